Context: an optimization exercise on an open-source flow, tuned for a short achievable clock period and few clock cycles. The choices shown serve that exercise and are no tape-out recipe.
The RTL was checked by simulation tests, not by an equivalence proof against the original design.
Order is by start time. A run may have started before the one above it ended, and the first run may already hold edits.
Not every run is shown, and edits may drop behaviour that the tests do not exercise.

## run.sh

```bash
#!/bin/bash
# synth_recipe.tcl (not shown) runs the flow's synth.tcl, then flattens the netlist and writes it again
# the make line also repeats each setting of config.mk as NAME=value (left out here)
make -C /OpenROAD-flow-scripts/flow DESIGN_CONFIG=/design/flow/config.mk WORK_HOME=/design/flow/orfs CLKGATE_MAP_FILE= SYNTH_SCRIPT=/design/flow/synth_recipe.tcl finish
```

## config.mk

```make
export PLATFORM = sky130hd
export DESIGN_NAME = tinker_top
export DESIGN_NICKNAME = tinker_top
export VERILOG_FILES = /design/flow/design.v
export SDC_FILE = /design/flow/constraint.sdc
export NUM_CORES = 8
export LEC_CHECK = 0
export CAP_MARGIN = 20
export CORE_MARGIN = 2
export CORE_UTILIZATION = 25
export PLACE_DENSITY = 0.4
export SLEW_MARGIN = 20
```

## constraint.sdc

```tcl
create_clock -name core_clock -period 10.0 [get_ports {clk}]
set_input_delay 2.0000 -clock core_clock [delete_from_list [all_inputs] [get_ports {clk}]]
set_output_delay 2.0000 -clock core_clock [all_outputs]
set_load 0.01 [all_outputs]
```

## design.v

```verilog
package tinker_pkg;
    typedef logic [63:0] word_t;      
    typedef logic [31:0] addr_t;      
    typedef logic [31:0] instr_t;     
    typedef logic [4:0]  reg_idx_t;   
    typedef logic [11:0] literal_t;   
    typedef enum logic [4:0] {
        op_and     = 5'h00,
        op_or      = 5'h01,
        op_xor     = 5'h02,
        op_not     = 5'h03,
        op_shftr   = 5'h04,
        op_shftri  = 5'h05,
        op_shftl   = 5'h06,
        op_shftli  = 5'h07,
        op_br      = 5'h08,   
        op_brr_rd  = 5'h09,   
        op_brr_l   = 5'h0a,   
        op_brnz    = 5'h0b,   
        op_brgt    = 5'h0e,   
        op_halt    = 5'h0f,
        op_load    = 5'h10,   
        op_nop_mov = 5'h11,   
        op_mov_l   = 5'h12,   
        op_store   = 5'h13,   
        op_add     = 5'h18,
        op_addi    = 5'h19,
        op_sub     = 5'h1a,
        op_subi    = 5'h1b
    } opcode_t;
    typedef enum logic [1:0] {
        fwd_rf,      
        fwd_exmem,   
        fwd_memwb    
    } fwd_sel_t;
    typedef enum logic {
        core_run,
        core_halted
    } core_state_t;
    typedef struct packed {
        logic reg_write;
        logic mem_read;
        logic mem_write;
        logic mem_to_reg;
        logic halt;
    } ctrl_t;
    typedef struct packed {
        ctrl_t    ctrl;
        opcode_t  opcode;
        reg_idx_t rd;
        reg_idx_t rs;
        reg_idx_t rt;
        literal_t literal;
        word_t    rd_val;
        word_t    rs_val;
        word_t    rt_val;
    } idex_t;
    typedef struct packed {
        ctrl_t    ctrl;
        word_t    alu_result;   
        word_t    store_data;
        reg_idx_t dest;
    } exmem_t;
    typedef struct packed {
        ctrl_t    ctrl;
        word_t    load_data;
        word_t    alu_result;
        reg_idx_t dest;
    } memwb_t;
    typedef struct packed {
        logic     write;
        reg_idx_t dest;
        word_t    data;
    } wb_t;
    typedef struct packed {
        logic  read;
        logic  write;
        addr_t addr;
        word_t wdata;
    } dmem_req_t;
    localparam instr_t NOP_INSTR = 32'h8800_0000;   
endpackage
module fetch_stage #(
    parameter tinker_pkg::addr_t pc_reset_addr = 32'h2000
) (
    input  logic   clk,
    input  logic   reset,
    input  logic   stall,           
    input  logic   take_branch,
    input  tinker_pkg::addr_t  branch_target,
    input  logic   halt_seen,       
    output tinker_pkg::addr_t  imem_addr,
    input  tinker_pkg::instr_t imem_data,
    output tinker_pkg::addr_t  ifid_pc,
    output tinker_pkg::instr_t ifid_instr
);
    tinker_pkg::core_state_t state;
    tinker_pkg::addr_t       pc;
    tinker_pkg::addr_t       pc_next;
    assign imem_addr = pc;   
    always_comb begin
        pc_next = pc + 32'd4;
        if (state == tinker_pkg::core_halted || stall || halt_seen)
            pc_next = pc;
        else if (take_branch)
            pc_next = branch_target;
    end
    always_ff @(posedge clk or posedge reset) begin
        if (reset) begin
            state      <= tinker_pkg::core_run;
            pc         <= pc_reset_addr;
            ifid_pc    <= pc_reset_addr;
            ifid_instr <= tinker_pkg::NOP_INSTR;
        end else begin
            pc <= pc_next;
            if (state == tinker_pkg::core_run && !stall) begin
                ifid_pc <= pc;
                if (halt_seen) begin
                    state      <= tinker_pkg::core_halted;   
                    ifid_instr <= tinker_pkg::NOP_INSTR;     
                end else if (take_branch)
                    ifid_instr <= tinker_pkg::NOP_INSTR;     
                else
                    ifid_instr <= imem_data;
            end
        end
    end
endmodule
module reg_file (
    input  logic     clk,
    input  logic     reset,
    input  tinker_pkg::reg_idx_t rd_idx,
    input  tinker_pkg::reg_idx_t rs_idx,
    input  tinker_pkg::reg_idx_t rt_idx,
    output tinker_pkg::word_t    rd_val,
    output tinker_pkg::word_t    rs_val,
    output tinker_pkg::word_t    rt_val,
    input  tinker_pkg::wb_t      wb
);
    tinker_pkg::word_t regs [32];
    always_ff @(posedge clk or posedge reset) begin
        if (reset) begin
            for (int i = 0; i < 31; i++)
                regs[i] <= '0;
            regs[31] <= 64'h8_0000;   
        end else if (wb.write) begin
            regs[wb.dest] <= wb.data;
        end
    end
    function automatic logic [63:0] read_port(logic [4:0] idx);
        if (wb.write && wb.dest == idx)
            read_port = wb.data;
        else
            read_port = regs[idx];
    endfunction
    always_comb begin
        rd_val = read_port(rd_idx);
        rs_val = read_port(rs_idx);
        rt_val = read_port(rt_idx);
    end
endmodule
module decode_stage (
    input  logic     clk,
    input  logic     reset,
    input  tinker_pkg::addr_t    ifid_pc,
    input  tinker_pkg::instr_t   ifid_instr,
    output tinker_pkg::reg_idx_t rd_idx,
    output tinker_pkg::reg_idx_t rs_idx,
    output tinker_pkg::reg_idx_t rt_idx,
    input  tinker_pkg::word_t    rd_val,
    input  tinker_pkg::word_t    rs_val,
    input  tinker_pkg::word_t    rt_val,
    input  logic     exmem_write,     
    input  tinker_pkg::reg_idx_t exmem_dest,
    output logic     stall,
    output logic     take_branch,
    output tinker_pkg::addr_t    branch_target,
    output logic     halt_seen,
    output tinker_pkg::idex_t    idex
);
    tinker_pkg::opcode_t  opcode;
    tinker_pkg::literal_t literal;
    tinker_pkg::ctrl_t    ctrl;
    logic     taken;    
    logic     use_hit;
    logic     br_rd, br_rs, br_rt;   
    logic     br_hit;
    assign opcode  = tinker_pkg::opcode_t'(ifid_instr[31:27]);
    assign rd_idx  = ifid_instr[26:22];
    assign rs_idx  = ifid_instr[21:17];
    assign rt_idx  = ifid_instr[16:12];
    assign literal = ifid_instr[11:0];
    always_comb begin
        ctrl = '0;
        case (opcode)
            tinker_pkg::op_add, tinker_pkg::op_addi, tinker_pkg::op_sub, tinker_pkg::op_subi,
            tinker_pkg::op_and, tinker_pkg::op_or, tinker_pkg::op_xor, tinker_pkg::op_not,
            tinker_pkg::op_shftr, tinker_pkg::op_shftri, tinker_pkg::op_shftl, tinker_pkg::op_shftli,
            tinker_pkg::op_nop_mov, tinker_pkg::op_mov_l:
                ctrl.reg_write = 1'b1;
            tinker_pkg::op_load: begin
                ctrl.reg_write  = 1'b1;
                ctrl.mem_read   = 1'b1;
                ctrl.mem_to_reg = 1'b1;
            end
            tinker_pkg::op_store: ctrl.mem_write = 1'b1;
            tinker_pkg::op_halt:  ctrl.halt      = 1'b1;
            default:  ctrl = '0;   
        endcase
    end
    always_comb begin
        taken         = 1'b0;
        branch_target = rd_val[31:0];
        case (opcode)
            tinker_pkg::op_br:     taken = 1'b1;
            tinker_pkg::op_brr_rd: begin
                taken         = 1'b1;
                branch_target = ifid_pc + rd_val[31:0];
            end
            tinker_pkg::op_brr_l: begin
                taken         = 1'b1;
                branch_target = ifid_pc + {{18{literal[11]}}, literal, 2'b00};
            end
            tinker_pkg::op_brnz:   taken = (rs_val != '0);
            tinker_pkg::op_brgt:   taken = ($signed(rs_val) > $signed(rt_val));
            default:   taken = 1'b0;
        endcase
    end
    assign use_hit = idex.ctrl.mem_read &&
                     (idex.rd == rd_idx || idex.rd == rs_idx || idex.rd == rt_idx);
    always_comb begin
        br_rd = 1'b0;
        br_rs = 1'b0;
        br_rt = 1'b0;
        case (opcode)
            tinker_pkg::op_br, tinker_pkg::op_brr_rd: br_rd = 1'b1;
            tinker_pkg::op_brnz: begin
                br_rd = 1'b1;
                br_rs = 1'b1;
            end
            tinker_pkg::op_brgt: begin
                br_rd = 1'b1;
                br_rs = 1'b1;
                br_rt = 1'b1;
            end
            default: ;
        endcase
    end
    assign br_hit = (idex.ctrl.reg_write &&
                     ((br_rd && idex.rd == rd_idx) || (br_rs && idex.rd == rs_idx) ||
                      (br_rt && idex.rd == rt_idx))) ||
                    (exmem_write &&
                     ((br_rd && exmem_dest == rd_idx) || (br_rs && exmem_dest == rs_idx) ||
                      (br_rt && exmem_dest == rt_idx)));
    assign stall       = use_hit || br_hit;
    assign take_branch = taken && !stall;                   
    assign halt_seen   = (opcode == tinker_pkg::op_halt) && !stall;
    always_ff @(posedge clk or posedge reset) begin
        if (reset) begin
            idex <= '0;
        end else if (stall || take_branch) begin
            idex <= '0;   
        end else begin
            idex.ctrl    <= ctrl;
            idex.opcode  <= opcode;
            idex.rd      <= rd_idx;
            idex.rs      <= rs_idx;
            idex.rt      <= rt_idx;
            idex.literal <= literal;
            idex.rd_val  <= rd_val;
            idex.rs_val  <= rs_val;
            idex.rt_val  <= rt_val;
        end
    end
endmodule
module execute_stage (
    input  logic   clk,
    input  logic   reset,
    input  tinker_pkg::idex_t  idex,
    input  tinker_pkg::wb_t    wb,
    output tinker_pkg::exmem_t exmem
);
    logic [1:0]           rd_sel, rs_sel, rt_sel;
    tinker_pkg::word_t    rd_op, rs_op, rt_op;   
    tinker_pkg::word_t    lit;                   
    tinker_pkg::word_t    alu_result;
    function automatic logic [1:0] fwd_select(logic [4:0] src);
        if (exmem.ctrl.reg_write && exmem.dest == src)
            fwd_select = tinker_pkg::fwd_exmem;
        else if (wb.write && wb.dest == src)
            fwd_select = tinker_pkg::fwd_memwb;
        else
            fwd_select = tinker_pkg::fwd_rf;
    endfunction
    function automatic logic [63:0] fwd_value(logic [1:0] sel, logic [63:0] rf_val);
        case (sel)
            tinker_pkg::fwd_exmem: fwd_value = exmem.alu_result;
            tinker_pkg::fwd_memwb: fwd_value = wb.data;
            default:   fwd_value = rf_val;
        endcase
    endfunction
    always_comb begin
        rd_sel = fwd_select(idex.rd);
        rs_sel = fwd_select(idex.rs);
        rt_sel = fwd_select(idex.rt);
    end
    always_comb begin
        rd_op = fwd_value(rd_sel, idex.rd_val);
        rs_op = fwd_value(rs_sel, idex.rs_val);
        rt_op = fwd_value(rt_sel, idex.rt_val);
    end
    assign lit = {52'd0, idex.literal};
    always_comb begin
        case (idex.opcode)
            tinker_pkg::op_add:     alu_result = rs_op + rt_op;
            tinker_pkg::op_addi:    alu_result = rd_op + lit;
            tinker_pkg::op_sub:     alu_result = rs_op - rt_op;
            tinker_pkg::op_subi:    alu_result = rd_op - lit;
            tinker_pkg::op_and:     alu_result = rs_op & rt_op;
            tinker_pkg::op_or:      alu_result = rs_op | rt_op;
            tinker_pkg::op_xor:     alu_result = rs_op ^ rt_op;
            tinker_pkg::op_not:     alu_result = ~rs_op;
            tinker_pkg::op_shftr:   alu_result = rs_op >> rt_op[5:0];
            tinker_pkg::op_shftri:  alu_result = rd_op >> idex.literal[5:0];
            tinker_pkg::op_shftl:   alu_result = rs_op << rt_op[5:0];
            tinker_pkg::op_shftli:  alu_result = rd_op << idex.literal[5:0];
            tinker_pkg::op_nop_mov: alu_result = rs_op;
            tinker_pkg::op_mov_l:   alu_result = {rd_op[63:12], idex.literal};   
            tinker_pkg::op_load:    alu_result = rs_op + lit;   
            tinker_pkg::op_store:   alu_result = rd_op + lit;   
            default:    alu_result = '0;
        endcase
    end
    always_ff @(posedge clk or posedge reset) begin
        if (reset) begin
            exmem <= '0;
        end else begin
            exmem.ctrl       <= idex.ctrl;
            exmem.alu_result <= alu_result;
            exmem.store_data <= rt_op;      
            exmem.dest       <= idex.rd;
        end
    end
endmodule
module mem_wb_stage (
    input  logic      clk,
    input  logic      reset,
    input  tinker_pkg::exmem_t    exmem,
    output tinker_pkg::dmem_req_t dmem_req,
    input  tinker_pkg::word_t     dmem_rdata,
    output tinker_pkg::wb_t       wb,
    output logic      hlt
);
    tinker_pkg::memwb_t memwb;
    logic   halt_flag;   
    always_comb begin
        dmem_req.read  = exmem.ctrl.mem_read;
        dmem_req.write = exmem.ctrl.mem_write;
        dmem_req.addr  = exmem.alu_result[31:0];
        dmem_req.wdata = exmem.store_data;
    end
    always_ff @(posedge clk or posedge reset) begin
        if (reset) begin
            memwb     <= '0;
            halt_flag <= 1'b0;
        end else begin
            memwb.ctrl       <= exmem.ctrl;
            memwb.load_data  <= dmem_rdata;   
            memwb.alu_result <= exmem.alu_result;
            memwb.dest       <= exmem.dest;
            if (memwb.ctrl.halt)
                halt_flag <= 1'b1;
        end
    end
    assign wb.write = memwb.ctrl.reg_write;
    assign wb.dest  = memwb.dest;
    assign wb.data  = memwb.ctrl.mem_to_reg ? memwb.load_data : memwb.alu_result;
    assign hlt = halt_flag | memwb.ctrl.halt;   
endmodule
module tinker_core #(
    parameter tinker_pkg::addr_t pc_reset_addr = 32'h2000
) (
    input  logic      clk,
    input  logic      reset,
    output tinker_pkg::addr_t     imem_addr,
    input  tinker_pkg::instr_t    imem_data,
    output tinker_pkg::dmem_req_t dmem_req,
    input  tinker_pkg::word_t     dmem_rdata,
    output logic      hlt
);
    tinker_pkg::addr_t  ifid_pc;
    tinker_pkg::instr_t ifid_instr;
    logic  stall;
    logic  take_branch;
    tinker_pkg::addr_t branch_target;
    logic  halt_seen;
    tinker_pkg::reg_idx_t rd_idx, rs_idx, rt_idx;
    tinker_pkg::word_t    rd_val, rs_val, rt_val;
    tinker_pkg::idex_t  idex;
    tinker_pkg::exmem_t exmem;
    tinker_pkg::wb_t    wb;
    fetch_stage #(
        .pc_reset_addr(pc_reset_addr)
    ) u_fetch (
        .clk          (clk),
        .reset        (reset),
        .stall        (stall),
        .take_branch  (take_branch),
        .branch_target(branch_target),
        .halt_seen    (halt_seen),
        .imem_addr    (imem_addr),
        .imem_data    (imem_data),
        .ifid_pc      (ifid_pc),
        .ifid_instr   (ifid_instr)
    );
    reg_file u_regs (
        .clk   (clk),
        .reset (reset),
        .rd_idx(rd_idx),
        .rs_idx(rs_idx),
        .rt_idx(rt_idx),
        .rd_val(rd_val),
        .rs_val(rs_val),
        .rt_val(rt_val),
        .wb    (wb)        
    );
    decode_stage u_decode (
        .clk          (clk),
        .reset        (reset),
        .ifid_pc      (ifid_pc),
        .ifid_instr   (ifid_instr),
        .rd_idx       (rd_idx),
        .rs_idx       (rs_idx),
        .rt_idx       (rt_idx),
        .rd_val       (rd_val),
        .rs_val       (rs_val),
        .rt_val       (rt_val),
        .exmem_write  (exmem.ctrl.reg_write),
        .exmem_dest   (exmem.dest),
        .stall        (stall),
        .take_branch  (take_branch),
        .branch_target(branch_target),
        .halt_seen    (halt_seen),
        .idex         (idex)
    );
    execute_stage u_execute (
        .clk  (clk),
        .reset(reset),
        .idex (idex),
        .wb   (wb),       
        .exmem(exmem)
    );
    mem_wb_stage u_mem_wb (
        .clk       (clk),
        .reset     (reset),
        .exmem     (exmem),
        .dmem_req  (dmem_req),
        .dmem_rdata(dmem_rdata),
        .wb        (wb),
        .hlt       (hlt)
    );
endmodule
module tinker_top (
    input  logic        clk,
    input  logic        reset,
    output logic [31:0] imem_addr,
    input  logic [31:0] imem_data,
    output logic        dmem_read,
    output logic        dmem_write,
    output logic [31:0] dmem_addr,
    output logic [63:0] dmem_wdata,
    input  logic [63:0] dmem_rdata,
    output logic        hlt
);
    tinker_pkg::dmem_req_t dmem_req;
    tinker_core #(
        .pc_reset_addr(32'h2000)
    ) u_core (
        .clk       (clk),
        .reset     (reset),
        .imem_addr (imem_addr),
        .imem_data (imem_data),
        .dmem_req  (dmem_req),
        .dmem_rdata(dmem_rdata),
        .hlt       (hlt)
    );
    assign dmem_read  = dmem_req.read;
    assign dmem_write = dmem_req.write;
    assign dmem_addr  = dmem_req.addr;
    assign dmem_wdata = dmem_req.wdata;
endmodule
```

==> results of run 1 <==
layer usage:
layer / up-vias / GRT usage (%)
li1: 77153 / -
met1: 102742 / 48.5
met2: 18675 / 58.7
met3: 6348 / 15.9
met4: 93 / 32.9
met5: - / 0.447
area by class of cell:
| cell class | count | area, um^2 |
|---|---|---|
| fillers | 74051 | 487000 |
| multi-input cells | 15691 | 99900 |
| flip-flops and latches | 2647 | 66300 |
| repair buffers | 1351 | 12100 |
| well taps | 9210 | 11500 |
| clock buffers | 469 | 9760 |
| clock inverters | 152 | 1980 |
| inverters | 356 | 1360 |
| diodes | 201 | 503 |
stage by stage:
step           area (um^2)  setup slack [ns]  hold slack, ns  util [%]
3_3_place_gp        191000             0.514           0.343      27.6
3_5_place_dp        191000             0.705           0.335      27.7
2_1_floorplan       173000            -28.81           0.331         -
6_report            203000             0.284           0.345      29.5
5_1_grt             203000             0.542           0.354      29.4
4_1_cts             203000             0.604           0.347      29.4
state kept, by name (all words and copies together), names as in the netlist:
signal                     flops
u_core.u_fetch.pc             32
u_core.u_execute.exmem       137
u_core.u_fetch.state           1
u_core.u_fetch.ifid_instr     32
u_core.u_fetch.ifid_pc        32
u_core.u_mem_wb.memwb        136
u_core.u_mem_wb.halt_flag      1
u_core.u_decode.idex         228
u_core.u_regs.regs          2048
kinds of logic after synthesis:
group / synth area share, %
AO/OA/AOI/OAI: 30.2
AND/OR/NAND/NOR: 16.5
flip-flops: 38.3
buffers and inverters: 5.77
multiplexers: 4.83
adder cells (fa/ha/maj): 2.63
XOR/XNOR: 1.81
cell usage in the layout, fill, tap and decap left out, drive strengths merged, types with 360 or more instances in the layout:
| master | netlist | routed |
|---|---|---|
| nand4 | 478 | 478 |
| buf | 496 | 1123 |
| a221oi | 735 | 735 |
| a22oi | 1331 | 1331 |
| mux2i | 556 | 556 |
| a21oi | 2271 | 2271 |
| nand2 | 1717 | 1717 |
| nand3 | 619 | 619 |
| o21ai | 1340 | 1340 |
| inv | 343 | 360 |
| nor2 | 2500 | 2500 |
| dfrtp | 2642 | 2642 |
| a22o | 717 | 717 |
| clkbuf | 1635 | 469 |
critical path: cells and delay by family (launching register included):
kind                     cells  cell delay [ns]
XOR/XNOR                     1             0.38
AO/OA/AOI/OAI                4             2.33
adder cells (fa/ha/maj)      1             0.33
buffers and inverters        6             1.72
AND/OR/NAND/NOR             10             3.45
flip-flops                   1             0.90
how the worst max path moves through the flow:
stage                                                        to  slack (ns)  depth (start not counted)
after global routing      u_core.u_execute.exmem[129]$_DFF_PP0_        0.54                         27
after floorplan               u_core.u_decode.idex[0]$_DFF_PP0_      -28.81                          1
after CTS                   u_core.u_decode.idex[175]$_DFF_PP0_        0.60                         25
final                        u_core.u_decode.idex[55]$_DFF_PP0_        0.28                         22
after detailed placement    u_core.u_decode.idex[175]$_DFF_PP0_        0.71                         25
after global placement      u_core.u_decode.idex[113]$_DFF_PP0_        0.51                         25
==> run notes, run 1 <==
- For this run the aggregate overflow at the end of global routing stands at 0.
- The commonest cells after synthesis are 2642 x sky130_fd_sc_hd__dfrtp_1, 2498 x sky130_fd_sc_hd__nor2_1, 2271 x sky130_fd_sc_hd__a21oi_1.
- The cell with the biggest individual delay on the critical path is sky130_fd_sc_hd__a2111oi_0.
- The detailed-route wire length on metal 1 is 550 mm.
- In the final design database the tool counted 20.8k nets.
- Data on the critical path arrives at its endpoint at 10.63 ns.
- Headroom to the max-slew limit came out at 7.72%.
- Of the synthesized area, sequential elements account for 38.3%.
- The H-tree was split into 5 levels.
- The number of global-route vias before repair is 187k.
- The destination of the worst hold path is u_core.u_mem_wb.memwb[133]$_DFF_PP0_.
- On the final layout, the worst clock skew is 0.142 ns.
- Clock-pin slew was measured on the worst setup and hold paths at 0.07 ns.
- The detailed-router iteration count before antenna repair is 13.
- Gates resized during post-CTS repair numbered 0.
- The die boundary width is 836 um.
- The share of the synthesized area in the top cell type is 38.2%.
- The maximum number of pins on one net before global-route repair is 165.
- The synthesized flop and latch total is 2647.
- The area inside the core boundary is 690000 um^2.
- The via total after detailed routing is 205k.
- For this run, asynchronously set or reset flops after synthesis account for 100%.
- From bottom edge to top edge, the die measures 836 um.
- In this run the clock root is driven by a sky130_fd_sc_hd__clkbuf_16.
- Setup violations remaining at the end of the flow were counted as 0.
- The flow ran to the end and the layout has no timing, DRC or antenna violations.
- The highest metal layer carrying signal wires in the routed design is met5.
- The count of mapped cells out of synthesis is 20.8k.
- The count of flip-flops with a built-in enable after synthesis is 0.
- Compared with the post-synthesis result, the final layout area differs by 17.5%.
- The number of antenna violations at the first check in global routing is 232.
- The number of hold-slack violations in the final timing report was 0.
- For this run, the leading register cell type out of synthesis is sky130_fd_sc_hd__dfrtp_1.
- Along the worst path, the maximum fanout reaches 59.
- The later pin in the worst-skew pair is clocked with a latency of 1.15 ns.
- The clock net in this run drives a total of 2647 sinks.
- The count of maximum capacitance violations is 0.
- The source of the worst register-to-register timing path is u_core.u_fetch.ifid_instr[18]$_DFFE_PP0P_.
- At the worst endpoint, the required time is 10.91 ns.
- Summed over all nets, wire length on met2 after detailed routing comes to 613 mm.
- The pin slew with the least headroom to its limit is 1.38 ns.
- The count of buffers added on input and output ports is 228.
- In this run the critical register-to-register path is captured at u_core.u_decode.idex[55]$_DFF_PP0_.
- The clock passes through at most 4 buffers.
- The synthesized netlist occupies a cell area of 173000 um^2.
- The largest stage delay on the critical path is 1.04 ns.
- The fraction of final layout cells with drive strength greater than 1 is 11.7%.
- The count of final max-slew check failures came to 0.
- After detailed routing, the average wire length per cell comes to 49.8 um.
- Wires add up to 1500 mm.
- The number of nets in the synthesized netlist is 21.3k.
- Timing would allow up to 0.103 GHz.
- The number of hold-repair buffers added at the cts stage is 0.
- Setup slack on the worst reg-to-reg path comes out at 0.28 ns.
- The beginning of the worst hold path is u_core.u_execute.exmem[133]$_DFF_PP0_.
- Subtracting the final worst setup slack from the clock period gives 9.72 ns.
- The launch point of the critical path is u_core.u_fetch.ifid_instr[18]$_DFFE_PP0P_.
- The die covers 699000 um^2.
- The nature of the critical path endpoint is a register.
- In this run the worst hold path is classified as register to register.
- After clock tree synthesis, the setup repair step added 0 buffers.
- The last weighted congestion value of the routability-driven placer is 1.05.
- The CTS buffer count is 341.
- The setup TNS after final layout is 0 ns.
- The effective utilization at floorplan is 25.1%.
- The depth of the worst register-to-register path is 22.
- The first-iteration detailed-routing DRC count is 37.1k.
- Synthesis instantiated 99 different standard cells from the library.
- STA classifies the critical path startpoint as a register.
- The most frequent cell after synthesis is sky130_fd_sc_hd__dfrtp_1.
- Counting instances, the worst hold path has a depth of 0.
- The Yosys warning count is 6.
- The floorplan has 305 rows.
- The critical path goes through nor2b_4, buf_4, buf_4, and3_1, a2111oi_0, nand3_1, or4_1, a22oi_1, inv_1, ha_1, nand4_1, or4_1, o21a_1, o221a_2, xor2_1, nand3_1, buf_4, nand2_1, or2_4, buf_12, buf_12, nor2_1.
- After synthesis, the cell types taking the most area are sky130_fd_sc_hd__dfrtp_1 38%, sky130_fd_sc_hd__a21oi_1 6.6%, sky130_fd_sc_hd__a22oi_1 5.8%.
- The final critical path takes up 97.2% of the cycle.
- In the routed design, unresolved DRC markers number 0.
- After detailed placement, the design holds a cell count of 29.2k.
- The clock tree from TritonCTS is done.
- The detail route stage leaves a number of antenna-violating nets equal to 0.
- The post-detailed-route via-to-cell ratio is 6.82.
- The biggest area contributor in the post-synthesis netlist is sky130_fd_sc_hd__dfrtp_1.
- The final standard cell count with taps included and fillers excluded is 30.1k.
- The met3 wire length is 184 mm.
- The count of pins on the block boundary is 229.
- Across every metal layer, demand over resource in global routing totals 40.9%.
- Setup repair after global routing left no endpoint under its margin.
- The first global-routing pass estimated 1940 mm of wire.
- The classification of the worst setup path is register to register.
- The HPWL reported at the end of detailed placement is 1020 mm.
- The per-instance average area after synthesis is 8.32 um^2.
- The most prevalent standard cell on the critical path is sky130_fd_sc_hd__buf_4.
Testbench counts, summed over its fixed seeds: cycles 108,767.
Power of run 1 is not shown: the default activity estimate is doubtful for this run.
==> run 2: changes to the inputs <==
==> design.v (replaced) <==
package tinker_pkg;
    localparam logic [4:0] OP_AND    = 5'h00;
    localparam logic [4:0] OP_OR     = 5'h01;
    localparam logic [4:0] OP_XOR    = 5'h02;
    localparam logic [4:0] OP_NOT    = 5'h03;
    localparam logic [4:0] OP_SHFTR  = 5'h04;
    localparam logic [4:0] OP_SHFTRI = 5'h05;
    localparam logic [4:0] OP_SHFTL  = 5'h06;
    localparam logic [4:0] OP_SHFTLI = 5'h07;
    localparam logic [4:0] OP_BR     = 5'h08;
    localparam logic [4:0] OP_BRR_RD = 5'h09;
    localparam logic [4:0] OP_BRR_L  = 5'h0a;
    localparam logic [4:0] OP_BRNZ   = 5'h0b;
    localparam logic [4:0] OP_BRGT   = 5'h0e;
    localparam logic [4:0] OP_HALT   = 5'h0f;
    localparam logic [4:0] OP_LOAD   = 5'h10;
    localparam logic [4:0] OP_MOV    = 5'h11;
    localparam logic [4:0] OP_MOV_L  = 5'h12;
    localparam logic [4:0] OP_STORE  = 5'h13;
    localparam logic [4:0] OP_ADD    = 5'h18;
    localparam logic [4:0] OP_ADDI   = 5'h19;
    localparam logic [4:0] OP_SUB    = 5'h1a;
    localparam logic [4:0] OP_SUBI   = 5'h1b;
endpackage
module reg_file (
    input  logic        clk,
    input  logic        reset,
    input  logic [4:0]  ra_idx,
    input  logic [4:0]  rb_idx,
    input  logic [4:0]  rc_idx,
    output logic [63:0] ra_val,
    output logic [63:0] rb_val,
    output logic [63:0] rc_val,
    input  logic [31:0] we,
    input  logic [63:0] wdata
);
    logic [63:0] regs [32];
    always_ff @(posedge clk or posedge reset) begin
        if (reset) begin
            for (int i = 0; i < 31; i++)
                regs[i] <= '0;
            regs[31] <= 64'h8_0000;   
        end else begin
            for (int i = 0; i < 32; i++)
                if (we[i])
                    regs[i] <= wdata;
        end
    end
    assign ra_val = regs[ra_idx];
    assign rb_val = regs[rb_idx];
    assign rc_val = regs[rc_idx];
endmodule
module execute_stage (
    input  logic [63:0] a,
    input  logic [63:0] b,
    input  logic        sel_add,
    input  logic        sel_sub,
    input  logic [3:0]  tt_hi,      
    input  logic [3:0]  tt_lo,      
    input  logic [7:0]  shr_lo,     
    input  logic [7:0]  shr_hi,     
    input  logic [7:0]  shl_lo,
    input  logic [7:0]  shl_hi,
    input  logic        sel_load,
    input  logic [63:0] load_data,
    output logic [63:0] result
);
    logic [63:0] sum, diff, lgc, shr, shl;
    logic [63:0] shr1, shl1;
    assign sum  = a + b;
    assign diff = a - b;
    always_comb begin
        for (int i = 0; i < 64; i++) begin
            if (i >= 12)
                lgc[i] = tt_hi[{a[i], b[i]}];
            else
                lgc[i] = tt_lo[{a[i], b[i]}];
        end
    end
    always_comb begin
        for (int i = 0; i < 64; i++) begin
            shr1[i] = 1'b0;
            shl1[i] = 1'b0;
            for (int k = 0; k < 8; k++) begin
                if (i + k < 64) shr1[i] = shr1[i] | (shr_lo[k] & a[i + k]);
                if (i - k >= 0) shl1[i] = shl1[i] | (shl_lo[k] & a[i - k]);
            end
        end
        for (int i = 0; i < 64; i++) begin
            shr[i] = 1'b0;
            shl[i] = 1'b0;
            for (int k = 0; k < 8; k++) begin
                if (i + 8 * k < 64) shr[i] = shr[i] | (shr_hi[k] & shr1[i + 8 * k]);
                if (i - 8 * k >= 0) shl[i] = shl[i] | (shl_hi[k] & shl1[i - 8 * k]);
            end
        end
    end
    assign result = ({64{sel_add}}  & sum)
                  | ({64{sel_sub}}  & diff)
                  | lgc
                  | shr
                  | shl
                  | ({64{sel_load}} & load_data);
endmodule
module tinker_core #(
    parameter logic [31:0] pc_reset_addr = 32'h2000
) (
    input  logic        clk,
    input  logic        reset,
    output logic [31:0] imem_addr,
    input  logic [31:0] imem_data,
    output logic        dmem_read,
    output logic        dmem_write,
    output logic [31:0] dmem_addr,
    output logic [63:0] dmem_wdata,
    input  logic [63:0] dmem_rdata,
    output logic        hlt
);
    logic [31:0] pc;
    logic        halted;
    logic        d_valid;
    logic [31:0] d_ins;
    logic [31:0] d_pc;
    logic [63:0] d_rdv, d_rsv, d_rtv;       
    logic        d_w1_d, d_w1_s, d_w1_t;    
    logic        d_w2_d, d_w2_s, d_w2_t;    
    logic        d_x_d, d_x_s, d_x_t;       
    logic        w1_wr, w2_wr;
    logic [31:0] w1_we;           
    logic [4:0]  w1_dest, w2_dest;
    logic [63:0] w1_val, w2_val;
    logic        x_wr;
    logic [4:0]  x_dest;
    logic [63:0] x_a;
    logic [63:0] x_b;
    logic        x_add, x_sub, x_ld;
    logic [3:0]  x_tt_hi, x_tt_lo;
    logic [7:0]  x_shr_lo, x_shr_hi, x_shl_lo, x_shl_hi;
    logic        x_chk_nz;    
    logic        x_chk_gt;    
    logic [31:0] x_fix_pc;    
    logic        o_read, o_write;
    logic [31:0] o_addr;
    logic [63:0] o_wdata;
    logic [63:0] x_result;
    logic        x_nz;
    logic        mispredict;
    execute_stage u_alu (
        .a        (x_a),
        .b        (x_b),
        .sel_add  (x_add),
        .sel_sub  (x_sub),
        .tt_hi    (x_tt_hi),
        .tt_lo    (x_tt_lo),
        .shr_lo   (x_shr_lo),
        .shr_hi   (x_shr_hi),
        .shl_lo   (x_shl_lo),
        .shl_hi   (x_shl_hi),
        .sel_load (x_ld),
        .load_data(dmem_rdata),
        .result   (x_result)
    );
    logic        x_ge;    
    assign x_nz = |x_a;
    assign x_ge = $signed(x_b) >= $signed(x_a);
    assign mispredict = (x_chk_nz & ~x_nz) | (x_chk_gt & ~x_ge);
    assign dmem_read  = o_read;
    assign dmem_write = o_write;
    assign dmem_addr  = o_addr;
    assign dmem_wdata = o_wdata;
    logic [4:0]  f_rd, f_rs, f_rt;
    logic [63:0] f_rdv, f_rsv, f_rtv;
    assign f_rd = imem_data[26:22];
    assign f_rs = imem_data[21:17];
    assign f_rt = imem_data[16:12];
    reg_file u_regs (
        .clk   (clk),
        .reset (reset),
        .ra_idx(f_rd),
        .rb_idx(f_rs),
        .rc_idx(f_rt),
        .ra_val(f_rdv),
        .rb_val(f_rsv),
        .rc_val(f_rtv),
        .we    (w1_we),
        .wdata (w1_val)
    );
    logic [4:0]  op, rd, rs, rt;
    logic [11:0] lit;
    assign op  = d_ins[31:27];
    assign rd  = d_ins[26:22];
    assign rs  = d_ins[21:17];
    assign rt  = d_ins[16:12];
    assign lit = d_ins[11:0];
    logic d_add, d_sub, d_and, d_or, d_xor, d_not, d_shr, d_shl, d_mov, d_movl;
    logic d_imm;
    logic d_load, d_store;
    logic d_br, d_brr_rd, d_brr_l, d_brnz, d_brgt, d_halt;
    logic d_wr;
    always_comb begin
        d_add = 1'b0; d_sub = 1'b0; d_and = 1'b0; d_or = 1'b0; d_xor = 1'b0;
        d_not = 1'b0; d_shr = 1'b0; d_shl = 1'b0; d_mov = 1'b0; d_movl = 1'b0;
        d_imm = 1'b0; d_load = 1'b0; d_store = 1'b0;
        d_br = 1'b0; d_brr_rd = 1'b0; d_brr_l = 1'b0; d_brnz = 1'b0; d_brgt = 1'b0;
        d_halt = 1'b0;
        case (op)
            tinker_pkg::OP_AND:    d_and = 1'b1;
            tinker_pkg::OP_OR:     d_or  = 1'b1;
            tinker_pkg::OP_XOR:    d_xor = 1'b1;
            tinker_pkg::OP_NOT:    d_not = 1'b1;
            tinker_pkg::OP_SHFTR:  d_shr = 1'b1;
            tinker_pkg::OP_SHFTRI: begin d_shr = 1'b1; d_imm = 1'b1; end
            tinker_pkg::OP_SHFTL:  d_shl = 1'b1;
            tinker_pkg::OP_SHFTLI: begin d_shl = 1'b1; d_imm = 1'b1; end
            tinker_pkg::OP_BR:     d_br = 1'b1;
            tinker_pkg::OP_BRR_RD: d_brr_rd = 1'b1;
            tinker_pkg::OP_BRR_L:  d_brr_l = 1'b1;
            tinker_pkg::OP_BRNZ:   d_brnz = 1'b1;
            tinker_pkg::OP_BRGT:   d_brgt = 1'b1;
            tinker_pkg::OP_HALT:   d_halt = 1'b1;
            tinker_pkg::OP_LOAD:   d_load = 1'b1;
            tinker_pkg::OP_MOV:    d_mov = 1'b1;
            tinker_pkg::OP_MOV_L:  begin d_movl = 1'b1; d_imm = 1'b1; end
            tinker_pkg::OP_STORE:  d_store = 1'b1;
            tinker_pkg::OP_ADD:    d_add = 1'b1;
            tinker_pkg::OP_ADDI:   begin d_add = 1'b1; d_imm = 1'b1; end
            tinker_pkg::OP_SUB:    d_sub = 1'b1;
            tinker_pkg::OP_SUBI:   begin d_sub = 1'b1; d_imm = 1'b1; end
            default: ;
        endcase
    end
    assign d_wr = d_add | d_sub | d_and | d_or | d_xor | d_not | d_shr | d_shl |
                  d_mov | d_movl | d_load;
    logic [63:0] rdv, rsv, rtv;
    assign rdv = d_w1_d ? w1_val : (d_w2_d ? w2_val : d_rdv);
    assign rsv = d_w1_s ? w1_val : (d_w2_s ? w2_val : d_rsv);
    assign rtv = d_w1_t ? w1_val : (d_w2_t ? w2_val : d_rtv);
    logic [63:0] a_val, a_fwd, b_fwd;
    logic        hit_a;
    assign a_val = d_imm ? rdv : rsv;
    assign hit_a = d_imm ? d_x_d : d_x_s;
    assign a_fwd = hit_a ? x_result : a_val;
    logic        b_sel_x;
    logic [63:0] b_other;
    assign b_sel_x = !d_imm && d_x_t;
    assign b_other = d_imm ? {52'd0, lit} : rtv;
    assign b_fwd   = b_sel_x ? x_result : b_other;
    logic [3:0] tt_hi, tt_lo;
    always_comb begin
        tt_hi = 4'b0000;
        if (d_and)  tt_hi = 4'b1000;
        if (d_or)   tt_hi = 4'b1110;
        if (d_xor)  tt_hi = 4'b0110;
        if (d_not)  tt_hi = 4'b0011;
        if (d_mov)  tt_hi = 4'b1100;
        if (d_movl) tt_hi = 4'b1100;
        tt_lo = d_movl ? 4'b1010 : tt_hi;
    end
    logic [7:0] sh_lo, sh_hi;
    always_comb begin
        sh_lo = '0;
        sh_hi = '0;
        sh_lo[b_fwd[2:0]] = 1'b1;
        sh_hi[b_fwd[5:3]] = 1'b1;
    end
    logic stall;
    assign stall = d_valid && ((d_load && d_x_s) || (d_store && d_x_d) || (d_brr_rd && d_x_d));
    logic [31:0] agu, agu_w1, agu_w2, agu_d;
    logic        base_w1, base_w2, base_d;
    assign agu_w1  = w1_val[31:0] + {20'd0, lit};
    assign agu_w2  = w2_val[31:0] + {20'd0, lit};
    assign agu_d   = (d_store ? d_rdv[31:0] : d_rsv[31:0]) + {20'd0, lit};
    assign base_w1 = d_store ? d_w1_d : d_w1_s;
    assign base_w2 = !base_w1 && (d_store ? d_w2_d : d_w2_s);
    assign base_d  = !base_w1 && !base_w2;
    assign agu     = ({32{base_w1}} & agu_w1) | ({32{base_w2}} & agu_w2) | ({32{base_d}} & agu_d);
    logic [31:0] brr_target, brr_w1, brr_w2, brr_d;
    assign brr_w1     = d_pc + w1_val[31:0];
    assign brr_w2     = d_pc + w2_val[31:0];
    assign brr_d      = d_pc + d_rdv[31:0];
    assign brr_target = ({32{d_w1_d}} & brr_w1) |
                        ({32{!d_w1_d && d_w2_d}} & brr_w2) |
                        ({32{!d_w1_d && !d_w2_d}} & brr_d);
    logic nz_s;
    assign nz_s = d_w1_s ? (|w1_val) : (d_w2_s ? (|w2_val) : (|d_rsv));
    logic [31:0] brl_target;
    assign brl_target = d_pc + {{18{lit[11]}}, lit, 2'b00};
    logic d_taken;
    logic chk_nz;
    assign chk_nz  = d_brnz && d_x_s;
    assign d_taken = d_br || d_brr_rd || d_brr_l ||
                     (d_brnz && (d_x_s || nz_s));
    logic [31:0] d_target_other;
    logic        tgt_x;
    assign tgt_x = !d_brr_l && !d_brr_rd && d_x_d;
    always_comb begin
        if (d_brr_l)
            d_target_other = brl_target;
        else if (d_brr_rd)
            d_target_other = brr_target;
        else
            d_target_other = rdv[31:0];
    end
    logic d_go;
    assign d_go = d_valid && !halted && !mispredict && !stall;
    logic redirect;    
    assign redirect = d_valid && !halted && !stall && d_taken;
    assign imem_addr = pc;
    logic [31:0] pc_plus4;
    assign pc_plus4 = {pc[31:2] + 30'd1, pc[1:0]};
    logic n_w1_d, n_w1_s, n_w1_t, n_w2_d, n_w2_s, n_w2_t, n_x_d, n_x_s, n_x_t;
    assign n_w2_d = w1_wr && (w1_dest == f_rd);
    assign n_w2_s = w1_wr && (w1_dest == f_rs);
    assign n_w2_t = w1_wr && (w1_dest == f_rt);
    assign n_w1_d = x_wr && (x_dest == f_rd);
    assign n_w1_s = x_wr && (x_dest == f_rs);
    assign n_w1_t = x_wr && (x_dest == f_rt);
    assign n_x_d  = d_valid && d_wr && (rd == f_rd);
    assign n_x_s  = d_valid && d_wr && (rd == f_rs);
    assign n_x_t  = d_valid && d_wr && (rd == f_rt);
    logic f_hold;      
    assign f_hold = halted || stall || (d_go && d_halt);
    logic        pc_sel_x;
    logic [31:0] pc_other, pc_next;
    assign pc_sel_x = !mispredict && redirect && tgt_x;
    always_comb begin
        if (mispredict)
            pc_other = x_fix_pc;
        else if (redirect)
            pc_other = d_target_other;
        else if (!f_hold)
            pc_other = pc_plus4;
        else
            pc_other = pc;
    end
    assign pc_next = pc_sel_x ? x_result[31:0] : pc_other;
    always_ff @(posedge clk or posedge reset) begin
        if (reset) begin
            pc       <= pc_reset_addr;
            halted   <= 1'b0;
            d_valid  <= 1'b0;
            w1_wr    <= 1'b0;
            w1_we    <= '0;
            w2_wr    <= 1'b0;
            x_wr     <= 1'b0;
            x_chk_nz <= 1'b0;
            x_chk_gt <= 1'b0;
            o_read   <= 1'b0;
            o_write  <= 1'b0;
        end else begin
            pc <= pc_next;
            if (d_go && d_halt)
                halted <= 1'b1;
            if (mispredict || (!stall && (f_hold || redirect)))
                d_valid <= 1'b0;
            else if (!stall)
                d_valid <= 1'b1;
            w1_wr    <= x_wr;
            for (int i = 0; i < 32; i++)
                w1_we[i] <= x_wr && (x_dest == i);
            w2_wr    <= w1_wr;
            x_wr     <= d_go && d_wr;
            x_chk_nz <= d_go && chk_nz;
            x_chk_gt <= d_go && d_brgt;
            o_read   <= d_go && d_load;
            o_write  <= d_go && d_store;
        end
    end
    always_ff @(posedge clk) begin
        if (stall) begin
            d_rdv  <= rdv;
            d_rsv  <= rsv;
            d_rtv  <= rtv;
            d_w1_d <= d_x_d;
            d_w1_s <= d_x_s;
            d_w1_t <= d_x_t;
            d_w2_d <= 1'b0;
            d_w2_s <= 1'b0;
            d_w2_t <= 1'b0;
            d_x_d  <= 1'b0;
            d_x_s  <= 1'b0;
            d_x_t  <= 1'b0;
        end else begin
            d_ins  <= imem_data;
            d_pc   <= pc;
            d_rdv  <= f_rdv;
            d_rsv  <= f_rsv;
            d_rtv  <= f_rtv;
            d_w1_d <= n_w1_d;
            d_w1_s <= n_w1_s;
            d_w1_t <= n_w1_t;
            d_w2_d <= n_w2_d;
            d_w2_s <= n_w2_s;
            d_w2_t <= n_w2_t;
            d_x_d  <= n_x_d;
            d_x_s  <= n_x_s;
            d_x_t  <= n_x_t;
        end
        w1_dest <= x_dest;
        w1_val  <= x_result;
        w2_dest <= w1_dest;
        w2_val  <= w1_val;
        x_dest   <= rd;
        x_a      <= a_fwd;
        x_b      <= b_fwd;
        x_add    <= d_add;
        x_sub    <= d_sub;
        x_tt_hi  <= tt_hi;
        x_tt_lo  <= tt_lo;
        x_shr_lo <= d_shr ? sh_lo : 8'd0;
        x_shr_hi <= d_shr ? sh_hi : 8'd0;
        x_shl_lo <= d_shl ? sh_lo : 8'd0;
        x_shl_hi <= d_shl ? sh_hi : 8'd0;
        x_ld     <= d_load;
        x_fix_pc <= (d_brgt && tgt_x) ? x_result[31:0] : (d_brgt ? d_target_other : d_pc + 32'd4);
        o_addr   <= agu;
        o_wdata  <= d_x_t ? x_result : rtv;    
    end
    assign hlt = halted;
endmodule
module tinker_top (
    input  logic        clk,
    input  logic        reset,
    output logic [31:0] imem_addr,
    input  logic [31:0] imem_data,
    output logic        dmem_read,
    output logic        dmem_write,
    output logic [31:0] dmem_addr,
    output logic [63:0] dmem_wdata,
    input  logic [63:0] dmem_rdata,
    output logic        hlt
);
    tinker_core #(
        .pc_reset_addr(32'h2000)
    ) u_core (
        .clk       (clk),
        .reset     (reset),
        .imem_addr (imem_addr),
        .imem_data (imem_data),
        .dmem_read (dmem_read),
        .dmem_write(dmem_write),
        .dmem_addr (dmem_addr),
        .dmem_wdata(dmem_wdata),
        .dmem_rdata(dmem_rdata),
        .hlt       (hlt)
    );
endmodule
==> flow/run.sh (new file) <==
#!/bin/bash
set -euo pipefail
bash standard.sh \
  "BUFFER_PORTS_ARGS=-buffer_cell sky130_fd_sc_hd__buf_4" \
  SETUP_SLACK_MARGIN=7 \
  TNS_END_PERCENT=100 \
  finish > standard_flow.log 2>&1
test -s out/final.def
==> standard.sh (new file) <==
#!/bin/bash
# synth_recipe.tcl (not shown) runs the flow's synth.tcl, then flattens the netlist and writes it again
# the make line also repeats each setting of config.mk as NAME=value (left out here)
make -C /OpenROAD-flow-scripts/flow DESIGN_CONFIG=/design/flow/config.mk WORK_HOME=/design/flow/orfs CLKGATE_MAP_FILE= SYNTH_SCRIPT=/design/flow/synth_recipe.tcl "${@:-finish}"
--- a/config.mk
+++ b/config.mk
@@ -6,6 +6,8 @@
 export NUM_CORES = 8
 export LEC_CHECK = 0
 export CAP_MARGIN = 20
+export CELL_PAD_IN_SITES_DETAIL_PLACEMENT = 1
+export CELL_PAD_IN_SITES_GLOBAL_PLACEMENT = 1
 export CORE_MARGIN = 2
 export CORE_UTILIZATION = 25
 export PLACE_DENSITY = 0.4
removed: run.sh
==> run 2 against run 1 <==
The layout now fails its checks (max-slew violations). Die area shrank 1.4%. Largest cell class unchanged. Sequential share of layout area shrank 6.2 points. Worst setup slack gained 5.6 ns. Synthesized cell count shrank 19%. Clock skew shrank 0.014 ns. Worst hold slack gained 0.0077 ns. Critical path depth shrank 8. Core utilization grew 8.8 points. Fmax grew 140%. Sequential cell count grew 184.
==> run notes, run 2 <==
- The remaining design rule violation count was 0 (unchanged).
- The final clock period utilization by the worst path is 40.9% (-56 points).
- The top cell type by total area after synthesis is sky130_fd_sc_hd__dfrtp_1.
- The worst slack after detailed placement is 4.00 ns (+3.29 ns).
- The library cells used most frequently in the layout, excluding fill and tap cells, are 2074 x sky130_fd_sc_hd__mux2_2, 2063 x sky130_fd_sc_hd__dfrtp_1, 1871 x sky130_fd_sc_hd__buf_4, 1310 x sky130_fd_sc_hd__a22o_1, 791 x sky130_fd_sc_hd__a221oi_2.
- The fraction of final layout cells with drive strength greater than 1 is 48.6% (+37 points).
- The effective utilization at floorplan is 25.1% (about the same).
- The count of pins on the block boundary is 229 (unchanged).
- The layout checks failed on max-slew violations.
- The worst register-to-register path ends at u_core.pc[2]$_DFFE_PP0P_.
- The HPWL reported at the end of detailed placement is 844 mm (-17%).
- The post-synthesis net count was 17.3k (-19%).
- The H-tree depth is 5 (unchanged).
- The depth of the worst register-to-register path is 14 (-36%).
- The count of maximum capacitance violations was 0 (unchanged).
- The number of global-route vias before repair is 187k (+0.43%).
- The leading cell type in the layout, fill and taps excluded is sky130_fd_sc_hd__mux2_2.
- STA classifies the critical path endpoint as a register.
- The maximum number of pins on one net before global-route repair is 146 (-12%).
- The worst relative slew slack is -17.7% (-25 points).
- In the post-synthesis netlist, the biggest area contributors are sky130_fd_sc_hd__dfrtp_1 31%, sky130_fd_sc_hd__mux2_2 14%, sky130_fd_sc_hd__a221oi_1 7.8%.
- The die boundary width is 830 um (-0.70%).
- The clock tree from TritonCTS is done.
- The data arrival time of the critical path was 5.05 ns (-5.58 ns).
- The floorplan row count is 303 (-0.66%).
- The count of mapped cells out of synthesis is 16.8k (-19%).
- The top fanout value on the critical path is 8 (-86%).
- The via total after detailed routing came to 208k (+1.2%).
- The per-cell routed wire length is 56.0 um (+13%).
- The number of setup violations in the final report was 0 (unchanged).
- The final wirelength was 1620 mm (+8.3%).
- The floorplan die area is 690000 um^2 (-1.4%).
- The last weighted congestion value of the routability-driven placer was 0.920 (-12%).
- The number of fill cells was 71.7k (-3.2%).
- The cell area after synthesis is 171000 um^2 (-1.4%).
- The worst hold path terminates at u_core.x_sub$_DFF_P_.
- The pin slew with the least headroom to its limit is 1.77 ns (+0.385 ns).
- The root buffer cell is sky130_fd_sc_hd__clkbuf_16.
- The post-layout worst setup margin is 5.91 ns (+5.63 ns).
- The die height is 830 um (-0.70%).
- The setup TNS after final layout is 0 ns (unchanged).
- The sequential element share of the synthesized area was 39.7% (+1.5 points).
- The maximum clock frequency was 0.244 GHz (+140%).
- The minimum clock period is 4.09 ns (-5.63 ns).
- The flow ran to the end, but the layout failed its checks.
- The clock-pin slew on the worst setup and hold paths was 0.06 ns (about the same).
- The count of flip-flops with a built-in enable after synthesis is 54 (+54).
- The Yosys warning count is 4 (-2).
- The number of antenna violations at the first check in global routing came to 225 (-3.0%).
- The register-to-register path setup slack is 5.91 ns (+5.63 ns).
- The maximum number of buffers from clock root to sink was 4 (unchanged).
- The startpoint kind of the worst setup timing path is a register.
- Counting flops per register, the top entry is u_core.u_regs.regs.
- The layer flagged by global routing as most heavily used is met2.
- The classification of the worst setup path is register to register.
- The final worst clock skew is 0.128 ns (-0.0136 ns).
- The first-iteration detailed-routing DRC count is 34.5k (-7.1%).
- The detailed-router iteration count before antenna repair is 12 (-1).
- The fraction of synthesis flops using an asynchronous set or reset pin is 74.9% (-25 points).
- The count of final max-slew check failures is 25 (+25).
- The latest clock arrival within the worst-skew pair was 1.17 ns (+0.02 ns).
- Relative to the synthesized area, the layout overhead comes to 52.5%.
- The data required time of the critical path was 10.96 ns (+0.05 ns).
- The number of port buffers came to 228 (unchanged).
- The global-route wire length before repair is 2020 mm (+4.3%).
- sky130_fd_sc_hd__dfrtp_1 is the most common cell in the netlist.
- The CTS buffer count was 367 (+7.6%).
- The tightest min-delay check is of the register to register type.
- Ranked by instance count, the synthesized netlist is headed by 2118 x sky130_fd_sc_hd__dfrtp_1, 2100 x sky130_fd_sc_hd__mux2_2, 1555 x sky130_fd_sc_hd__clkbuf_1.
- The per-instance average area after synthesis came to 10.1 um^2 (+22%).
- The total clock sinks is 2831 (+7.0%).
- The synthesized flop and latch total is 2831 (+7.0%).
- The flip-flop cell with the highest count after synthesis is sky130_fd_sc_hd__dfrtp_1.
- The number of flip-flops under the largest register name is 2048 (unchanged).
- The met1 usage is 50.1% (+1.6 points).
- The number of hold-slack violations in the final timing report is 0 (unchanged).
- The number of hold-repair buffers added at the cts stage was 0 (unchanged).
- The cell depth of the worst min-delay path came to 0 (unchanged).
- The area inside the core boundary is 681000 um^2 (-1.4%).
- Tracing the worst setup path back leads to its startpoint at u_core.w2_val[39]$_DFF_P_.
- The total congestion overflow after global routing is 0 (unchanged).
- The startpoint identified for the worst register-to-register timing path is u_core.w2_val[39]$_DFF_P_.
- The routing usage on met2 is 60.3% (+1.6 points).
- The share of the synthesized area in the top cell type came to 31.0% (-7.1 points).
- The met3 usage came to 22.5% (+6.6 points).
- The residual antenna-violating net count after detailed routing was 0 (unchanged).
- The startpoint identified for the worst hold timing path is u_core.d_sub$_SDFF_PP0_.
- The post-detailed-route via-to-cell ratio was 7.18 (+5.3%).
- The net count of the finished layout is 19.8k (-4.9%).
- The total routing resource utilization after global routing came to 43.8% (+2.9 points).
- The number of different library cells in the post-synthesis netlist is 112 (+13%).
- Setup repair after global routing could not meet its margin everywhere.
run 2: changes by cell type after synthesis, moves of 533 or more:
cell                       change
sky130_fd_sc_hd__a221oi_1    +790
sky130_fd_sc_hd__mux2_2     +1948
sky130_fd_sc_hd__nor2_1     -1811
sky130_fd_sc_hd__o21ai_0     -771
sky130_fd_sc_hd__dfxtp_1     +657
sky130_fd_sc_hd__a22oi_1     -533
sky130_fd_sc_hd__a21oi_1    -1627
sky130_fd_sc_hd__a22o_1      +600
sky130_fd_sc_hd__nand2_1     -886
run 2: kinds of logic after synthesis:
family / count (synthesis) / synth area share, %
compound gates: 5850 / 26.4
mux: 2428 / 16.2
buf+inv: 2066 / 4.63
flops: 2831 / 39.7
xor+xnor: 355 / 1.83
fa+ha+maj: 365 / 2.71
simple gates: 2936 / 8.42
run 2: worst max-delay path by stage:
| stage | cells past startpoint | end | slack, ns |
|---|---|---|---|
| 3_5_place_dp | 10 | u_core.d_rsv[22]$_DFF_P_ | 4.00 |
| 5_1_grt | 22 | u_core.x_b[46]$_DFF_P_ | 5.98 |
| 6_report | 14 | u_core.pc[2]$_DFFE_PP0P_ | 5.91 |
| 3_3_place_gp | 11 | u_core.pc[9]$_DFFE_PP0P_ | 3.76 |
| 2_1_floorplan | 1 | u_core.d_valid$_DFFE_PP0P_ | -21.44 |
| 4_1_cts | 13 | u_core.pc[19]$_DFFE_PP0P_ | 6.02 |
run 2: per-stage QoR:
| step | instance area, um^2 | cells | hold WS, ns | utilization, % |
|---|---|---|---|---|
| finish | 260000 | 28923 | 0.353 | 38.3 |
| global route | 260000 | 28722 | 0.367 | 38.2 |
| CTS | 245000 | 27854 | 0.354 | 36.0 |
| detailed placement | 185000 | 25068 | 0.346 | 27.2 |
| global placement | 185000 | 25062 | 0.349 | 27.2 |
| floorplan | 171000 | 16831 | 0.329 | - |
run 2: layout make-up:
type / instances / area (um^2) / share of cell area [%]
antenna: 269 / 673 / 0.258
clock buffer: 530 / 10700 / 4.12
clock inverter: 141 / 1800 / 0.690
inverter: 293 / 1210 / 0.465
multi-input combinational: 11937 / 114000 / 43.8
sequential: 2831 / 68600 / 26.3
tap: 8997 / 11300 / 4.32
timing repair buffer: 3923 / 52100 / 20.0
timing repair inverter: 2 / 13.8 / 0.00529
run 2: metal layers:
layer	share of wire (%)	vias to the layer above
met4	11	156
met3	14	8197
li1	-	72255
met2	39	20427
met5	0.41	-
met1	36	106492
run 2: critical path, cell delays in order (launching register included):
cell and delay (ns):
sky130_fd_sc_hd__dfxtp_4 0.38, sky130_fd_sc_hd__nor4_4 0.26, sky130_fd_sc_hd__buf_4 0.21, sky130_fd_sc_hd__nand4_1 0.51, sky130_fd_sc_hd__nor4_4 0.86, sky130_fd_sc_hd__nand4_1 0.30, sky130_fd_sc_hd__a31oi_4 0.27, sky130_fd_sc_hd__buf_12 0.15
sky130_fd_sc_hd__a211oi_4 0.06, sky130_fd_sc_hd__buf_12 0.20, sky130_fd_sc_hd__nor2_4 0.16, sky130_fd_sc_hd__and2_4 0.26, sky130_fd_sc_hd__buf_12 0.16, sky130_fd_sc_hd__nand2_4 0.05, sky130_fd_sc_hd__o31ai_4 0.05
run 2: timing repair:
action | in CTS | in global routing
hold endpoints to repair | 0 | 0
gates resized for setup | 4752 | 1372
gates cloned | 249 | 56
setup endpoints to repair | 1799 | 889
setup buffers | 1866 | 743
pin swaps | 1240 | 1006
Testbench counts for the RTL of run 2, summed over its fixed seeds: cycles 90,801.
Power of run 2 is not shown: the default activity estimate is doubtful for this run.
==> run 3: changes to the inputs <==
==> run.sh (new file) <==
#!/bin/bash
# synth_recipe.tcl (not shown) runs the flow's synth.tcl, then flattens the netlist and writes it again
# the make line also repeats each setting of config.mk as NAME=value (left out here)
make -C /OpenROAD-flow-scripts/flow DESIGN_CONFIG=/design/flow/config.mk WORK_HOME=/design/flow/orfs CLKGATE_MAP_FILE= SYNTH_SCRIPT=/design/flow/synth_recipe.tcl finish
--- a/config.mk
+++ b/config.mk
@@ -11,4 +11,6 @@
 export CORE_MARGIN = 2
 export CORE_UTILIZATION = 25
 export PLACE_DENSITY = 0.4
+export SETUP_SLACK_MARGIN = 5
 export SLEW_MARGIN = 20
+export TNS_END_PERCENT = 100
removed: flow/run.sh
removed: standard.sh
==> run 3 against run 2 <==
The run now finishes clean. Die area is the same. Non-clock buffer count shrank 2864. Global-route usage shrank 6.0 points. Critical path type is now primary input to register. Critical endpoint is now u_core.d_rtv[7]$_DFF_P_. Highest routed layer unchanged.
==> run notes, run 3 <==
- The flow ran to the end and the layout has no timing, DRC or antenna violations.
- The count of flip-flops with a built-in enable after synthesis came to 54 (unchanged).
- The Yosys warning count is 4 (unchanged).
- The core occupancy in the finished layout came to 29.4% (-8.8 points).
- The count of pins on the block boundary was 229 (unchanged).
- The total routing resource utilization after global routing is 37.8% (-6.0 points).
- The last weighted congestion value of the routability-driven placer is 0.930 (+1.0%).
- The number of global-route vias before repair was 171k (-8.9%).
- The data arrival time of the critical path is 6.20 ns (+1.15 ns).
- The die height is 830 um (unchanged).
- The clock-pin slew on the worst setup and hold paths is 0.06 ns (about the same).
- The cell count after placement is 25.1k (+0.020%).
- The H-tree depth came to 5 (unchanged).
- The latest clock arrival within the worst-skew pair is 1.10 ns (-0.07 ns).
- The post-synthesis net count came to 17.3k (unchanged).
- Ranked by flip-flop count, first place goes to u_core.u_regs.regs.
- The met3 wire length was 155 mm (-31%).
- The residual antenna-violating net count after detailed routing is 0 (unchanged).
- The fraction of final layout cells with drive strength greater than 1 is 24.3% (-24 points).
- The instance area after placement is 186000 um^2 (+0.52%).
- The nature of the critical path endpoint is a register.
- In the layout the commonest cells are 2099 x sky130_fd_sc_hd__mux2_2, 2086 x sky130_fd_sc_hd__dfrtp_1, 1516 x sky130_fd_sc_hd__a221oi_1, 1317 x sky130_fd_sc_hd__a22o_1, 827 x sky130_fd_sc_hd__nand2_1.
- The global-route wire length before repair came to 1770 mm (-12%).
- The final clock period utilization by the worst path came to 52.1% (+11 points).
- The top fanout value on the critical path was 28 (+20).
- The post-route cell area is 200000 um^2 (-23%).
- The most critical setup path has its startpoint at imem_data[13].
- TritonCTS built the clock tree.
- The die boundary width was 830 um (unchanged).
- The source of the worst register-to-register timing path is u_core.x_a[9]$_DFF_P_.
- The total clock sinks was 2831 (unchanged).
- The setup TNS after final layout is 0 ns (unchanged).
- The total congestion overflow after global routing is 0 (unchanged).
- The final wirelength is 1360 mm (-16%).
- The count of final max-slew check failures is 0 (-100%).
- The minimum clock period is 5.21 ns (+1.12 ns).
- The number of port buffers is 228 (unchanged).
- The number of fill cells came to 74.9k (+4.5%).
- In this run the clock root is driven by a sky130_fd_sc_hd__clkbuf_16.
- The floorplan die area is 690000 um^2 (unchanged).
- The final standard cell count with taps included and fillers excluded is 25.9k (-11%).
- The pin slew with the least headroom to its limit is 1.38 ns (-0.388 ns).
- The number of hold-slack violations in the final timing report was 0 (unchanged).
- The first-iteration detailed-routing DRC count came to 27.4k (-21%).
- The detailed-route wire length on metal 1 came to 547 mm (-5.1%).
- The per-cell routed wire length is 52.6 um (-6.1%).
- The via total after detailed routing is 180k (-13%).
- The most frequent cell after synthesis is sky130_fd_sc_hd__dfrtp_1.
- The area inside the core boundary was 681000 um^2 (unchanged).
- The HPWL reported at the end of detailed placement was 859 mm (+1.7%).
- The effective utilization at floorplan is 25.1% (unchanged).
- The floorplan row count is 303 (unchanged).
- The number of hold-repair buffers added at the cts stage is 0 (unchanged).
- The net count of the finished layout came to 16.9k (-14%).
- By count the netlist is led by 2118 x sky130_fd_sc_hd__dfrtp_1, 2100 x sky130_fd_sc_hd__mux2_2, 1555 x sky130_fd_sc_hd__clkbuf_1.
- The maximum number of pins on one net before global-route repair is 154 (+5.5%).
- The top cell type by total area after synthesis is sky130_fd_sc_hd__dfrtp_1.
- The share of the synthesized area in the top cell type was 31.0% (unchanged).
- The count of maximum capacitance violations is 0 (unchanged).
- The fraction of synthesis flops using an asynchronous set or reset pin was 74.9% (unchanged).
- The number of flip-flops under the largest register name was 2048 (unchanged).
- The worst relative slew slack came to 7.18% (+25 points).
- The most used flip-flop cell after synthesis is sky130_fd_sc_hd__dfrtp_1.
- The number of antenna violations at the first check in global routing was 171 (-24%).
- In this run the most critical hold path is launched from u_core.d_sub$_SDFF_PP0_.
- The maximum number of buffers from clock root to sink is 4 (unchanged).
- Sorting the synthesized cells by area gives the leading types as sky130_fd_sc_hd__dfrtp_1 31%, sky130_fd_sc_hd__mux2_2 14%, sky130_fd_sc_hd__a221oi_1 7.8%.
- The layout overhead on the synthesized area is 17.3%.
- The CTS buffer count is 362 (-1.4%).
- The sequential element share of the synthesized area is 39.7% (unchanged).
- The classification of the worst setup path is primary input to register.
- Leaving out fill and tap cells, the most frequent cell in the layout is sky130_fd_sc_hd__mux2_2.
- The final worst clock skew is 0.0879 ns (-0.0403 ns).
- The data required time of the critical path is 10.99 ns (+0.03 ns).
- The cell area after synthesis is 171000 um^2 (unchanged).
- The detailed-router iteration count before antenna repair came to 11 (-1).
- After detailed routing, no signal wire sits above met5.
- The count of mapped cells out of synthesis is 16.8k (unchanged).
- The path class of the tightest hold or removal check is register to register.
- The sum of met2 wire segment lengths after detailed routing is 567 mm (-9.9%).
- The remaining design rule violation count is 0 (unchanged).
- The synthesized flop and latch total was 2831 (unchanged).
- Setup repair after global routing could not meet its margin everywhere.
- The number of different library cells in the post-synthesis netlist is 112 (unchanged).
- The post-detailed-route via-to-cell ratio is 6.94 (-3.2%).
- STA classifies the critical path startpoint as a primary input.
- The number of setup violations in the final report is 0 (unchanged).
- The per-instance average area after synthesis came to 10.1 um^2 (unchanged).
- The maximum clock frequency is 0.192 GHz (-22%).
run 3: cell counts after synthesis:
Identical to the previous run, type by type.
run 3: critical path, cell delays in order:
cell	delay [ns]
sky130_fd_sc_hd__clkdlybuf4s50_1	0.88
sky130_fd_sc_hd__or3b_2	0.66
sky130_fd_sc_hd__nor2_4	0.44
sky130_fd_sc_hd__buf_4	0.88
sky130_fd_sc_hd__a221oi_1	0.23
sky130_fd_sc_hd__nand4_1	0.25
sky130_fd_sc_hd__o221ai_1	0.43
sky130_fd_sc_hd__o21ai_0	0.21
run 3: through the flow:
stage / setup WS (ns) / hold slack [ns]
2_1_floorplan: -21.44 / 0.329
3_3_place_gp: 2.69 / 0.346
3_5_place_dp: 3.20 / 0.350
4_1_cts: 4.94 / 0.354
5_1_grt: 4.92 / 0.365
6_report: 4.79 / 0.351
run 3: final cells by class:
cell class,instances,area (um^2),share of cell area [%]
inverters,293,1110,0.556
multi-input cells,11936,97100,48.5
diodes,97,243,0.121
well taps,8997,11300,5.62
flip-flops and latches,2831,68100,34.0
clock buffers,534,10700,5.33
repair buffers,1059,10000,5.00
clock inverters,136,1790,0.895
run 3: timing repair:
action                                  4_1_cts  5_1_grt
setup buffers                                33        8
resized for setup                           125       72
endpoints found under the setup margin      231      103
cloned                                        2        0
pin swaps                                    18        4
run 3: kinds of logic (layout without fill, tap and decap cells):
family | after synthesis | in the layout | share of synthesized area (%)
flip-flops | 2831 | 2831 | 39.7
buffers and inverters | 2066 | 2022 | 4.63
AO/OA/AOI/OAI | 5850 | 5851 | 26.4
AND/OR/NAND/NOR | 2936 | 2937 | 8.42
multiplexers | 2428 | 2428 | 16.2
XOR/XNOR | 355 | 355 | 1.83
other | 0 | 97 | 0
adder cells (fa/ha/maj) | 365 | 365 | 2.71
run 3: routing by layer:
metal  track usage, %  vias to the layer above
met5           0.0827                        -
met4             19.9                      118
met3             14.0                     4618
met2             55.6                    14275
met1             48.0                    94842
li1                 -                    65849
run 3: worst paths after layout:
path,slack (ns),end,cells past startpoint
worst max-delay path,4.79,u_core.d_rtv[7]$_DFF_P_,8
worst min-delay path,0.35,u_core.x_sub$_DFF_P_,0
worst min register to register,0.35,u_core.x_sub$_DFF_P_,0
max in group asynchronous,6.18,u_core.u_regs.regs[31][19]$_DFFE_PP1P_,5
min in group asynchronous,2.02,u_core.u_regs.regs[26][52]$_DFFE_PP0P_,3
worst max register to register,4.94,u_core.x_a[63]$_DFF_P_,14
Power of run 3 is not shown: the default activity estimate is doubtful for this run.
==> run 4: changes to the inputs <==
--- a/design.v
+++ b/design.v
@@ -31,10 +31,23 @@
     output logic [63:0] ra_val,
     output logic [63:0] rb_val,
     output logic [63:0] rc_val,
+    output logic        rb_nz,
     input  logic [31:0] we,
-    input  logic [63:0] wdata
+    input  logic [63:0] wdata,
+    input  logic        wnz
 );
     logic [63:0] regs [32];
+    logic [31:0] nzv;
+    always_ff @(posedge clk or posedge reset) begin
+        if (reset) begin
+            nzv <= 32'h8000_0000;   
+        end else begin
+            for (int i = 0; i < 32; i++)
+                if (we[i])
+                    nzv[i] <= wnz;
+        end
+    end
+    assign rb_nz = nzv[rb_idx];
     always_ff @(posedge clk or posedge reset) begin
         if (reset) begin
             for (int i = 0; i < 31; i++)
@@ -125,10 +138,12 @@
     logic        d_w1_d, d_w1_s, d_w1_t;    
     logic        d_w2_d, d_w2_s, d_w2_t;    
     logic        d_x_d, d_x_s, d_x_t;       
+    logic        d_nz_s;                    
     logic        w1_wr, w2_wr;
     logic [31:0] w1_we;           
     logic [4:0]  w1_dest, w2_dest;
     logic [63:0] w1_val, w2_val;
+    logic        w1_nz, w2_nz;    
     logic        x_wr;
     logic [4:0]  x_dest;
     logic [63:0] x_a;
@@ -170,6 +185,7 @@
     assign dmem_wdata = o_wdata;
     logic [4:0]  f_rd, f_rs, f_rt;
     logic [63:0] f_rdv, f_rsv, f_rtv;
+    logic        f_nz_s;
     assign f_rd = imem_data[26:22];
     assign f_rs = imem_data[21:17];
     assign f_rt = imem_data[16:12];
@@ -182,8 +198,10 @@
         .ra_val(f_rdv),
         .rb_val(f_rsv),
         .rc_val(f_rtv),
+        .rb_nz (f_nz_s),
         .we    (w1_we),
-        .wdata (w1_val)
+        .wdata (w1_val),
+        .wnz   (w1_nz)
     );
     logic [4:0]  op, rd, rs, rt;
     logic [11:0] lit;
@@ -281,15 +299,17 @@
     assign brr_target = ({32{d_w1_d}} & brr_w1) |
                         ({32{!d_w1_d && d_w2_d}} & brr_w2) |
                         ({32{!d_w1_d && !d_w2_d}} & brr_d);
-    logic nz_s;
-    assign nz_s = d_w1_s ? (|w1_val) : (d_w2_s ? (|w2_val) : (|d_rsv));
+    assign w1_nz = |w1_val;
+    logic nz_s, nz_s_all;
+    assign nz_s     = d_w2_s ? w2_nz : d_nz_s;
+    assign nz_s_all = d_w1_s ? w1_nz : nz_s;
     logic [31:0] brl_target;
     assign brl_target = d_pc + {{18{lit[11]}}, lit, 2'b00};
     logic d_taken;
     logic chk_nz;
-    assign chk_nz  = d_brnz && d_x_s;
+    assign chk_nz  = d_brnz && (d_x_s || d_w1_s);
     assign d_taken = d_br || d_brr_rd || d_brr_l ||
-                     (d_brnz && (d_x_s || nz_s));
+                     (d_brnz && (d_x_s || d_w1_s || nz_s));
     logic [31:0] d_target_other;
     logic        tgt_x;
     assign tgt_x = !d_brr_l && !d_brr_rd && d_x_d;
@@ -371,6 +391,7 @@
             d_rdv  <= rdv;
             d_rsv  <= rsv;
             d_rtv  <= rtv;
+            d_nz_s <= nz_s_all;
             d_w1_d <= d_x_d;
             d_w1_s <= d_x_s;
             d_w1_t <= d_x_t;
@@ -386,6 +407,7 @@
             d_rdv  <= f_rdv;
             d_rsv  <= f_rsv;
             d_rtv  <= f_rtv;
+            d_nz_s <= f_nz_s;
             d_w1_d <= n_w1_d;
             d_w1_s <= n_w1_s;
             d_w1_t <= n_w1_t;
@@ -400,6 +422,7 @@
         w1_val  <= x_result;
         w2_dest <= w1_dest;
         w2_val  <= w1_val;
+        w2_nz   <= w1_nz;
         x_dest   <= rd;
         x_a      <= a_fwd;
         x_b      <= b_fwd;
==> flow/run.sh (new file) <==
#!/bin/bash
set -euo pipefail
bash standard.sh \
  "BUFFER_PORTS_ARGS=-buffer_cell sky130_fd_sc_hd__buf_4" \
  SETUP_SLACK_MARGIN=7 \
  TNS_END_PERCENT=100 \
  finish > standard_flow.log 2>&1
test -s out/final.def
==> standard.sh (new file) <==
#!/bin/bash
# synth_recipe.tcl (not shown) runs the flow's synth.tcl, then flattens the netlist and writes it again
# the make line also repeats each setting of config.mk as NAME=value (left out here)
make -C /OpenROAD-flow-scripts/flow DESIGN_CONFIG=/design/flow/config.mk WORK_HOME=/design/flow/orfs CLKGATE_MAP_FILE= SYNTH_SCRIPT=/design/flow/synth_recipe.tcl "${@:-finish}"
--- a/config.mk
+++ b/config.mk
@@ -11,6 +11,4 @@
 export CORE_MARGIN = 2
 export CORE_UTILIZATION = 25
 export PLACE_DENSITY = 0.4
-export SETUP_SLACK_MARGIN = 5
 export SLEW_MARGIN = 20
-export TNS_END_PERCENT = 100
removed: run.sh
==> run 4 against run 3 <==
The layout now fails its checks (max-slew violations). Area after synthesis up 0.72%. Worst setup slack improved by 1.2 ns. Synthesized cell count up 0.43%. Non-clock buffer count grew 2453. Critical path depth shrank 2. First-iteration DRC count is 25% higher. Die area up 0.72%. Register-to-register slack better by 1.0 ns. Worst hold slack gained 0.013 ns. Sequential share of layout area fell by 6.7 points. Via count increased by 14%.
==> run notes, run 4 <==
- The sum of buffers and inverters on the critical path is 3 (+1).
- The minimum clock period was 4.03 ns (-1.18 ns).
- The number of port buffers came to 228 (unchanged).
- The run finished, with violations left.
- The cell area after synthesis is 172000 um^2 (+0.72%).
- Among all stages on the critical path, the largest delay is contributed by sky130_fd_sc_hd__buf_4.
- The post-layout worst setup margin is 5.97 ns (+1.18 ns).
- The data required time of the critical path was 10.94 ns (-0.05 ns).
- The Yosys warning count is 4 (unchanged).
- The library cells used most frequently in the layout, excluding fill and tap cells, are 2090 x sky130_fd_sc_hd__dfrtp_1, 2077 x sky130_fd_sc_hd__mux2_2, 1644 x sky130_fd_sc_hd__buf_4, 1321 x sky130_fd_sc_hd__a22o_1, 765 x sky130_fd_sc_hd__a221oi_1.
- The final clock period utilization by the worst path came to 40.3% (-12 points).
- The HPWL reported at the end of detailed placement is 843 mm (-1.8%).
- In this run the critical register-to-register path is launched from u_core.d_imm$_DFF_P_.
- The detailed-router iteration count before antenna repair was 12 (+1).
- The per-cell routed wire length came to 56.2 um (+6.7%).
- The via total after detailed routing came to 205k (+14%).
- The maximum number of pins on one net before global-route repair is 138 (-10%).
- The area inside the core boundary is 685000 um^2 (+0.72%).
- The effective utilization at floorplan was 25.1% (about the same).
- The fraction of synthesis flops using an asynchronous set or reset pin came to 75.1% (+0.23 points).
- The number of flip-flops under the largest register name came to 2048 (unchanged).
- The largest stage delay on the critical path is 0.86 ns (-0.02 ns).
- The violated checks flagged are max-slew violations.
- STA classifies the critical path startpoint as a register.
- The leading cell type in the layout, fill and taps excluded is sky130_fd_sc_hd__dfrtp_1.
- The cell depth of the worst min-delay path is 0 (unchanged).
- The number of hold-slack violations in the final timing report is 0 (unchanged).
- The most frequent cell after synthesis is sky130_fd_sc_hd__dfrtp_1.
- The CTS buffer count is 362 (unchanged).
- The count of final max-slew check failures was 5 (+5).
- The floorplan die area came to 695000 um^2 (+0.72%).
- The top fanout value on the critical path came to 52 (+86%).
- The worst relative slew slack is -0.573% (-7.8 points).
- The floorplan row count came to 304 (+0.33%).
- The maximum number of buffers from clock root to sink came to 4 (unchanged).
- The cell sitting at the root of the clock tree is a sky130_fd_sc_hd__clkbuf_16.
- The die boundary width was 833 um (+0.36%).
- The signal on the critical path passes through mux2i_4, buf_4, buf_4, o211ai_1, buf_6, o21a_1.
- The post-synthesis net count is 17.4k (+0.42%).
- The beginning of the worst hold path is u_core.d_sub$_SDFF_PP0_.
- The top cell type by total area after synthesis is sky130_fd_sc_hd__dfrtp_1.
- The die height came to 833 um (+0.36%).
- The maximum clock frequency came to 0.248 GHz (+29%).
- The number of hold-repair buffers added at the cts stage is 0 (unchanged).
- For this run, the leading register cell type out of synthesis is sky130_fd_sc_hd__dfrtp_1.
- The clock tree from TritonCTS is done.
- The worst hold-check slack is 0.364 ns (+0.0131 ns).
- The sequential element share of the synthesized area is 39.9% (+0.21 points).
- The global-route wire length before repair is 2020 mm (+14%).
- The residual antenna-violating net count after detailed routing is 0 (unchanged).
- The number of global-route vias before repair is 185k (+8.7%).
- The clock-pin slew on the worst setup and hold paths is 0.06 ns (about the same).
- The per-instance average area after synthesis is 10.2 um^2 (+0.29%).
- The remaining design rule violation count is 0 (unchanged).
- The register-to-register path setup slack is 5.97 ns (+1.03 ns).
- The fraction of final layout cells with drive strength greater than 1 was 46.0% (+22 points).
- The post-detailed-route via-to-cell ratio is 7.14 (+2.8%).
- The share of the synthesized area in the top cell type was 31.3% (+0.23 points).
- The most prevalent standard cell on the critical path is sky130_fd_sc_hd__buf_4.
- The latest clock arrival within the worst-skew pair was 1.18 ns (+0.08 ns).
- The first-iteration detailed-routing DRC count is 34.2k (+25%).
- Yosys attributes the largest share of cell area to sky130_fd_sc_hd__dfrtp_1 31%, sky130_fd_sc_hd__mux2_2 14%, sky130_fd_sc_hd__a221oi_1 7.8%.
- The number of antenna violations at the first check in global routing is 230 (+35%).
- The final worst clock skew is 0.152 ns (+0.0638 ns).
- Setup repair after global routing could not meet its margin everywhere.
- The critical path is of the register to register type.
- The worst slack after detailed placement came to 3.76 ns (+0.566 ns).
- The setup TNS after final layout was 0 ns (unchanged).
- The number of fill cells is 73.0k (-2.6%).
- The total clock sinks is 2865 (+1.2%).
- The depth of the worst register-to-register path is 6 (-8).
- The worst setup path is captured at a register.
- The number of different library cells in the post-synthesis netlist came to 120 (+7.1%).
- On the critical path the largest part of the delay comes from buffers and inverters.
- The data arrival time of the critical path is 4.97 ns (-1.23 ns).
- The worst hold path terminates at u_core.x_sub$_DFF_P_.
- The endpoint of the worst-slack reg-to-reg timing path is u_core.x_a[61]$_DFF_P_.
- The largest register by flop count is u_core.u_regs.regs.
- The final wirelength came to 1610 mm (+18%).
- The total routing resource utilization after global routing is 43.7% (+6.0 points).
- The instance area after placement is 186000 um^2 (+0.11%).
- The count of flip-flops with a built-in enable after synthesis came to 54 (unchanged).
- The count of mapped cells out of synthesis is 16.9k (+0.43%).
- The count of pins on the block boundary came to 229 (unchanged).
- The last weighted congestion value of the routability-driven placer is 0.929 (about the same).
- The post-route cell area is 254000 um^2 (+27%).
- From synthesis to final layout, the design area changed by 48.0%.
- The number of setup violations in the final report is 0 (unchanged).
- The pin slew with the least headroom to its limit is 1.51 ns (+0.131 ns).
- After synthesis, the most frequently instantiated cells are 2149 x sky130_fd_sc_hd__dfrtp_1, 2097 x sky130_fd_sc_hd__mux2_2, 1563 x sky130_fd_sc_hd__clkbuf_1.
- The H-tree depth was 5 (unchanged).
- The net count of the finished layout is 19.5k (+15%).
- The count of maximum capacitance violations was 0 (unchanged).
- The total congestion overflow after global routing came to 0 (unchanged).
- The synthesized flop and latch total was 2865 (+1.2%).
- The min-delay analysis places its worst path in the category register to register.
-- run 4: cell count changes after synthesis, sizes merged, moves of 16 or more --
cell,previous run,this run
a21oi,645,712
nor2,688,744
dfrtp,2118,2149
nor4,107,77
buf,216,193
clkbuf,1557,1578
o21bai,75,58
a31oi,46,62
-- run 4: final cells by class --
cell class | count | area (um^2) | share of cell area, %
diodes | 231 | 578 | 0.227
repair inverters | 3 | 28.8 | 0.0113
clock inverters | 145 | 2010 | 0.791
inverters | 288 | 1180 | 0.463
flip-flops and latches | 2865 | 69500 | 27.3
well taps | 9180 | 11500 | 4.51
clock buffers | 530 | 10600 | 4.16
multi-input cells | 11982 | 112000 | 44.1
repair buffers | 3512 | 47000 | 18.5
-- run 4: logic make-up (layout without fill, tap and decap cells) --
logic type	Yosys count	after routing	synth area share (%)
flip-flops	2865	2865	39.9
buffers and inverters	2059	4478	4.54
adder cells (fa/ha/maj)	365	365	2.69
XOR/XNOR	354	354	1.80
AO/OA/AOI/OAI	5911	5911	26.5
AND/OR/NAND/NOR	2907	2909	8.21
multiplexers	2443	2443	16.3
other	0	231	0
-- run 4: routing by layer --
layer | up-vias | global-route usage, % | part of all wire, %
li1 | 71543 | - | -
met1 | 105771 | 51.6 | 37
met2 | 20083 | 59.7 | 39
met3 | 7553 | 21.5 | 14
met4 | 131 | 34.1 | 10
met5 | - | 2.85 | 0.23
-- run 4: timing repair --
action / CTS / global route
setup buffers: 1654 / 591
setup endpoints to repair: 1221 / 1127
gates cloned: 234 / 51
pin swaps: 992 / 901
gates resized for setup: 4250 / 1376
-- run 4: worst reg2reg max path, cell delays in order (launching register included) --
cell and delay, ns:
sky130_fd_sc_hd__dfxtp_4 0.75, sky130_fd_sc_hd__mux2i_4 0.35, sky130_fd_sc_hd__buf_4 0.78, sky130_fd_sc_hd__buf_4 0.88, sky130_fd_sc_hd__o211ai_1 0.71, sky130_fd_sc_hd__buf_6 0.33, sky130_fd_sc_hd__o21a_1 0.14
-- run 4: worst max path at each step --
stage	start	endpoint	slack, ns	cells after the start
floorplan	reset	u_core.d_valid$_DFFE_PP0P_	-21.89	1
global placement	u_core.x_a[1]$_DFF_P_	u_core.pc[7]$_DFFE_PP0P_	3.44	15
detailed placement	u_core.x_a[46]$_DFF_P_	u_core.pc[9]$_DFFE_PP0P_	3.76	15
CTS	u_core.x_a[41]$_DFF_P_	u_core.pc[31]$_DFFE_PP0P_	6.01	15
global route	u_core.x_a[50]$_DFF_P_	u_core.pc[31]$_DFFE_PP0P_	5.97	16
finish	u_core.d_imm$_DFF_P_	u_core.x_a[61]$_DFF_P_	5.97	6
-- run 4: through the flow --
stage          cells  util [%]
2_1_floorplan  16904         -
5_1_grt        28570      37.1
6_report       28736      37.1
3_5_place_dp   25299      27.2
3_3_place_gp   25292      27.2
4_1_cts        27862      35.2
Testbench counts for the RTL of run 4, summed over its fixed seeds: cycles 90,807.
Power of run 4 is not shown: the default activity estimate is doubtful for this run.
==> run 5: changes to the inputs <==
--- a/design.v
+++ b/design.v
@@ -131,6 +131,8 @@
 );
     logic [31:0] pc;
     logic        halted;
+    logic        lp_valid;
+    logic [31:0] lp_pc, lp_tgt;
     logic        d_valid;
     logic [31:0] d_ins;
     logic [31:0] d_pc;
@@ -139,6 +141,8 @@
     logic        d_w2_d, d_w2_s, d_w2_t;    
     logic        d_x_d, d_x_s, d_x_t;       
     logic        d_nz_s;                    
+    logic        d_pred;                    
+    logic [31:0] d_ptgt;                    
     logic        w1_wr, w2_wr;
     logic [31:0] w1_we;           
     logic [4:0]  w1_dest, w2_dest;
@@ -154,6 +158,9 @@
     logic        x_chk_nz;    
     logic        x_chk_gt;    
     logic [31:0] x_fix_pc;    
+    logic        x_chk_tgt;   
+    logic [31:0] x_tgt;       
+    logic [31:0] x_ptgt;      
     logic        o_read, o_write;
     logic [31:0] o_addr;
     logic [63:0] o_wdata;
@@ -178,7 +185,10 @@
     logic        x_ge;    
     assign x_nz = |x_a;
     assign x_ge = $signed(x_b) >= $signed(x_a);
-    assign mispredict = (x_chk_nz & ~x_nz) | (x_chk_gt & ~x_ge);
+    logic mis_cond, mis_tgt;
+    assign mis_cond   = (x_chk_nz & ~x_nz) | (x_chk_gt & ~x_ge);
+    assign mis_tgt    = x_chk_tgt & (x_tgt != x_ptgt);
+    assign mispredict = mis_cond | mis_tgt;
     assign dmem_read  = o_read;
     assign dmem_write = o_write;
     assign dmem_addr  = o_addr;
@@ -323,11 +333,15 @@
     end
     logic d_go;
     assign d_go = d_valid && !halted && !mispredict && !stall;
-    logic redirect;    
-    assign redirect = d_valid && !halted && !stall && d_taken;
+    logic redirect;
+    assign redirect = d_valid && !halted && !stall && (d_pred ? !d_taken : d_taken);
+    logic [31:0] d_pc4;
+    assign d_pc4 = d_pc + 32'd4;
     assign imem_addr = pc;
     logic [31:0] pc_plus4;
     assign pc_plus4 = {pc[31:2] + 30'd1, pc[1:0]};
+    logic lp_hit;
+    assign lp_hit = lp_valid && (pc == lp_pc);
     logic n_w1_d, n_w1_s, n_w1_t, n_w2_d, n_w2_s, n_w2_t, n_x_d, n_x_s, n_x_t;
     assign n_w2_d = w1_wr && (w1_dest == f_rd);
     assign n_w2_s = w1_wr && (w1_dest == f_rs);
@@ -342,14 +356,14 @@
     assign f_hold = halted || stall || (d_go && d_halt);
     logic        pc_sel_x;
     logic [31:0] pc_other, pc_next;
-    assign pc_sel_x = !mispredict && redirect && tgt_x;
+    assign pc_sel_x = !mispredict && redirect && !d_pred && tgt_x;
     always_comb begin
         if (mispredict)
-            pc_other = x_fix_pc;
+            pc_other = mis_cond ? x_fix_pc : x_tgt;
         else if (redirect)
-            pc_other = d_target_other;
+            pc_other = d_pred ? d_pc4 : d_target_other;
         else if (!f_hold)
-            pc_other = pc_plus4;
+            pc_other = lp_hit ? lp_tgt : pc_plus4;
         else
             pc_other = pc;
     end
@@ -365,6 +379,8 @@
             x_wr     <= 1'b0;
             x_chk_nz <= 1'b0;
             x_chk_gt <= 1'b0;
+            x_chk_tgt <= 1'b0;
+            lp_valid <= 1'b0;
             o_read   <= 1'b0;
             o_write  <= 1'b0;
         end else begin
@@ -382,6 +398,11 @@
             x_wr     <= d_go && d_wr;
             x_chk_nz <= d_go && chk_nz;
             x_chk_gt <= d_go && d_brgt;
+            x_chk_tgt <= d_go && d_pred && d_taken;
+            if (mis_tgt)
+                lp_valid <= 1'b0;
+            else if (d_go && d_brnz && d_taken && !d_pred)
+                lp_valid <= 1'b1;
             o_read   <= d_go && d_load;
             o_write  <= d_go && d_store;
         end
@@ -404,6 +425,8 @@
         end else begin
             d_ins  <= imem_data;
             d_pc   <= pc;
+            d_pred <= lp_hit;
+            d_ptgt <= lp_tgt;
             d_rdv  <= f_rdv;
             d_rsv  <= f_rsv;
             d_rtv  <= f_rtv;
@@ -435,7 +458,13 @@
         x_shl_lo <= d_shl ? sh_lo : 8'd0;
         x_shl_hi <= d_shl ? sh_hi : 8'd0;
         x_ld     <= d_load;
-        x_fix_pc <= (d_brgt && tgt_x) ? x_result[31:0] : (d_brgt ? d_target_other : d_pc + 32'd4);
+        x_fix_pc <= (d_brgt && tgt_x) ? x_result[31:0] : (d_brgt ? d_target_other : d_pc4);
+        x_tgt    <= tgt_x ? x_result[31:0] : d_target_other;
+        x_ptgt   <= d_ptgt;
+        if (d_go && d_brnz && d_taken && !d_pred) begin
+            lp_pc  <= d_pc;
+            lp_tgt <= tgt_x ? x_result[31:0] : d_target_other;
+        end
         o_addr   <= agu;
         o_wdata  <= d_x_t ? x_result : rtv;    
     end
--- a/config.mk
+++ b/config.mk
@@ -5,10 +5,10 @@
 export SDC_FILE = /design/flow/constraint.sdc
 export NUM_CORES = 8
 export LEC_CHECK = 0
-export CAP_MARGIN = 20
+export CAP_MARGIN = 50
 export CELL_PAD_IN_SITES_DETAIL_PLACEMENT = 1
 export CELL_PAD_IN_SITES_GLOBAL_PLACEMENT = 1
 export CORE_MARGIN = 2
 export CORE_UTILIZATION = 25
 export PLACE_DENSITY = 0.4
-export SLEW_MARGIN = 20
+export SLEW_MARGIN = 50
==> run 5 against run 4 <==
Register-to-register slack got worse by 0.03 ns. Sequential share of layout area rose by 0.42 points. The run now finishes clean. Global-route usage fell by 1.8 points. Core utilization increased by 0.39 points. Fmax down 0.80%. Worst setup slack worse by 0.032 ns. Synthesized cell count up 2.7%.
==> run notes, run 5 <==
- The data required time of the critical path is 10.95 ns (about the same).
- The number of hold-slack violations in the final timing report was 0 (unchanged).
- The residual antenna-violating net count after detailed routing came to 0 (unchanged).
- The count of flip-flops with a built-in enable after synthesis is 151 (+180%).
- The worst relative slew slack was 36.4% (+37 points).
- The synthesized flop and latch total is 3028 (+5.7%).
- For this design, the slowest cell found on the critical path is sky130_fd_sc_hd__a221o_4.
- The number of different library cells in the post-synthesis netlist is 108 (-10%).
- The number of antenna violations at the first check in global routing was 227 (-1.3%).
- The final clock period utilization by the worst path is 40.6% (+0.32 points).
- The leading cell type in the layout, fill and taps excluded is sky130_fd_sc_hd__dfrtp_1.
- The number of flip-flops under the largest register name is 2048 (unchanged).
- The area inside the core boundary is 708000 um^2 (+3.3%).
- The latest clock arrival within the worst-skew pair was 1.16 ns (-0.02 ns).
- The number of global-route vias before repair is 189k (+2.0%).
- The maximum clock frequency was 0.246 GHz (-0.80%).
- Grouping stages by cell kind, the critical path spends the most delay in compound AO/OA/AOI/OAI gates.
- The die boundary width was 847 um (+1.7%).
- The top cell type by total area after synthesis is sky130_fd_sc_hd__dfrtp_1.
- The via total after detailed routing is 208k (+1.6%).
- The post-detailed-route via-to-cell ratio was 7.00 (-1.9%).
- The remaining design rule violation count was 0 (unchanged).
- The data arrival time of the critical path is 5.02 ns (+0.05 ns).
- The clock tree from TritonCTS is done.
- The final worst clock skew is 0.116 ns (-0.0361 ns).
- The effective utilization at floorplan is 25.1% (about the same).
- The total clock sinks is 3028 (+5.7%).
- The last weighted congestion value of the routability-driven placer is 0.914 (-1.7%).
- The count of mapped cells out of synthesis was 17.4k (+2.7%).
- The register with the most flip-flops in the final layout is u_core.u_regs.regs.
- Traced cell by cell, the critical path runs through buf_12, buf_12, ha_4, fa_2, nor2b_4, o311a_4, o31ai_4, a21boi_4, a2bb2oi_4, buf_12, o21a_4, xnor2_2, a221o_4, mux2_4, mux2_2.
- The worst setup path is captured at a register.
- The count of maximum capacitance violations is 0 (unchanged).
- The sequential element share of the synthesized area is 41.0% (+1.1 points).
- The number of fill cells is 75.0k (+2.8%).
- The number of hold-repair buffers added at the cts stage is 0 (unchanged).
- The CTS buffer count is 378 (+4.4%).
- The total congestion overflow after global routing is 0 (unchanged).
- The global-route wire length before repair is 2010 mm (-0.37%).
- The minimum clock period is 4.06 ns (+0.0324 ns).
- The maximum number of pins on one net before global-route repair came to 118 (-14%).
- The net count of the finished layout is 20.2k (+3.6%).
- The count of final max-slew check failures was 0 (-5).
- The startpoint kind of the worst setup timing path is a register.
- The maximum number of buffers from clock root to sink was 4 (unchanged).
- The flip-flop cell with the highest count after synthesis is sky130_fd_sc_hd__dfrtp_1.
- The most prevalent standard cell on the critical path is sky130_fd_sc_hd__buf_12.
- The pin slew with the least headroom to its limit was 0.954 ns (-0.555 ns).
- The setup TNS after final layout is 0 ns (unchanged).
- The critical path in this run is classified as register to register.
- The floorplan die area came to 718000 um^2 (+3.4%).
- The share of the synthesized area in the top cell type is 30.3% (-0.99 points).
- The count of pins on the block boundary is 229 (unchanged).
- After synthesis, the cell types taking the most area are sky130_fd_sc_hd__dfrtp_1 30%, sky130_fd_sc_hd__mux2_2 13%, sky130_fd_sc_hd__dfxtp_1 8.1%.
- The first-iteration detailed-routing DRC count is 34.3k (+0.24%).
- The clock-pin slew on the worst setup and hold paths was 0.06 ns (about the same).
- The post-synthesis net count is 17.8k (+2.6%).
- The fraction of synthesis flops using an asynchronous set or reset pin is 71.1% (-4.0 points).
- The Yosys warning count is 4 (unchanged).
- The die height is 847 um (+1.7%).
- The root buffer cell is sky130_fd_sc_hd__clkbuf_16.
- Leaving out fill and tap cells, the most frequent cells in the layout are 2089 x sky130_fd_sc_hd__dfrtp_1, 2083 x sky130_fd_sc_hd__mux2_2, 1657 x sky130_fd_sc_hd__buf_4, 1325 x sky130_fd_sc_hd__a22o_1, 783 x sky130_fd_sc_hd__nand2_1.
- The per-cell routed wire length came to 53.7 um (-4.4%).
- The largest stage delay on the critical path came to 0.54 ns (-0.32 ns).
- Setup repair after global routing could not meet its margin everywhere.
- The number of setup violations in the final report was 0 (unchanged).
- sky130_fd_sc_hd__dfrtp_1 is the most common cell in the netlist.
- The number of port buffers came to 228 (unchanged).
- The per-instance average area after synthesis is 10.2 um^2 (+0.67%).
- After synthesis, the most frequently instantiated cells are 2151 x sky130_fd_sc_hd__dfrtp_1, 2112 x sky130_fd_sc_hd__mux2_2, 1585 x sky130_fd_sc_hd__clkbuf_1.
- The HPWL reported at the end of detailed placement is 865 mm (+2.6%).
- The layout overhead on the synthesized area is 49.5%.
- The run finished with no timing, DRC or antenna violations.
- The detailed-router iteration count before antenna repair is 16 (+4).
- The class of the most critical hold timing path is register to register.
- The top fanout value on the critical path came to 4 (-92%).
- The fraction of final layout cells with drive strength greater than 1 was 46.2% (+0.25 points).
- The H-tree depth is 5 (unchanged).
- The cell area after synthesis is 178000 um^2 (+3.4%).
- The total routing resource utilization after global routing is 41.9% (-1.8 points).
- The floorplan row count was 309 (+1.6%).
- The sum of buffers and inverters on the critical path came to 3 (unchanged).
- The final wirelength is 1600 mm (-0.98%).
==> run 5: cell count changes in the layout (fill, tap and decap cells not counted), moves of 30 or more <==
cell / before / now
sky130_fd_sc_hd__nor2_4: 127 / 157
sky130_fd_sc_hd__xor2_1: 112 / 145
sky130_fd_sc_hd__xnor2_1: 196 / 237
sky130_fd_sc_hd__buf_12: 604 / 679
sky130_fd_sc_hd__dfxtp_1: 390 / 466
sky130_fd_sc_hd__buf_6: 657 / 757
sky130_fd_sc_hd__nand2_1: 733 / 783
sky130_fd_sc_hd__edfxtp_1: 54 / 151
==> run 5: timing repair <==
| action | 4_1_cts | 5_1_grt |
|---|---|---|
| pin swaps | 1198 | 914 |
| endpoints found under the hold margin | 0 | 0 |
| endpoints found under the setup margin | 883 | 926 |
| gates resized for setup | 4137 | 1205 |
| setup buffers | 1847 | 513 |
| gates cloned | 233 | 45 |
==> run 5: cell type report <==
| type | instances | area, um^2 | share of cell area, % |
|---|---|---|---|
| Tap cell | 9485 | 11900 | 4.47 |
| Clock buffer | 533 | 10800 | 4.08 |
| Multi-Input combinational cell | 12236 | 114000 | 42.9 |
| Antenna cell | 245 | 613 | 0.231 |
| Sequential cell | 3028 | 73600 | 27.7 |
| Timing Repair inverter | 1 | 8.76 | 0.00330 |
| Inverter | 290 | 1210 | 0.454 |
| Clock inverter | 171 | 2190 | 0.825 |
| Timing Repair Buffer | 3778 | 51300 | 19.3 |
==> run 5: kinds of logic (layout without fill, tap and decap cells) <==
logic type	after synthesis	count (layout)	synth area share, %
simple gates	3028	3029	8.22
mux	2453	2453	15.8
xor+xnor	431	431	2.12
fa+ha+maj	365	365	2.61
compound gates	5958	5958	25.7
flops	3028	3028	41.0
buf+inv	2096	4773	4.48
other cells	0	245	0
==> run 5: worst paths after layout <==
path / cells past startpoint / to / slack, ns / start
worst max-delay path: 15 / u_core.x_fix_pc[28]$_DFF_P_ / 5.94 / u_core.x_a[0]$_DFF_P_
worst min-delay path: 0 / u_core.x_ptgt[21]$_DFF_P_ / 0.34 / u_core.d_ptgt[21]$_DFFE_PN_
worst max register to register: 15 / u_core.x_fix_pc[28]$_DFF_P_ / 5.94 / u_core.x_a[0]$_DFF_P_
worst min register to register: 0 / u_core.x_ptgt[21]$_DFF_P_ / 0.34 / u_core.d_ptgt[21]$_DFFE_PN_
max in group asynchronous: 8 / u_core.pc[26]$_DFFE_PP0P_ / 7.11 / reset
min in group asynchronous: 3 / u_core.u_regs.regs[3][60]$_DFFE_PP0P_ / 0.93 / reset
==> run 5: worst reg2reg max path, cell delays in order (launching register included) <==
cell                        delay, ns
sky130_fd_sc_hd__dfxtp_2         0.32
sky130_fd_sc_hd__buf_12          0.13
sky130_fd_sc_hd__buf_12          0.12
sky130_fd_sc_hd__ha_4            0.16
sky130_fd_sc_hd__fa_2            0.37
sky130_fd_sc_hd__nor2b_4         0.15
sky130_fd_sc_hd__o311a_4         0.34
sky130_fd_sc_hd__o31ai_4         0.30
sky130_fd_sc_hd__a21boi_4        0.15
sky130_fd_sc_hd__a2bb2oi_4       0.17
sky130_fd_sc_hd__buf_12          0.15
sky130_fd_sc_hd__o21a_4          0.21
sky130_fd_sc_hd__xnor2_2         0.13
sky130_fd_sc_hd__a221o_4         0.54
sky130_fd_sc_hd__mux2_4          0.39
sky130_fd_sc_hd__mux2_2          0.26
==> run 5: through the flow <==
stage | area, um^2 | utilization, % | instances | hold WS (ns) | setup WS, ns
5_1_grt | 265000 | 37.4 | 29557 | 0.342 | 5.88
6_report | 266000 | 37.5 | 29767 | 0.339 | 5.94
4_1_cts | 253000 | 35.7 | 28936 | 0.341 | 5.99
3_5_place_dp | 196000 | 27.7 | 26152 | 0.328 | 3.95
2_1_floorplan | 178000 | - | 17359 | 0.323 | -21.92
3_3_place_gp | 192000 | 27.1 | 26000 | 0.324 | 3.55
==> run 5: layer usage <==
metal / wire (um) / vias up / track usage [%]
met3: 211000 / 7456 / 19.3
met2: 635000 / 19713 / 58.6
li1: - / 73696 / -
met5: 2950 / - / 1.19
met1: 592000 / 107457 / 50.1
met4: 157000 / 135 / 30.5
Testbench counts for the RTL of run 5, summed over its fixed seeds: cycles 89,926.
Power of run 5 is not shown: the default activity estimate is doubtful for this run.
==> run 6: changes to the inputs <==
--- a/design.v
+++ b/design.v
@@ -130,12 +130,14 @@
     output logic        hlt
 );
     logic [31:0] pc;
+    logic [31:0] pc_q;          
     logic        halted;
     logic        lp_valid;
     logic [31:0] lp_pc, lp_tgt;
     logic        d_valid;
     logic [31:0] d_ins;
     logic [31:0] d_pc;
+    logic [12:0] d_lo;                      
     logic [63:0] d_rdv, d_rsv, d_rtv;       
     logic        d_w1_d, d_w1_s, d_w1_t;    
     logic        d_w2_d, d_w2_s, d_w2_t;    
@@ -157,9 +159,14 @@
     logic [7:0]  x_shr_lo, x_shr_hi, x_shl_lo, x_shl_hi;
     logic        x_chk_nz;    
     logic        x_chk_gt;    
+    logic        x_gt;        
     logic [31:0] x_fix_pc;    
+    logic        x_fix_w1;    
     logic        x_chk_tgt;   
     logic [31:0] x_tgt;       
+    logic        x_tgt_w1;    
+    logic [31:0] x_bpc;       
+    logic        x_lp_new;    
     logic [31:0] x_ptgt;      
     logic        o_read, o_write;
     logic [31:0] o_addr;
@@ -182,12 +189,13 @@
         .load_data(dmem_rdata),
         .result   (x_result)
     );
-    logic        x_ge;    
     assign x_nz = |x_a;
-    assign x_ge = $signed(x_b) >= $signed(x_a);
     logic mis_cond, mis_tgt;
-    assign mis_cond   = (x_chk_nz & ~x_nz) | (x_chk_gt & ~x_ge);
-    assign mis_tgt    = x_chk_tgt & (x_tgt != x_ptgt);
+    assign mis_cond   = (x_chk_nz & ~x_nz) | (x_chk_gt & x_gt);
+    logic [31:0] x_fix, x_target;
+    assign x_fix      = x_fix_w1 ? w1_val[31:0] : x_fix_pc;
+    assign x_target   = x_tgt_w1 ? w1_val[31:0] : x_tgt;
+    assign mis_tgt    = x_chk_tgt & (x_target != x_ptgt);
     assign mispredict = mis_cond | mis_tgt;
     assign dmem_read  = o_read;
     assign dmem_write = o_write;
@@ -292,7 +300,8 @@
         sh_hi[b_fwd[5:3]] = 1'b1;
     end
     logic stall;
-    assign stall = d_valid && ((d_load && d_x_s) || (d_store && d_x_d) || (d_brr_rd && d_x_d));
+    assign stall = d_valid && ((d_load && d_x_s) || (d_store && d_x_d) || (d_brr_rd && d_x_d) ||
+                               (d_brgt && (d_x_s || d_x_t || d_w1_s || d_w1_t || d_w2_s || d_w2_t)));
     logic [31:0] agu, agu_w1, agu_w2, agu_d;
     logic        base_w1, base_w2, base_d;
     assign agu_w1  = w1_val[31:0] + {20'd0, lit};
@@ -314,7 +323,15 @@
     assign nz_s     = d_w2_s ? w2_nz : d_nz_s;
     assign nz_s_all = d_w1_s ? w1_nz : nz_s;
     logic [31:0] brl_target;
-    assign brl_target = d_pc + {{18{lit[11]}}, lit, 2'b00};
+    logic [17:0] d_hi_inc, d_hi_dec;
+    logic        hi_inc, hi_dec, hi_same;
+    assign d_hi_inc   = d_pc[31:14] + 18'd1;
+    assign d_hi_dec   = d_pc[31:14] - 18'd1;
+    assign hi_inc     = !lit[11] && d_lo[12];
+    assign hi_dec     = lit[11] && !d_lo[12];
+    assign hi_same    = !(hi_inc || hi_dec);
+    assign brl_target = {({18{hi_inc}} & d_hi_inc) | ({18{hi_dec}} & d_hi_dec) | ({18{hi_same}} & d_pc[31:14]),
+                         d_lo[11:0], d_pc[1:0]};
     logic d_taken;
     logic chk_nz;
     assign chk_nz  = d_brnz && (d_x_s || d_w1_s);
@@ -337,9 +354,12 @@
     assign redirect = d_valid && !halted && !stall && (d_pred ? !d_taken : d_taken);
     logic [31:0] d_pc4;
     assign d_pc4 = d_pc + 32'd4;
+    assign pc        = pc_q ^ pc_reset_addr;
     assign imem_addr = pc;
     logic [31:0] pc_plus4;
     assign pc_plus4 = {pc[31:2] + 30'd1, pc[1:0]};
+    logic [12:0] f_lo;
+    assign f_lo = {1'b0, pc[13:2]} + {1'b0, imem_data[11:0]};
     logic lp_hit;
     assign lp_hit = lp_valid && (pc == lp_pc);
     logic n_w1_d, n_w1_s, n_w1_t, n_w2_d, n_w2_s, n_w2_t, n_x_d, n_x_s, n_x_t;
@@ -359,7 +379,7 @@
     assign pc_sel_x = !mispredict && redirect && !d_pred && tgt_x;
     always_comb begin
         if (mispredict)
-            pc_other = mis_cond ? x_fix_pc : x_tgt;
+            pc_other = mis_cond ? x_fix : x_target;
         else if (redirect)
             pc_other = d_pred ? d_pc4 : d_target_other;
         else if (!f_hold)
@@ -370,7 +390,7 @@
     assign pc_next = pc_sel_x ? x_result[31:0] : pc_other;
     always_ff @(posedge clk or posedge reset) begin
         if (reset) begin
-            pc       <= pc_reset_addr;
+            pc_q     <= '0;
             halted   <= 1'b0;
             d_valid  <= 1'b0;
             w1_wr    <= 1'b0;
@@ -380,11 +400,12 @@
             x_chk_nz <= 1'b0;
             x_chk_gt <= 1'b0;
             x_chk_tgt <= 1'b0;
+            x_lp_new <= 1'b0;
             lp_valid <= 1'b0;
             o_read   <= 1'b0;
             o_write  <= 1'b0;
         end else begin
-            pc <= pc_next;
+            pc_q    <= pc_next ^ pc_reset_addr;
             if (d_go && d_halt)
                 halted <= 1'b1;
             if (mispredict || (!stall && (f_hold || redirect)))
@@ -399,9 +420,10 @@
             x_chk_nz <= d_go && chk_nz;
             x_chk_gt <= d_go && d_brgt;
             x_chk_tgt <= d_go && d_pred && d_taken;
+            x_lp_new <= d_go && d_brnz && d_taken && !d_pred;
             if (mis_tgt)
                 lp_valid <= 1'b0;
-            else if (d_go && d_brnz && d_taken && !d_pred)
+            else if (x_lp_new)
                 lp_valid <= 1'b1;
             o_read   <= d_go && d_load;
             o_write  <= d_go && d_store;
@@ -425,6 +447,7 @@
         end else begin
             d_ins  <= imem_data;
             d_pc   <= pc;
+            d_lo   <= f_lo;
             d_pred <= lp_hit;
             d_ptgt <= lp_tgt;
             d_rdv  <= f_rdv;
@@ -458,12 +481,16 @@
         x_shl_lo <= d_shl ? sh_lo : 8'd0;
         x_shl_hi <= d_shl ? sh_hi : 8'd0;
         x_ld     <= d_load;
-        x_fix_pc <= (d_brgt && tgt_x) ? x_result[31:0] : (d_brgt ? d_target_other : d_pc4);
-        x_tgt    <= tgt_x ? x_result[31:0] : d_target_other;
+        x_gt     <= $signed(d_rsv) > $signed(d_rtv);    
+        x_fix_pc <= d_brgt ? d_target_other : d_pc4;
+        x_fix_w1 <= d_brgt && tgt_x;
+        x_tgt    <= d_target_other;
+        x_tgt_w1 <= tgt_x;
         x_ptgt   <= d_ptgt;
-        if (d_go && d_brnz && d_taken && !d_pred) begin
-            lp_pc  <= d_pc;
-            lp_tgt <= tgt_x ? x_result[31:0] : d_target_other;
+        x_bpc    <= d_pc;
+        if (x_lp_new) begin
+            lp_pc  <= x_bpc;
+            lp_tgt <= x_target;
         end
         o_addr   <= agu;
         o_wdata  <= d_x_t ? x_result : rtv;    
==> run 6 against run 5 <==
Still clean on timing, DRC and antenna. Synthesized cell count up 0.77%. First-iteration DRC count grew 11%. Worst setup slack gained 0.17 ns. Area after synthesis is 1.1% higher. Via count grew 2.9%. Clock skew rose by 0.033 ns. Critical endpoint is now u_core.d_rsv[5]$_DFF_P_. Largest cell class unchanged.
==> run notes, run 6 <==
- The final clock period utilization by the worst path is 38.9% (-1.7 points).
- The Yosys warning count is 4 (unchanged).
- The maximum number of buffers from clock root to sink is 4 (unchanged).
- The number of flip-flops under the largest register name is 2048 (unchanged).
- The worst setup path is launched from a primary input.
- The critical path goes through buf_16, buf_8, nand3b_1, buf_6, nor2_4, clkbuf_16, buf_16, a22o_1, a221oi_2, nand4_1, o221ai_4, o21ai_1.
- The cell area after synthesis came to 180000 um^2 (+1.1%).
- The worst relative slew slack is 37.2% (+0.85 points).
- The library cells used most frequently in the layout, excluding fill and tap cells, are 2104 x sky130_fd_sc_hd__mux2_2, 2091 x sky130_fd_sc_hd__dfrtp_1, 1551 x sky130_fd_sc_hd__buf_4, 1325 x sky130_fd_sc_hd__a22o_1, 777 x sky130_fd_sc_hd__nand2_1.
- The number of global-route vias before repair is 192k (+1.4%).
- The effective utilization at floorplan is 25.1% (about the same).
- The net count of the finished layout was 20.2k (+0.079%).
- The final standard cell count with taps included and fillers excluded is 29.9k (+0.51%).
- The H-tree depth was 5 (unchanged).
- The share of the synthesized area in the top cell type was 30.0% (-0.30 points).
- By count the netlist is led by 2153 x sky130_fd_sc_hd__dfrtp_1, 2140 x sky130_fd_sc_hd__mux2_2, 1618 x sky130_fd_sc_hd__clkbuf_1.
- The floorplan row count was 311 (+0.65%).
- The maximum clock frequency is 0.257 GHz (+4.4%).
- The last weighted congestion value of the routability-driven placer was 0.931 (+1.8%).
- The pin slew with the least headroom to its limit is 0.941 ns (-0.0127 ns).
- The top fanout value on the critical path is 10 (+6).
- The area inside the core boundary is 717000 um^2 (+1.2%).
- Tracing the worst setup path back leads to its startpoint at imem_data[18].
- The data arrival time of the critical path was 4.86 ns (-0.16 ns).
- The worst setup path is captured at a register.
- The setup TNS after final layout was 0 ns (unchanged).
- The endpoint of the worst-slack reg-to-reg timing path is u_core.x_fix_pc[28]$_DFF_P_.
- The number of port buffers was 228 (unchanged).
- The count of maximum capacitance violations is 0 (unchanged).
- In this design, the largest share of critical-path delay is due to compound AO/OA/AOI/OAI gates.
- The per-cell routed wire length is 56.6 um (+5.3%).
- The CTS buffer count came to 388 (+2.6%).
- The total congestion overflow after global routing is 0 (unchanged).
- The fraction of final layout cells with drive strength greater than 1 is 47.1% (+0.81 points).
- The final wirelength came to 1690 mm (+5.9%).
- The register-to-register path setup slack is 6.15 ns (+0.21 ns).
- In this run the clock root is driven by a sky130_fd_sc_hd__clkbuf_16.
- The count of final max-slew check failures came to 0 (unchanged).
- The total routing resource utilization after global routing is 43.6% (+1.7 points).
- Leaving out fill and tap cells, the most frequent cell in the layout is sky130_fd_sc_hd__mux2_2.
- The HPWL reported at the end of detailed placement is 912 mm (+5.5%).
- The fraction of synthesis flops using an asynchronous set or reset pin is 70.0% (-1.1 points).
- The classification of the worst setup path is primary input to register.
- The number of antenna violations at the first check in global routing was 248 (+9.3%).
- The sum of buffers and inverters on the critical path was 5 (+2).
- The maximum number of pins on one net before global-route repair is 113 (-4.2%).
- The detailed-router iteration count before antenna repair was 14 (-2).
- The endpoint of the most critical setup path is u_core.d_rsv[5]$_DFF_P_.
- The total clock sinks was 3077 (+1.6%).
- Yosys instantiated no cell more often than sky130_fd_sc_hd__dfrtp_1.
- The largest stage delay on the critical path is 0.49 ns (-0.05 ns).
- In the synthesized netlist the dominant register cell turns out to be sky130_fd_sc_hd__dfrtp_1.
- The top cell type by total area after synthesis is sky130_fd_sc_hd__dfrtp_1.
- Sorting the synthesized cells by area gives the leading types as sky130_fd_sc_hd__dfrtp_1 30%, sky130_fd_sc_hd__mux2_2 13%, sky130_fd_sc_hd__dfxtp_1 8.4%.
- The minimum clock period was 3.89 ns (-0.173 ns).
- The floorplan die area came to 726000 um^2 (+1.1%).
- The final worst clock skew is 0.149 ns (+0.0334 ns).
- The clock-pin slew on the worst setup and hold paths came to 0.07 ns (about the same).
- The count of mapped cells out of synthesis is 17.5k (+0.77%).
- The die height was 852 um (+0.55%).
- The number of fill cells is 75.6k (+0.84%).
- The post-detailed-route via-to-cell ratio was 7.17 (+2.3%).
- The first-iteration detailed-routing DRC count is 37.9k (+11%).
- The cell with the biggest individual delay on the critical path is sky130_fd_sc_hd__nand4_1.
- The die boundary width is 852 um (+0.55%).
- The class of the most critical hold timing path is register to register.
- The data required time of the critical path is 10.97 ns (+0.02 ns).
- The worst register-to-register path begins at u_core.d_pc[1]$_DFFE_PN_.
- The per-instance average area after synthesis was 10.3 um^2 (+0.33%).
- The largest register by flop count is u_core.u_regs.regs.
- The sequential element share of the synthesized area was 41.2% (+0.17 points).
- The number of different library cells in the post-synthesis netlist was 103 (-4.6%).
- The number of setup violations in the final report is 0 (unchanged).
- The global-route wire length before repair is 2110 mm (+4.7%).
- Setup repair after global routing could not meet its margin everywhere.
- The latest clock arrival within the worst-skew pair came to 1.23 ns (+0.07 ns).
- The number of hold-slack violations in the final timing report is 0 (unchanged).
- The count of pins on the block boundary came to 229 (unchanged).
- The count of flip-flops with a built-in enable after synthesis is 164 (+8.6%).
- The depth of the worst register-to-register path is 15 (unchanged).
- TritonCTS built the clock tree.
- The count of cell instances traversed by the critical path came to 12 (-3).
- The flow ran to the end and the layout has no timing, DRC or antenna violations.
- The residual antenna-violating net count after detailed routing is 0 (unchanged).
- The layout overhead on the synthesized area is 49.8%.
- The cell count after placement is 26.3k (+0.72%).
- The synthesized flop and latch total is 3077 (+1.6%).
- The cell that appears most often on the critical path is sky130_fd_sc_hd__buf_16.
- The via total after detailed routing is 214k (+2.9%).
- The remaining design rule violation count is 0 (unchanged).
- The post-synthesis net count came to 17.9k (+0.68%).
- The number of hold-repair buffers added at the cts stage is 0 (unchanged).
==> run 6: cell types whose count changed after synthesis, moves of 20 or more <==
cell | previous run | this run
sky130_fd_sc_hd__nor3_1 | 99 | 123
sky130_fd_sc_hd__xnor2_1 | 280 | 211
sky130_fd_sc_hd__dfxtp_1 | 723 | 758
sky130_fd_sc_hd__o21ai_1 | 23 | 3
sky130_fd_sc_hd__mux2_2 | 2112 | 2140
sky130_fd_sc_hd__o221ai_1 | 160 | 180
sky130_fd_sc_hd__clkbuf_1 | 1585 | 1618
sky130_fd_sc_hd__buf_4 | 5 | 38
sky130_fd_sc_hd__mux2i_1 | 266 | 328
sky130_fd_sc_hd__o21ai_0 | 560 | 527
sky130_fd_sc_hd__buf_2 | 45 | 25
sky130_fd_sc_hd__nand2b_1 | 48 | 28
sky130_fd_sc_hd__inv_1 | 280 | 322
==> run 6: worst min-delay path by stage <==
| stage | startpoint | end | slack, ns | depth (start not counted) |
|---|---|---|---|---|
| after floorplan | u_core.d_ptgt[0]$_DFFE_PN_ | u_core.x_ptgt[0]$_DFF_P_ | 0.32 | 0 |
| after global placement | u_core.d_ptgt[9]$_DFFE_PN_ | u_core.x_ptgt[9]$_DFF_P_ | 0.32 | 0 |
| after detailed placement | u_core.d_ptgt[0]$_DFFE_PN_ | u_core.x_ptgt[0]$_DFF_P_ | 0.33 | 0 |
| after CTS | u_core.d_ptgt[10]$_DFFE_PN_ | u_core.x_ptgt[10]$_DFF_P_ | 0.34 | 0 |
| after global routing | u_core.d_ptgt[5]$_DFFE_PN_ | u_core.x_ptgt[5]$_DFF_P_ | 0.34 | 0 |
| final | u_core.d_ptgt[10]$_DFFE_PN_ | u_core.x_ptgt[10]$_DFF_P_ | 0.34 | 0 |
==> run 6: area by class of cell <==
cell class / count / area, um^2 / area share [%]
inverter: 327 / 1320 / 0.489
sequential: 3077 / 74800 / 27.8
clock buffer: 565 / 11300 / 4.20
timing repair inverter: 1 / 8.76 / 0.00325
antenna: 293 / 733 / 0.272
clock inverter: 164 / 1900 / 0.707
timing repair buffer: 3702 / 51200 / 19.0
tap: 9546 / 11900 / 4.44
multi-input combinational: 12244 / 116000 / 43.1
==> run 6: repair_timing <==
item | CTS | global route
gates resized for setup | 4445 | 1299
setup endpoints to repair | 1438 | 939
gates cloned | 257 | 37
pin swaps | 1216 | 1056
setup buffers | 1663 | 589
==> run 6: cell families after synthesis <==
family,after synthesis,synth area share (%)
xor gates and xnor gates,362,1.76
AOI/OAI and AO/OA,5963,25.6
adders and majority gates,353,2.49
DFF,3077,41.2
and+or+nand+nor,3023,8.14
muxes,2541,16.1
buffers and inverters,2173,4.64
==> run 6: per-layer routing <==
| metal | track usage, % | part of all wire, % |
|---|---|---|
| met2 | 59.4 | 39 |
| met5 | 5.02 | 0.48 |
| met1 | 51.4 | 36 |
| met3 | 22.5 | 14 |
| met4 | 32.5 | 10 |
==> run 6: metrics by stage <==
stage | hold slack (ns) | util (%) | instance area [um^2] | setup slack [ns]
after floorplan | 0.323 | - | 180000 | -21.93
after CTS | 0.340 | 35.6 | 255000 | 6.14
after detailed placement | 0.328 | 27.8 | 199000 | 4.26
after global placement | 0.324 | 27.1 | 194000 | 3.89
final | 0.339 | 37.6 | 269000 | 6.11
after global routing | 0.343 | 37.5 | 269000 | 6.11
Testbench counts for the RTL of run 6, summed over its fixed seeds: cycles 90,586.
Power of run 6 is not shown: the default activity estimate is doubtful for this run.

[static timing again, ports no longer ideal]
How much do the figures lean on ideal ports? The routed layouts below were timed once more, with nothing changed but the port constraints. Step 1 sets driving cells, clkbuf_16 on the clock port and buf_2 on the other inputs (assumed; they add their load-dependent delay and slew). Step 2 moves the port delays by t, midway between the first and last clock arrival at a register: inputs arrive t later, outputs are due t later. That takes back most of the time a late clock gives input paths. Slacks: no drivers / after step 1 / after step 2; pairs: no drivers / after step 1.
run	t (ns)	setup slack, ns	worst setup path at the end	cell pins on the clock port's net
run 1	1.220	0.284 / 0.284 / 0.284	register to register	1
run 2	1.272	5.909 / 5.909 / 4.852	input to register	1
run 3	1.201	4.788 / 4.906 / 3.705	input to register	1
run 4	1.264	5.971 / 5.971 / 4.833	input to register	1
run 5	1.279	5.938 / 5.938 / 4.890	input to register	1
run 6	1.325	6.111 / 6.009 / 4.704	input to register	1
For run 6, which loses most, drivers alone change the setup slack by -0.102 ns; drivers and shift together by -1.407 ns.
